This is an optimization exercise on Yosys and OpenROAD, whose aim is small area, not a production implementation.
The RTL was checked by simulation tests, not by an equivalence proof against the original design.
Order is by start time. A run may have started before the one above it ended, and the first run may already hold edits.
Not every run is shown, and edits may drop behaviour that the tests do not exercise.
The clock port is modelled as an ideal driver; clocking choices that lean on that would not hold on a real chip.
Power figures rest on the tool's default switching activity, not on a simulated workload.

### design/flow/config.mk
export PLATFORM = sky130hd
export DESIGN_NAME = sse_top
export DESIGN_NICKNAME = sse_top
export VERILOG_FILES = /design/flow/design.v
export SDC_FILE = /design/flow/constraint.sdc
export NUM_CORES = 4
export LEC_CHECK = 0
export CAP_MARGIN = 20
export CORE_MARGIN = 2
export CORE_UTILIZATION = 40
export SLEW_MARGIN = 20
### design/flow/run.sh
#!/bin/bash
# synth_recipe.tcl (not shown) runs the flow's synth.tcl, then flattens the netlist and writes it again
# the make line also repeats each setting of config.mk as NAME=value (left out here)
make -C /OpenROAD-flow-scripts/flow DESIGN_CONFIG=/design/flow/config.mk WORK_HOME=/design/flow/orfs CLKGATE_MAP_FILE= SYNTH_SCRIPT=/design/flow/synth_recipe.tcl finish
### design/flow/constraint.sdc
create_clock -name core_clock -period 10.0 [get_ports {clk}]
set_input_delay 2.0000 -clock core_clock [delete_from_list [all_inputs] [get_ports {clk}]]
set_output_delay 2.0000 -clock core_clock [all_outputs]
set_load 0.01 [all_outputs]
### design/flow/design.v
module sse_top (
	input  logic                     clk,
	input  logic                     rst,
	input  logic                     clear,
	input  logic                     sample_valid,
	input  logic [31:0]              sample,
	input  logic [31:0]              golden,
	output logic                     busy,
	output logic                     ready,
	output logic [32+16-1:0] status
);
	localparam logic [3:0] S_IDLE = 4'd0;
	localparam logic [3:0] S_CHK  = 4'd1;      
	localparam logic [3:0] S_AL0  = 4'd2;      
	localparam logic [3:0] S_AL   = 4'd3;      
	localparam logic [3:0] S_ADD  = 4'd4;
	localparam logic [3:0] S_NEG  = 4'd5;      
	localparam logic [3:0] S_NORM = 4'd6;
	localparam logic [3:0] S_RND  = 4'd7;
	localparam logic [3:0] S_PRND = 4'd8;      
	localparam logic [3:0] S_SQ0  = 4'd9;
	localparam logic [3:0] S_SQ1  = 4'd10;
	localparam logic [3:0] S_MULA = 4'd11;
	localparam logic [3:0] S_MULS = 4'd12;
	localparam logic [3:0] S_SQF  = 4'd13;
	localparam logic [3:0] S_ACF  = 4'd14;
	localparam logic [1:0] P_SUB = 2'd0;
	localparam logic [1:0] P_SQ  = 2'd1;
	localparam logic [1:0] P_ACC = 2'd2;
	localparam logic [1:0] F_KEEP = 2'd0;
	localparam logic [1:0] F_NAN  = 2'd1;
	localparam logic [1:0] F_INF  = 2'd2;
	localparam logic [1:0] F_COMP = 2'd3;
	logic [3:0] state;
	logic [1:0] phase;
	logic [27:0] x;
	logic [26:0] y;
	logic [9:0] e;
	logic [7:0] eb;
	logic effsub, swy, seen;
	logic [4:0] cnt;
	logic [30:0] sum;
	logic [16-1:0] count;
	assign status = {1'b0, sum, count};
	assign busy = (state != S_IDLE);
	wire a_fnz  = |x[25:3];
	wire b_fnz  = |y[25:3];
	wire a_max  = &e[7:0];
	wire b_max  = &eb;
	wire a_zero = ~|e[7:0];
	wire b_zero = ~|eb;
	wire a_nan  = a_max & a_fnz;
	wire b_nan  = b_max & b_fnz;
	wire a_inf  = a_max & ~a_fnz;
	wire b_inf  = b_max & ~b_fnz;
	wire s_max  = &sum[30:23];
	wire s_zero = ~|sum[30:23];
	wire s_nan  = s_max & sum[22];
	logic ag, aiy, acin, arnd;
	wire rnd = x[2] & (x[1] | x[0] | x[3]);
	wire [23:0] ym = y[26:3];
	wire mbit = ym[cnt];
	wire [27:0] opy = {aiy, (y & {27{ag}}) ^ {27{aiy}}} | {24'd0, arnd & rnd, 3'd0};
	wire [27:0] addo = x + opy + {27'd0, acin};
	wire [27:0] x_shr = {1'b0, x[27:2], x[1] | x[0]};
	always_comb begin
		ag = 1'b0;
		aiy = 1'b0;
		acin = 1'b0;
		arnd = 1'b0;
		case (state)
			S_ADD: begin
				ag = 1'b1;
				aiy = effsub;
				acin = effsub;
			end
			S_RND: arnd = 1'b1;
			S_MULA: ag = mbit;
			default: ;
		endcase
	end
	logic [9:0] ek;
	wire [9:0] eadd = e + ek;
	always_comb begin
		case (state)
			S_NORM:  ek = x[27] ? 10'd1 : 10'h3ff;
			S_SQ0:   ek = 10'h3c1;     
			default: ek = 10'd1;
		endcase
	end
	wire e_gt = e[7:0] > eb;
	wire e_eq = e[7:0] == eb;
	wire e_ovf = e >= 10'd255;
	logic fin;
	logic [1:0] ftype;
	always_comb begin
		fin = 1'b0;
		ftype = F_KEEP;
		case (state)
			S_CHK: begin
				if (a_nan | b_nan | (a_inf & b_inf & effsub)) begin
					fin = 1'b1;
					ftype = F_NAN;
				end else if (a_inf | b_inf) begin
					fin = 1'b1;
					ftype = F_INF;
				end else if (a_zero & b_zero) begin
					fin = 1'b1;
				end
			end
			S_NORM: begin
				if (!x[27] && !x[26] && (e <= 10'd1 || cnt == 5'd27))
					fin = 1'b1;     
			end
			S_SQ1: begin
				if (!e[9] && (e[8] | e[7])) begin
					fin = 1'b1;
					ftype = F_INF;
				end else if (e[9] || e == 10'd0) begin
					fin = 1'b1;
				end
			end
			S_SQF: begin
				if (e_ovf) begin
					fin = 1'b1;
					ftype = F_INF;
				end else if (s_max) begin
					fin = 1'b1;
				end
			end
			S_ACF: begin
				fin = 1'b1;
				ftype = e_ovf ? F_INF : F_COMP;
			end
			default: ;
		endcase
	end
	always_ff @(posedge clk) begin
		if (rst) begin
			state <= S_IDLE;
			ready <= 1'b0;
			sum <= '0;
			count <= '0;
		end else begin
			ready <= fin;
			if (clear) begin
				sum <= '0;
				count <= '0;
			end else if (fin) begin
				if (count != '1)
					count <= count + 1'b1;
				case (ftype)
					F_NAN:  sum <= 31'h7fc00000;
					F_INF:  if (!s_nan) sum <= 31'h7f800000;
					F_COMP: sum <= {e[7:0], x[25:3]};
					default: ;
				endcase
			end
			if (fin) begin
				state <= S_IDLE;
			end else begin
				case (state)
					S_IDLE: if (sample_valid) state <= S_CHK;
					S_CHK: state <= b_zero ? S_SQ0 : S_AL0;
					S_AL0: state <= S_AL;
					S_AL: if (e_eq || cnt == 5'd27) state <= S_ADD;
					S_ADD: state <= S_NORM;
					S_NEG: if (cnt == 5'd27) state <= S_NORM;
					S_NORM: begin
						if (x[27] & effsub)
							state <= S_NEG;
						else if (x[27] | x[26])
							state <= S_RND;
					end
					S_RND: state <= S_PRND;
					S_PRND: begin
						case (phase)
							P_SUB: state <= S_SQ0;
							P_SQ: state <= S_SQF;
							default: state <= S_ACF;
						endcase
					end
					S_SQ0: state <= S_SQ1;
					S_SQ1: state <= S_MULA;
					S_MULA: state <= S_MULS;
					S_MULS: state <= (cnt == 5'd23) ? S_NORM : S_MULA;
					S_SQF: state <= S_AL0;
					default: state <= S_IDLE;
				endcase
			end
		end
	end
	always_ff @(posedge clk) begin
		case (state)
			S_IDLE: begin
				x <= {2'b01, sample[22:0], 3'b000};
				y <= {1'b1, golden[22:0], 3'b000};
				e <= {2'b00, sample[30:23]};
				eb <= golden[30:23];
				effsub <= ~(sample[31] ^ golden[31]);
				phase <= P_SUB;
			end
			S_CHK: if (a_zero) x <= '0;
			S_AL0: begin
				cnt <= '0;
				swy <= e_gt;
				if (e_gt) begin
					e <= {2'b00, eb};
					eb <= e[7:0];
				end
			end
			S_AL: begin
				if (e_eq) begin
				end else if (cnt == 5'd27) begin
					e <= {2'b00, eb};
				end else begin
					if (swy)
						y <= {1'b0, y[26:2], y[1] | y[0]};
					else
						x <= x_shr;
					e <= eadd;
					cnt <= cnt + 1'b1;
				end
			end
			S_ADD: begin
				x <= addo;
				cnt <= '0;
			end
			S_NEG: begin
				x <= {x[0] ^ seen, x[27:1]};
				seen <= seen | x[0];
				cnt <= (cnt == 5'd27) ? 5'd0 : cnt + 1'b1;
			end
			S_NORM: begin
				if (x[27] & effsub) begin
					seen <= 1'b0;
					cnt <= '0;
				end else if (x[27]) begin
					x <= x_shr;
					e <= eadd;
				end else if (!x[26]) begin
					x <= {x[26:0], 1'b0};
					e <= eadd;
					cnt <= cnt + 1'b1;
				end
			end
			S_RND: x <= addo;
			S_PRND: begin
				if (x[27]) begin
					x <= x_shr;
					e <= eadd;
				end
			end
			S_SQ0: begin
				y <= {x[26:3], 3'b000};
				x <= '0;
				e <= eadd;
				phase <= P_SQ;
				effsub <= 1'b0;
			end
			S_SQ1: begin
				e <= {e[8:0], 1'b0};
				cnt <= '0;
			end
			S_MULA: x <= addo;
			S_MULS: begin
				x <= x_shr;
				cnt <= (cnt == 5'd23) ? 5'd0 : cnt + 1'b1;
			end
			S_SQF: begin
				y <= {x[26:3], 3'b000};
				eb <= e[7:0];
				x <= {1'b0, ~s_zero, sum[22:0], 3'b000};
				e <= {2'b00, sum[30:23]};
				phase <= P_ACC;
			end
			default: ;
		endcase
	end
endmodule
==> flow_summary.ini, run 1 <==
[sta]
actual_slew_at_the_worst_max_slew_pin_ps = 1060
clock.fmax_mhz = 180
drv_slew = 0
finClkSkew_ps = 13.9
grt_setup_unrepaired = false
min_cycle_time_layout_ps = 5570
hold_viol = 0
finalCritPeriodShare_pct = 55.7
fin_setup_tns_ps = 0
worst_hold_slack_ps = 507
timing.slew.headroom_pct = 29.4
setup_violations = 0

[power]
power_uw = 2470
combinationalPowerShare_pct = 31.3
ir_worst_vdd_mv = 0.0987
net_sw_power_uw = 1020
power_frac_seq_pct = 42.3
power.internal_uw = 1450
cellLeakagePower_uw = 0.00449
pwr-share-clk_pct = 26.4
switching_share_pct = 41.2
cellPowerDensity_mw_per_mm2 = 207

[cells_and_area]
post_route_cells_drive_above_1_share_pct = 7.81
n_fill_cell = 2413
antenna_cells_inserted = 0
finalNetCount = 1344
area_growth_syn_to_layout_pct = 21.1
fin_area_sq_mm = 0.0119
final_standard_cell_utilization_of_the_core_pct = 49.1

[critical_path]
timing.rr.end = x[27]
crit_start = cnt[0]
timing.rr.start = cnt[0]
crit_type = reg2reg
worstSetupEndpointType = register
crit_path_top_delay_cell = sky130_fd_sc_hd__edfxtp_1
required_ps = 10190
path_cells = mux4_2 > a22o_1 > a31oi_2 > nand2_1 > a41o_1 > nand2_1 > xor2_1 > ha_1 > a21o_1 > or3_1 > o31ai_1 > a21boi_1 > or4_4 > a31oi_4 > o31ai_1 > xnor2_1 > a32o_1
max_incr_delay_on_cp_ps = 710
cp-endpoint = x[27]
path_max_fanout = 27
worst-r2r-setup-slack_ps = 4430
r2r_cells = 17
cp_data_arrival_time_ps = 5750
cp-start-kind = register
cp_num_cells = 17
worst_path_dominant_cell_family = compound AO/OA/AOI/OAI gates
critical_path_buf_inv_count = 0

[yosys]
post_synth_inst_count = 1144
synth.area.top_cells = sky130_fd_sc_hd__edfxtp_1, sky130_fd_sc_hd__dfxtp_1, sky130_fd_sc_hd__ha_1
synth-seq-cells = 135
synth_seq_area_share_pct = 35.9
synth.yosys.warnings = 1
mappedNetlistArea_sq_mm = 0.00984
yosys.area.top_type_share_pct = 25.3
synth_top_area_cell = sky130_fd_sc_hd__edfxtp_1
yosys_most_used_dff = sky130_fd_sc_hd__edfxtp_1
synthArstFlopShare_pct = 0
synth.lib_cells_used.distinct = 80
syn_avg_cell_area_sq_um = 8.60
synth.net_count = 1259
synth_enable_flop_cells = 83

[routing]
drt_pass1_iterations = 6
detail_route.iter0.violations = 1045
routedWlPerCell_microns = 20.8
drc = 0
drtAntennaViolNets = 0
route.vias.total = 9360
detail_route.vias_per_cell = 5.98
drt_wl_total_microns = 32600

[placement]
area_of_placed_instances_sq_mm = 0.0113
dp.final_hpwl_microns = 23600
portBuffers = 116
routabilityCongestion = 0.901

[cts]
post_cts.resized_instances = 0
clock_tree_from_tritoncts = built
insertion_delay_to_the_later_sink_of_the_worst_skew_pair_ps = 440
clk_pin_slew_ps = 70
cts.hold.buffers_added = 0
clock_tree.htree_level_count = 4
cts_made_buffers = 17
clock_path_buffers = 2
cts_setup_buffers = 0
cts_num_sinks = 135
clock_tree.root_cell = sky130_fd_sc_hd__clkbuf_16

[global_route]
grt_start_max_net_pins = 42
grt.total_usage_pct = 25.2
grt_antenna_before_repair = 0
vias_in_the_first_global_route = 8929
grt_first_pass_wirelength_microns = 51600
overflow = 0

[die]
die_w_microns = 161
coreArea_sq_mm = 0.0242
height_of_the_die_microns = 161
fp-row-count = 57
initial_core_util_pct = 40.6
io-pin-count = 118
floorplan.die_area_sq_mm = 0.0259

[min_path]
worst_hold_startpoint = sum[27]
timing.hold.worst.class = reg2reg

[run_status]
run_status = timing/DRC/antenna clean

[run]
max_cap_violations = 0
metrics by stage:
stage	instances	setup WS, ps
after global placement	1534	4600
after CTS	1566	4470
after global routing	1566	4120
final	1566	4430
after floorplan	1144	5170
after detailed placement	1534	4490
worst reg2reg max path, delay by kind of cell, from the launching register on:
| family | cells | cell delay, ps |
|---|---|---|
| compound gates | 9 | 2280 |
| xor+xnor | 2 | 290 |
| fa+ha+maj | 1 | 310 |
| flops | 1 | 710 |
| mux | 1 | 580 |
| simple gates | 4 | 1160 |
registers in the layout, indices dropped and copies added (netlist names):
| name | count |
|---|---|
| cnt | 5 |
| eb | 8 |
| effsub | 1 |
| y | 27 |
| state | 4 |
| x | 28 |
| ready | 1 |
| e | 10 |
| swy | 1 |
| count | 16 |
| sum | 31 |
| seen | 1 |
| phase | 2 |
worst min-delay path by stage:
stage               depth (start not counted)  slack (ps)      end
floorplan                                   2         500  sum[28]
global placement                            2         490  sum[26]
finish                                      2         510  sum[27]
global route                                2         550  sum[24]
CTS                                         2         510  sum[27]
detailed placement                          2         500  sum[27]
power groups by stage:
stage | combinational, uW | sequential, uW | clock [uW]
global placement | 756 | 1040 | 0
CTS | 766 | 1030 | 662
floorplan | 577 | 898 | 0
detailed placement | 762 | 1040 | 0
finish | 772 | 1040 | 653
global route | 858 | 1060 | 681
cell usage in the layout (no fill, tap or decap), types with 6 or more instances in the layout:
cell type and count:
sky130_fd_sc_hd__a21oi_1 72, sky130_fd_sc_hd__nand2_1 127, sky130_fd_sc_hd__dfxtp_1 52, sky130_fd_sc_hd__xor2_1 47, sky130_fd_sc_hd__and3_1 9, sky130_fd_sc_hd__ha_1 45, sky130_fd_sc_hd__nor4_1 17, sky130_fd_sc_hd__clkdlybuf4s50_1 116
sky130_fd_sc_hd__o211ai_1 6, sky130_fd_sc_hd__xnor2_1 24, sky130_fd_sc_hd__nor2b_1 13, sky130_fd_sc_hd__o21ai_0 55, sky130_fd_sc_hd__a221oi_1 22, sky130_fd_sc_hd__buf_4 21, sky130_fd_sc_hd__edfxtp_1 83, sky130_fd_sc_hd__mux2_2 13
sky130_fd_sc_hd__nand2b_1 17, sky130_fd_sc_hd__clkbuf_16 17, sky130_fd_sc_hd__nand4_1 16, sky130_fd_sc_hd__a22oi_1 49, sky130_fd_sc_hd__a222oi_1 8, sky130_fd_sc_hd__mux2i_1 10, sky130_fd_sc_hd__inv_6 6, sky130_fd_sc_hd__o21a_1 6
sky130_fd_sc_hd__a21o_1 20, sky130_fd_sc_hd__inv_1 38, sky130_fd_sc_hd__a211oi_1 6, sky130_fd_sc_hd__nor3_1 21, sky130_fd_sc_hd__a221o_1 18, sky130_fd_sc_hd__a31oi_1 12, sky130_fd_sc_hd__nand3_1 20, sky130_fd_sc_hd__nor2_1 134
cell type report:
cell class,instances,area [sq um],share of cell area [%]
Timing Repair Buffer,137,1320,11.1
Clock inverter,14,151,1.27
Sequential cell,135,3530,29.7
Clock buffer,18,439,3.69
Inverter,38,143,1.20
Tap cell,324,405,3.40
Multi-Input combinational cell,900,5930,49.7
Yosys cell counts (all sizes together), types with 7 or more instances:
cell and n:
a21o 20, and3 9, a221oi 23, a21oi 73, nor2 137, o21ai 57, xor2 47, nand2b 17
a222oi 8, nor4 17, nor2b 13, ha 45, nand4 16, clkbuf 57, xnor2 24, a31oi 14
nor3 22, inv 38, a221o 18, mux2 13, buf 14, a22oi 49, edfxtp 83, mux2i 10
nand2 128, a211oi 7, dfxtp 52, nand3 20
metal layers:
layer	up-vias	part of all wire (%)	track usage, %
li1	4453	-	-
met1	4490	48	38.5
met2	393	42	36.3
met3	24	8.6	5.53
met4	0	1.3	5.48
met5	-	0	0
logic make-up after synthesis:
| logic type | share of synthesized area [%] |
|---|---|
| AOI/OAI and AO/OA | 23.9 |
| xor gates and xnor gates | 6.32 |
| and+or+nand+nor | 20.0 |
| other | 0.0381 |
| adders and majority gates | 6.13 |
| muxes | 3.42 |
| buffers and inverters | 4.27 |
| DFF | 35.9 |
==> run 2, diff against run 1 <==
--- a/design/flow/design.v
+++ b/design/flow/design.v
@@ -35,7 +35,7 @@
 	logic [1:0] phase;
 	logic [27:0] x;
 	logic [26:0] y;
-	logic [9:0] e;
+	logic [8:0] e;
 	logic [7:0] eb;
 	logic effsub, swy, seen;
 	logic [4:0] cnt;
@@ -56,15 +56,34 @@
 	wire s_max  = &sum[30:23];
 	wire s_zero = ~|sum[30:23];
 	wire s_nan  = s_max & sum[22];
-	logic ag, aiy, acin, arnd;
+	logic ag, ax, aiy, acin, arnd;
 	wire rnd = x[2] & (x[1] | x[0] | x[3]);
 	wire [23:0] ym = y[26:3];
-	wire mbit = ym[cnt];
-	wire [27:0] opy = {aiy, (y & {27{ag}}) ^ {27{aiy}}} | {24'd0, arnd & rnd, 3'd0};
-	wire [27:0] addo = x + opy + {27'd0, acin};
-	wire [27:0] x_shr = {1'b0, x[27:2], x[1] | x[0]};
+	logic mb;     
+	wire [27:0] opy = {aiy, ((y & {27{ag}}) | (x[26:0] & {27{ax}})) ^ {27{aiy}}} | {24'd0, arnd & rnd, 3'd0};
+	logic [27:0] addo;
+	logic [16:0] ac;
+	logic [12:0] ah0, ah1;
+	logic [11:0] as0, as1;
+	always_comb begin
+		ac[0] = acin;
+		for (int i = 0; i < 16; i++) begin
+			addo[i] = x[i] ^ opy[i] ^ ac[i];
+			ac[i+1] = (x[i] & opy[i]) | (x[i] & ac[i]) | (opy[i] & ac[i]);
+		end
+		ah0[0] = 1'b0;
+		ah1[0] = 1'b1;
+		for (int i = 0; i < 12; i++) begin
+			as0[i] = x[16+i] ^ opy[16+i] ^ ah0[i];
+			ah0[i+1] = (x[16+i] & opy[16+i]) | (x[16+i] & ah0[i]) | (opy[16+i] & ah0[i]);
+			as1[i] = x[16+i] ^ opy[16+i] ^ ah1[i];
+			ah1[i+1] = (x[16+i] & opy[16+i]) | (x[16+i] & ah1[i]) | (opy[16+i] & ah1[i]);
+		end
+		addo[27:16] = ac[16] ? as1 : as0;
+	end
 	always_comb begin
 		ag = 1'b0;
+		ax = 1'b0;
 		aiy = 1'b0;
 		acin = 1'b0;
 		arnd = 1'b0;
@@ -75,22 +94,23 @@
 				acin = effsub;
 			end
 			S_RND: arnd = 1'b1;
-			S_MULA: ag = mbit;
+			S_NORM: ax = !x[27] && !x[26];     
+			S_MULA: ag = mb;
 			default: ;
 		endcase
 	end
-	logic [9:0] ek;
-	wire [9:0] eadd = e + ek;
+	logic [8:0] ek;
+	wire [8:0] eadd = e + ek;
 	always_comb begin
 		case (state)
-			S_NORM:  ek = x[27] ? 10'd1 : 10'h3ff;
-			S_SQ0:   ek = 10'h3c1;     
-			default: ek = 10'd1;
+			S_NORM:  ek = x[27] ? 9'd1 : 9'h1ff;
+			S_SQ0:   ek = 9'h1c1;     
+			default: ek = 9'd1;
 		endcase
 	end
 	wire e_gt = e[7:0] > eb;
 	wire e_eq = e[7:0] == eb;
-	wire e_ovf = e >= 10'd255;
+	wire e_ovf = e >= 9'd255;
 	logic fin;
 	logic [1:0] ftype;
 	always_comb begin
@@ -109,14 +129,14 @@
 				end
 			end
 			S_NORM: begin
-				if (!x[27] && !x[26] && (e <= 10'd1 || cnt == 5'd27))
+				if (!x[27] && !x[26] && (e <= 9'd1 || cnt == 5'd27))
 					fin = 1'b1;     
 			end
 			S_SQ1: begin
-				if (!e[9] && (e[8] | e[7])) begin
+				if (!e[8] && e[7]) begin
 					fin = 1'b1;
 					ftype = F_INF;
-				end else if (e[9] || e == 10'd0) begin
+				end else if (e[8] || e == 9'd0) begin
 					fin = 1'b1;
 				end
 			end
@@ -135,6 +155,12 @@
 			default: ;
 		endcase
 	end
+	logic [16-1:0] cnt_tog;
+	always_comb begin
+		cnt_tog[0] = fin & ~&count;
+		for (int i = 1; i < 16; i++)
+			cnt_tog[i] = cnt_tog[i-1] & count[i-1];
+	end
 	always_ff @(posedge clk) begin
 		if (rst) begin
 			state <= S_IDLE;
@@ -143,12 +169,10 @@
 			count <= '0;
 		end else begin
 			ready <= fin;
+			count <= (count ^ cnt_tog) & {16{~clear}};
 			if (clear) begin
 				sum <= '0;
-				count <= '0;
 			end else if (fin) begin
-				if (count != '1)
-					count <= count + 1'b1;
 				case (ftype)
 					F_NAN:  sum <= 31'h7fc00000;
 					F_INF:  if (!s_nan) sum <= 31'h7f800000;
@@ -183,51 +207,118 @@
 					S_SQ0: state <= S_SQ1;
 					S_SQ1: state <= S_MULA;
 					S_MULA: state <= S_MULS;
-					S_MULS: state <= (cnt == 5'd23) ? S_NORM : S_MULA;
+					S_MULS: state <= (cnt == 5'd24) ? S_NORM : S_MULA;
 					S_SQF: state <= S_AL0;
 					default: state <= S_IDLE;
 				endcase
 			end
 		end
 	end
-	always_ff @(posedge clk) begin
+	logic x_ld, x_add, x_shr, x_neg;
+	logic y_ld, y_shr, y_cp;
+	logic e_ld, e_sum, e_eb, e_add, e_dbl;
+	logic eb_ld, eb_e;
+	logic al_step;
+	always_comb begin
+		al_step = !e_eq && cnt != 5'd27;
+		x_ld = 1'b0;
+		x_add = 1'b0;
+		x_shr = 1'b0;
+		x_neg = 1'b0;
+		y_ld = 1'b0;
+		y_shr = 1'b0;
+		y_cp = 1'b0;
+		e_ld = 1'b0;
+		e_sum = 1'b0;
+		e_eb = 1'b0;
+		e_add = 1'b0;
+		e_dbl = 1'b0;
+		eb_ld = 1'b0;
+		eb_e = 1'b0;
 		case (state)
 			S_IDLE: begin
-				x <= {2'b01, sample[22:0], 3'b000};
-				y <= {1'b1, golden[22:0], 3'b000};
-				e <= {2'b00, sample[30:23]};
-				eb <= golden[30:23];
-				effsub <= ~(sample[31] ^ golden[31]);
-				phase <= P_SUB;
+				x_ld = 1'b1;
+				y_ld = 1'b1;
+				e_ld = 1'b1;
+				eb_ld = 1'b1;
 			end
-			S_CHK: if (a_zero) x <= '0;
+			S_CHK: x_ld = a_zero;     
 			S_AL0: begin
-				cnt <= '0;
-				swy <= e_gt;
-				if (e_gt) begin
-					e <= {2'b00, eb};
-					eb <= e[7:0];
-				end
+				e_eb = e_gt;
+				eb_e = e_gt;
 			end
 			S_AL: begin
-				if (e_eq) begin
-				end else if (cnt == 5'd27) begin
-					e <= {2'b00, eb};
-				end else begin
-					if (swy)
-						y <= {1'b0, y[26:2], y[1] | y[0]};
-					else
-						x <= x_shr;
-					e <= eadd;
-					cnt <= cnt + 1'b1;
+				e_eb = !e_eq && cnt == 5'd27;
+				e_add = al_step;
+				x_shr = al_step & ~swy;
+				y_shr = al_step & swy;
+			end
+			S_ADD: x_add = 1'b1;
+			S_NEG: x_neg = 1'b1;
+			S_NORM: begin
+				if (!(x[27] & effsub)) begin
+					x_shr = x[27];
+					x_add = !x[27] && !x[26];
+					e_add = x[27] || !x[26];
 				end
 			end
-			S_ADD: begin
-				x <= addo;
+			S_RND: x_add = 1'b1;
+			S_PRND: begin
+				x_shr = x[27];
+				e_add = x[27];
+			end
+			S_SQ0: begin
+				y_cp = 1'b1;
+				x_ld = 1'b1;     
+				e_add = 1'b1;
+			end
+			S_SQ1: e_dbl = 1'b1;
+			S_MULA: x_add = 1'b1;
+			S_MULS: x_shr = 1'b1;
+			S_SQF: begin
+				y_cp = 1'b1;
+				eb_e = 1'b1;
+				x_ld = 1'b1;
+				e_sum = 1'b1;
+			end
+			default: ;
+		endcase
+	end
+	wire idle = (state == S_IDLE);
+	wire sqf = (state == S_SQF);
+	wire [27:0] x_ldv = {1'b0, idle | (sqf & ~s_zero),
+		(sample[22:0] & {23{idle}}) | (sum[22:0] & {23{sqf}}), 3'b000};
+	wire [27:0] x_sh = {x_neg & (x[0] ^ seen), x[27:2], x[1] | (x[0] & ~x_neg)};
+	wire [27:0] x_d = (x_ldv & {28{x_ld}}) | (addo & {28{~(x_ld | x_shr | x_neg)}}) | (x_sh & {28{x_shr | x_neg}});
+	wire [26:0] y_d = ({1'b1, golden[22:0], 3'b000} & {27{y_ld}})
+		| ({1'b0, y[26:2], y[1] | y[0]} & {27{y_shr}})
+		| ({x[26:3], 3'b000} & {27{y_cp}});
+	wire [8:0] e_d = ({1'b0, sample[30:23]} & {9{e_ld}})
+		| ({1'b0, sum[30:23]} & {9{e_sum}})
+		| ({1'b0, eb} & {9{e_eb}})
+		| (eadd & {9{e_add}})
+		| ({e[7:0], 1'b0} & {9{e_dbl}});
+	wire [7:0] eb_d = (golden[30:23] & {8{eb_ld}}) | (e[7:0] & {8{eb_e}});
+	always_ff @(posedge clk) begin
+		x <= x_d;
+		if (y_ld | y_shr | y_cp)
+			y <= y_d;
+		if (e_ld | e_sum | e_eb | e_add | e_dbl)
+			e <= e_d;
+		if (eb_ld | eb_e)
+			eb <= eb_d;
+		case (state)
+			S_IDLE: begin
+				effsub <= ~(sample[31] ^ golden[31]);
+				phase <= P_SUB;
+			end
+			S_AL0: begin
 				cnt <= '0;
+				swy <= e_gt;
 			end
+			S_AL: if (al_step) cnt <= cnt + 1'b1;
+			S_ADD: cnt <= '0;
 			S_NEG: begin
-				x <= {x[0] ^ seen, x[27:1]};
 				seen <= seen | x[0];
 				cnt <= (cnt == 5'd27) ? 5'd0 : cnt + 1'b1;
 			end
@@ -235,45 +326,25 @@
 				if (x[27] & effsub) begin
 					seen <= 1'b0;
 					cnt <= '0;
-				end else if (x[27]) begin
-					x <= x_shr;
-					e <= eadd;
-				end else if (!x[26]) begin
-					x <= {x[26:0], 1'b0};
-					e <= eadd;
+				end else if (!x[27] && !x[26]) begin
 					cnt <= cnt + 1'b1;
 				end
 			end
-			S_RND: x <= addo;
-			S_PRND: begin
-				if (x[27]) begin
-					x <= x_shr;
-					e <= eadd;
-				end
-			end
 			S_SQ0: begin
-				y <= {x[26:3], 3'b000};
-				x <= '0;
-				e <= eadd;
 				phase <= P_SQ;
 				effsub <= 1'b0;
 			end
 			S_SQ1: begin
-				e <= {e[8:0], 1'b0};
 				cnt <= '0;
+				mb <= y[3];
 			end
-			S_MULA: x <= addo;
+			S_MULA: cnt <= cnt + 1'b1;
 			S_MULS: begin
-				x <= x_shr;
-				cnt <= (cnt == 5'd23) ? 5'd0 : cnt + 1'b1;
-			end
-			S_SQF: begin
-				y <= {x[26:3], 3'b000};
-				eb <= e[7:0];
-				x <= {1'b0, ~s_zero, sum[22:0], 3'b000};
-				e <= {2'b00, sum[30:23]};
-				phase <= P_ACC;
+				mb <= ym[cnt];
+				if (cnt == 5'd24)
+					cnt <= '0;
 			end
+			S_SQF: phase <= P_ACC;
 			default: ;
 		endcase
 	end
==> design/flow/flow/run.sh (new file) <==
#!/bin/bash
# The standard layout (standard.sh, unchanged synthesis and flow scripts), with two choices
# passed to ORFS through its own variables:
#  - BUFFER_PORTS_ARGS: port buffers use the smallest buffer cell (buf_1)
#  - CTS_ARGS: no dummy clock loads, and clock tree buffers of one size (clkbuf_8)
# The full make output goes to standard_flow.log in this folder; ORFS's per-step logs stay
# under orfs/logs/.
set -euo pipefail
export BUFFER_PORTS_ARGS="-buffer_cell sky130_fd_sc_hd__buf_1"
export CTS_ARGS="-sink_clustering_enable -repair_clock_nets -dont_use_dummy_load -buf_list sky130_fd_sc_hd__clkbuf_8"
bash standard.sh > standard_flow.log 2>&1
==> design/flow/standard.sh (new file) <==
#!/bin/bash
# synth_recipe.tcl (not shown) runs the flow's synth.tcl, then flattens the netlist and writes it again
# the make line also repeats each setting of config.mk as NAME=value (left out here)
make -C /OpenROAD-flow-scripts/flow DESIGN_CONFIG=/design/flow/config.mk WORK_HOME=/design/flow/orfs CLKGATE_MAP_FILE= SYNTH_SCRIPT=/design/flow/synth_recipe.tcl "${@:-finish}"
--- a/design/flow/config.mk
+++ b/design/flow/config.mk
@@ -7,5 +7,5 @@
 export LEC_CHECK = 0
 export CAP_MARGIN = 20
 export CORE_MARGIN = 2
-export CORE_UTILIZATION = 40
+export CORE_UTILIZATION = 55
 export SLEW_MARGIN = 20
removed: design/flow/run.sh
==> flow_summary.ini, run 2 <==
[power]
power_uw = 1940
cellPowerDensity_mw_per_mm2 = 210
power_frac_seq_pct = 51.8
net_sw_power_uw = 788
combinationalPowerShare_pct = 31.0
ir_worst_vdd_mv = 0.102
cellLeakagePower_uw = 0.00379
power.internal_uw = 1150
switching_share_pct = 40.7
pwr-share-clk_pct = 17.2

[critical_path]
worstSetupEndpointType = register
crit_type = reg2reg
worst-r2r-setup-slack_ps = 370
critical_path_buf_inv_count = 0
cp_data_arrival_time_ps = 9990
path_max_fanout = 6
worst_path_dominant_cell_family = adder cells
cp-start-kind = register
max_incr_delay_on_cp_ps = 510
required_ps = 10360
critical-path-top-cell-by-count = sky130_fd_sc_hd__fa_1
crit_path_top_delay_cell = sky130_fd_sc_hd__or4_1

[yosys]
netlist_top_cells_count = sky130_fd_sc_hd__dfxtp_1, sky130_fd_sc_hd__inv_1, sky130_fd_sc_hd__edfxtp_1, sky130_fd_sc_hd__a222oi_1, sky130_fd_sc_hd__nand2_1
yosys.area.top_type_share_pct = 19.6
synth-seq-cells = 135
synth.most_common_cell = sky130_fd_sc_hd__dfxtp_1
synth_seq_area_share_pct = 38.7
yosys_most_used_dff = sky130_fd_sc_hd__dfxtp_1
synth_enable_flop_cells = 55
mappedNetlistArea_sq_mm = 0.00841
synth_top_area_cell = sky130_fd_sc_hd__edfxtp_1
synth.net_count = 976
syn_avg_cell_area_sq_um = 9.93
synthArstFlopShare_pct = 0
post_synth_inst_count = 847
synth.area.top_cells = sky130_fd_sc_hd__edfxtp_1, sky130_fd_sc_hd__dfxtp_1, sky130_fd_sc_hd__ha_1
synth.yosys.warnings = 1
synth.lib_cells_used.distinct = 71

[global_route]
grt_antenna_before_repair = 0
grt_first_pass_wirelength_microns = 39200
grt_start_max_net_pins = 66
overflow = 0
vias_in_the_first_global_route = 7220
grt.total_usage_pct = 30.7

[cts]
cts_setup_buffers = 0
post_cts.resized_instances = 0
clock_path_buffers = 2
cts.hold.buffers_added = 0
clk_pin_slew_ps = 60
clock_tree.htree_level_count = 4
cts_num_sinks = 135
cts_made_buffers = 17
clock_tree.root_cell = sky130_fd_sc_hd__clkbuf_8
insertion_delay_to_the_later_sink_of_the_worst_skew_pair_ps = 440
clock_tree_from_tritoncts = built

[routing]
drt_pass1_iterations = 11
routedWlPerCell_microns = 21.9
route.vias.total = 7466
metal_1_wl_microns = 10400
drt_wl_total_microns = 24800
drtAntennaViolNets = 0
drc = 0
met3_wirelength_microns = 2060
met2_length_microns = 11900
detail_route.vias_per_cell = 6.61
dr.max_layer_used = met4
detail_route.iter0.violations = 1030

[sta]
finClkSkew_ps = 31.9
timing.slew.headroom_pct = 29.1
finalCritPeriodShare_pct = 96.3
grt_setup_unrepaired = true
min_cycle_time_layout_ps = 9630
clock.fmax_mhz = 104
drv_slew = 0
actual_slew_at_the_worst_max_slew_pin_ps = 1060
setup_violations = 0
hold_viol = 0

[die]
die_w_microns = 128
io-pin-count = 118
floorplan.die_area_sq_mm = 0.0163
fp-row-count = 45
coreArea_sq_mm = 0.0151
height_of_the_die_microns = 128
initial_core_util_pct = 55.8

[placement]
dpl.cell_count = 1113
routabilityCongestion = 0.971
portBuffers = 116
dp.final_hpwl_microns = 18200

[run]
max_cap_violations = 0

[cells_and_area]
final_standard_cell_utilization_of_the_core_pct = 61.1
final-instance-count-excl-fill = 1130
mostFrequentLayoutCell = sky130_fd_sc_hd__buf_1
largest_register_ffs = 31
largestRegisters = sum x31, x x28, y x27
finalNetCount = 1073
area_growth_syn_to_layout_pct = 9.59
top_register = sum
antenna_cells_inserted = 0
most-common-layout-cells = sky130_fd_sc_hd__buf_1, sky130_fd_sc_hd__dfxtp_1, sky130_fd_sc_hd__inv_1, sky130_fd_sc_hd__edfxtp_1, sky130_fd_sc_hd__a222oi_1
post_route_cells_drive_above_1_share_pct = 7.96

[min_path]
timing.hold.worst.class = reg2reg

[run_status]
run_status = timing/DRC/antenna clean
-- run 2: kinds of logic (layout without fill, tap and decap cells) --
family / Yosys count / in the layout / synth area share [%]
AO/OA/AOI/OAI: 259 / 259 / 24.7
AND/OR/NAND/NOR: 209 / 209 / 12.8
flip-flops: 135 / 135 / 38.7
buffers and inverters: 123 / 218 / 5.99
adder cells (fa/ha/maj): 61 / 61 / 10.5
XOR/XNOR: 49 / 49 / 5.10
multiplexers: 10 / 10 / 2.25
other: 1 / 1 / 0.0446
-- run 2: cell type report --
cell class,instances,area (sq um)
clock buffer,17,234
inverter,67,251
multi-input combinational,589,4680
sequential,135,3250
tap,188,235
timing repair buffer,134,571
fill,1330,5870
-- run 2: path summary, 6_finish.rpt --
kind                 start  endpoint  cells after the start
setup / recovery  state[2]     x[27]                     28
hold reg to reg    sum[17]   sum[17]                      1
hold / removal     sum[17]   sum[17]                      1
setup reg to reg  state[2]     x[27]                     28
-- run 2: layer usage --
metal	GRT usage, %	vias to the layer above
met2	49.8	370
met3	6.26	31
li1	-	3440
met5	0	-
met4	9.44	0
met1	41.7	3625
-- run 2: power groups by stage --
stage	registers (uW)	logic, uW	clock network [uW]
6_report	1000	601	333
4_1_cts	996	598	338
5_1_grt	1020	667	358
3_3_place_gp	1000	577	0
3_5_place_dp	1010	592	0
2_1_floorplan	892	463	0
-- run 2: through the flow --
stage,hold WS (ps),setup WS [ps],area (sq um),TNS (ps)
CTS,502,267,9220,0
floorplan,530,501,8410,0
finish,503,370,9220,0
global route,516,-75.9,9220,-116
detailed placement,482,269,8980,0
global placement,478,517,8980,0
==> run 3, diff against run 2 <==
--- a/design/flow/design.v
+++ b/design/flow/design.v
@@ -24,6 +24,7 @@
 	localparam logic [3:0] S_MULS = 4'd12;
 	localparam logic [3:0] S_SQF  = 4'd13;
 	localparam logic [3:0] S_ACF  = 4'd14;
+	localparam logic [3:0] S_YNEG = 4'd15;     
 	localparam logic [1:0] P_SUB = 2'd0;
 	localparam logic [1:0] P_SQ  = 2'd1;
 	localparam logic [1:0] P_ACC = 2'd2;
@@ -56,17 +57,17 @@
 	wire s_max  = &sum[30:23];
 	wire s_zero = ~|sum[30:23];
 	wire s_nan  = s_max & sum[22];
-	logic ag, ax, aiy, acin, arnd;
+	logic ag, ax, arnd;
 	wire rnd = x[2] & (x[1] | x[0] | x[3]);
 	wire [23:0] ym = y[26:3];
 	logic mb;     
-	wire [27:0] opy = {aiy, ((y & {27{ag}}) | (x[26:0] & {27{ax}})) ^ {27{aiy}}} | {24'd0, arnd & rnd, 3'd0};
+	wire [27:0] opy = {ag & effsub, (y & {27{ag}}) | (x[26:0] & {27{ax}})} | {24'd0, arnd & rnd, 3'd0};
 	logic [27:0] addo;
 	logic [16:0] ac;
 	logic [12:0] ah0, ah1;
 	logic [11:0] as0, as1;
 	always_comb begin
-		ac[0] = acin;
+		ac[0] = 1'b0;
 		for (int i = 0; i < 16; i++) begin
 			addo[i] = x[i] ^ opy[i] ^ ac[i];
 			ac[i+1] = (x[i] & opy[i]) | (x[i] & ac[i]) | (opy[i] & ac[i]);
@@ -84,15 +85,9 @@
 	always_comb begin
 		ag = 1'b0;
 		ax = 1'b0;
-		aiy = 1'b0;
-		acin = 1'b0;
 		arnd = 1'b0;
 		case (state)
-			S_ADD: begin
-				ag = 1'b1;
-				aiy = effsub;
-				acin = effsub;
-			end
+			S_ADD: ag = 1'b1;
 			S_RND: arnd = 1'b1;
 			S_NORM: ax = !x[27] && !x[26];     
 			S_MULA: ag = mb;
@@ -187,7 +182,8 @@
 					S_IDLE: if (sample_valid) state <= S_CHK;
 					S_CHK: state <= b_zero ? S_SQ0 : S_AL0;
 					S_AL0: state <= S_AL;
-					S_AL: if (e_eq || cnt == 5'd27) state <= S_ADD;
+					S_AL: if (e_eq || cnt == 5'd27) state <= effsub ? S_YNEG : S_ADD;
+					S_YNEG: if (cnt == 5'd26) state <= S_ADD;
 					S_ADD: state <= S_NORM;
 					S_NEG: if (cnt == 5'd27) state <= S_NORM;
 					S_NORM: begin
@@ -215,7 +211,7 @@
 		end
 	end
 	logic x_ld, x_add, x_shr, x_neg;
-	logic y_ld, y_shr, y_cp;
+	logic y_ld, y_shr, y_neg, y_cp;
 	logic e_ld, e_sum, e_eb, e_add, e_dbl;
 	logic eb_ld, eb_e;
 	logic al_step;
@@ -227,6 +223,7 @@
 		x_neg = 1'b0;
 		y_ld = 1'b0;
 		y_shr = 1'b0;
+		y_neg = 1'b0;
 		y_cp = 1'b0;
 		e_ld = 1'b0;
 		e_sum = 1'b0;
@@ -255,6 +252,7 @@
 			end
 			S_ADD: x_add = 1'b1;
 			S_NEG: x_neg = 1'b1;
+			S_YNEG: y_neg = 1'b1;
 			S_NORM: begin
 				if (!(x[27] & effsub)) begin
 					x_shr = x[27];
@@ -290,8 +288,9 @@
 		(sample[22:0] & {23{idle}}) | (sum[22:0] & {23{sqf}}), 3'b000};
 	wire [27:0] x_sh = {x_neg & (x[0] ^ seen), x[27:2], x[1] | (x[0] & ~x_neg)};
 	wire [27:0] x_d = (x_ldv & {28{x_ld}}) | (addo & {28{~(x_ld | x_shr | x_neg)}}) | (x_sh & {28{x_shr | x_neg}});
+	wire [26:0] y_sh = {y_neg & (y[0] ^ seen), y[26:2], y[1] | (y[0] & ~y_neg)};
 	wire [26:0] y_d = ({1'b1, golden[22:0], 3'b000} & {27{y_ld}})
-		| ({1'b0, y[26:2], y[1] | y[0]} & {27{y_shr}})
+		| (y_sh & {27{y_shr | y_neg}})
 		| ({x[26:3], 3'b000} & {27{y_cp}});
 	wire [8:0] e_d = ({1'b0, sample[30:23]} & {9{e_ld}})
 		| ({1'b0, sum[30:23]} & {9{e_sum}})
@@ -301,7 +300,7 @@
 	wire [7:0] eb_d = (golden[30:23] & {8{eb_ld}}) | (e[7:0] & {8{eb_e}});
 	always_ff @(posedge clk) begin
 		x <= x_d;
-		if (y_ld | y_shr | y_cp)
+		if (y_ld | y_shr | y_neg | y_cp)
 			y <= y_d;
 		if (e_ld | e_sum | e_eb | e_add | e_dbl)
 			e <= e_d;
@@ -316,7 +315,18 @@
 				cnt <= '0;
 				swy <= e_gt;
 			end
-			S_AL: if (al_step) cnt <= cnt + 1'b1;
+			S_AL: begin
+				if (al_step) begin
+					cnt <= cnt + 1'b1;
+				end else begin
+					cnt <= '0;
+					seen <= 1'b0;
+				end
+			end
+			S_YNEG: begin
+				seen <= seen | y[0];
+				cnt <= cnt + 1'b1;
+			end
 			S_ADD: cnt <= '0;
 			S_NEG: begin
 				seen <= seen | x[0];
==> flow_summary.ini, run 3 <==
[die]
floorplan.die_area_sq_mm = 0.0159
initial_core_util_pct = 56.4
fp-row-count = 44
coreArea_sq_mm = 0.0145
height_of_the_die_microns = 126
die_w_microns = 126
io-pin-count = 118

[routing]
route.vias.total = 7355
drt_wl_total_microns = 23800
detail_route.vias_per_cell = 6.62
drc = 0
drtAntennaViolNets = 0
routedWlPerCell_microns = 21.5
detail_route.iter0.violations = 1046
drt_pass1_iterations = 10

[critical_path]
worstSetupEndpointType = register
cp_data_arrival_time_ps = 9910
crit_type = reg2reg
cp-start-kind = register
required_ps = 10310
path_max_fanout = 7

[global_route]
vias_in_the_first_global_route = 7176
grt_antenna_before_repair = 0
grt_start_max_net_pins = 66
grt_first_pass_wirelength_microns = 38700
grt.total_usage_pct = 30.3
overflow = 0

[sta]
actual_slew_at_the_worst_max_slew_pin_ps = 956
clock.fmax_mhz = 104
setup_violations = 0
hold_viol = 0
finalCritPeriodShare_pct = 96.0
timing.slew.headroom_pct = 36.0
finClkSkew_ps = 40.1
drv_slew = 0
fin_setup_tns_ps = 0
min_cycle_time_layout_ps = 9600

[cells_and_area]
area_growth_syn_to_layout_pct = 10.4
post_route_cells_drive_above_1_share_pct = 7.23
multiInputGateArea_sq_mm = 0.00455
top_register = sum
layout.area.seq_sq_mm = 0.00325
mostFrequentLayoutCell = sky130_fd_sc_hd__buf_1
final_standard_cell_utilization_of_the_core_pct = 62.3
largestRegisters = sum x31, x x28, y x27
n_fill_cell = 1270
largest_register_ffs = 31
most-common-layout-cells = sky130_fd_sc_hd__buf_1, sky130_fd_sc_hd__dfxtp_1, sky130_fd_sc_hd__nand2_1, sky130_fd_sc_hd__inv_1, sky130_fd_sc_hd__a22o_1
antenna_cells_inserted = 0
finalNetCount = 1059

[yosys]
post_synth_inst_count = 827
synth.lib_cells_used.distinct = 65
synth_seq_area_share_pct = 39.7
yosys.area.top_type_share_pct = 20.1
synth.net_count = 957
synth.yosys.warnings = 1
syn_avg_cell_area_sq_um = 9.92
synth_enable_flop_cells = 55
synthArstFlopShare_pct = 0
yosys_most_used_dff = sky130_fd_sc_hd__dfxtp_1
netlist_top_cells_count = sky130_fd_sc_hd__dfxtp_1, sky130_fd_sc_hd__nand2_1, sky130_fd_sc_hd__a22o_1, sky130_fd_sc_hd__inv_1, sky130_fd_sc_hd__edfxtp_1
synth.most_common_cell = sky130_fd_sc_hd__dfxtp_1
synth_top_area_cell = sky130_fd_sc_hd__edfxtp_1
synth-seq-cells = 135
mappedNetlistArea_sq_mm = 0.00820
synth.area.top_cells = sky130_fd_sc_hd__edfxtp_1, sky130_fd_sc_hd__dfxtp_1, sky130_fd_sc_hd__ha_1

[run]
max_cap_violations = 0

[cts]
cts_made_buffers = 17
clk_pin_slew_ps = 60
insertion_delay_to_the_later_sink_of_the_worst_skew_pair_ps = 460
clock_tree.root_cell = sky130_fd_sc_hd__clkbuf_8
cts_num_sinks = 135
clock_path_buffers = 2
clock_tree.htree_level_count = 4
cts.hold.buffers_added = 0
clock_tree_from_tritoncts = built

[power]
cellLeakagePower_uw = 0.00378
power_uw = 2490
cellPowerDensity_mw_per_mm2 = 275
ir_worst_vdd_mv = 0.206

[placement]
portBuffers = 116
dp.final_hpwl_microns = 17300
routabilityCongestion = 0.910

[min_path]
timing.hold.worst.class = reg2reg

[run_status]
run_status = timing/DRC/antenna clean
==> run 3: worst paths after layout <==
check	from	to	slack (ps)	depth (start not counted)
max	state[0]	x[25]	400	27
min	sum[27]	sum[27]	500	2
max reg2reg	state[0]	x[25]	400	27
min reg2reg	sum[27]	sum[27]	500	2
==> run 3: layer usage <==
| metal | up-vias | part of all wire (%) | track usage [%] |
|---|---|---|---|
| met3 | 30 | 9.3 | 5.35 |
| met5 | - | 0 | 0 |
| met2 | 414 | 46 | 47.0 |
| met4 | 0 | 1.4 | 8.86 |
| li1 | 3390 | - | - |
| met1 | 3521 | 43 | 43.7 |
==> run 3: logic make-up (layout without fill, tap and decap cells) <==
| group | Yosys count | count (layout) | share of synthesized area (%) |
|---|---|---|---|
| XOR/XNOR | 29 | 29 | 3.10 |
| flip-flops | 135 | 135 | 39.7 |
| AND/OR/NAND/NOR | 223 | 223 | 13.5 |
| multiplexers | 10 | 10 | 2.29 |
| adder cells (fa/ha/maj) | 62 | 62 | 10.9 |
| other | 1 | 1 | 0.0457 |
| AO/OA/AOI/OAI | 257 | 257 | 25.2 |
| buffers and inverters | 110 | 210 | 5.35 |
==> run 3: what timing repair did <==
action	CTS	global route
endpoints found under the setup margin	0	1
endpoints found under the hold margin	0	0
gates resized for setup	0	1
setup buffers	0	1
==> run 3: worst max-delay path, stage by stage (launching register included) <==
cell,delay (ps)
sky130_fd_sc_hd__dfxtp_1,470
sky130_fd_sc_hd__or4b_1,230
sky130_fd_sc_hd__o31ai_4,100
sky130_fd_sc_hd__a22o_1,240
sky130_fd_sc_hd__ha_1,200
sky130_fd_sc_hd__fa_1,410
sky130_fd_sc_hd__fa_1,430
sky130_fd_sc_hd__fa_1,430
sky130_fd_sc_hd__fa_1,430
sky130_fd_sc_hd__fa_1,430
sky130_fd_sc_hd__fa_1,430
sky130_fd_sc_hd__fa_1,430
sky130_fd_sc_hd__fa_1,430
sky130_fd_sc_hd__fa_1,430
sky130_fd_sc_hd__fa_1,430
sky130_fd_sc_hd__fa_1,450
sky130_fd_sc_hd__fa_1,450
sky130_fd_sc_hd__fa_1,430
sky130_fd_sc_hd__fa_1,460
sky130_fd_sc_hd__fa_1,460
sky130_fd_sc_hd__or2_2,330
sky130_fd_sc_hd__a31oi_1,200
sky130_fd_sc_hd__a32oi_1,150
sky130_fd_sc_hd__a2111oi_4,470
sky130_fd_sc_hd__o21bai_1,150
sky130_fd_sc_hd__a31oi_1,210
sky130_fd_sc_hd__xor2_1,160
sky130_fd_sc_hd__o21ai_1,70
==> run 3: final cells by class <==
class	instances	share of cell area, %
Sequential cell	135	35.9
Tap cell	184	2.54
Clock buffer	17	2.58
Inverter	60	2.49
Timing Repair Buffer	133	6.22
Multi-Input combinational cell	582	50.3
==> run 3: stage by stage <==
stage,hold WS [ps],cells,worst slack [ps],area [sq um]
after floorplan,502,827,671,8200
after global placement,478,1093,526,8810
after detailed placement,485,1093,395,8810
after CTS,500,1110,389,9040
after global routing,522,1111,-9.38,9060
final,504,1111,401,9060
==> run 3: power breakdown <==
part	internal [uW]	switching, uW	leakage (uW)
Clock	149	184	0.000122
Sequential	830	322	0.00121
Combinational	411	593	0.00245
==> run 4, diff against run 3 <==
--- a/design/flow/design.v
+++ b/design/flow/design.v
@@ -59,7 +59,7 @@
 	wire s_nan  = s_max & sum[22];
 	logic ag, ax, arnd;
 	wire rnd = x[2] & (x[1] | x[0] | x[3]);
-	wire [23:0] ym = y[26:3];
+	wire [31:0] ym = {8'd0, y[26:3]};     
 	logic mb;     
 	wire [27:0] opy = {ag & effsub, (y & {27{ag}}) | (x[26:0] & {27{ax}})} | {24'd0, arnd & rnd, 3'd0};
 	logic [27:0] addo;
@@ -210,7 +210,7 @@
 			end
 		end
 	end
-	logic x_ld, x_add, x_shr, x_neg;
+	logic x_ld, x_shr, x_neg;     
 	logic y_ld, y_shr, y_neg, y_cp;
 	logic e_ld, e_sum, e_eb, e_add, e_dbl;
 	logic eb_ld, eb_e;
@@ -218,7 +218,6 @@
 	always_comb begin
 		al_step = !e_eq && cnt != 5'd27;
 		x_ld = 1'b0;
-		x_add = 1'b0;
 		x_shr = 1'b0;
 		x_neg = 1'b0;
 		y_ld = 1'b0;
@@ -250,17 +249,14 @@
 				x_shr = al_step & ~swy;
 				y_shr = al_step & swy;
 			end
-			S_ADD: x_add = 1'b1;
 			S_NEG: x_neg = 1'b1;
 			S_YNEG: y_neg = 1'b1;
 			S_NORM: begin
 				if (!(x[27] & effsub)) begin
 					x_shr = x[27];
-					x_add = !x[27] && !x[26];
 					e_add = x[27] || !x[26];
 				end
 			end
-			S_RND: x_add = 1'b1;
 			S_PRND: begin
 				x_shr = x[27];
 				e_add = x[27];
@@ -271,7 +267,6 @@
 				e_add = 1'b1;
 			end
 			S_SQ1: e_dbl = 1'b1;
-			S_MULA: x_add = 1'b1;
 			S_MULS: x_shr = 1'b1;
 			S_SQF: begin
 				y_cp = 1'b1;
==> flow_summary.ini, run 4 <==
[run_status]
run_status = timing/DRC/antenna clean

[power]
combinationalPowerShare_pct = 41.0
switching_share_pct = 44.4
power_uw = 2540
ir_worst_vdd_mv = 0.151
cellLeakagePower_uw = 0.00376
net_sw_power_uw = 1130
cellPowerDensity_mw_per_mm2 = 281
power_frac_seq_pct = 45.9
pwr-share-clk_pct = 13.1
power.internal_uw = 1410

[critical_path]
worst_path_dominant_cell_family = adder cells
cp-start-kind = register
crit_type = reg2reg
cp_data_arrival_time_ps = 9860
critical-path-top-cell-by-count = sky130_fd_sc_hd__fa_1
worstSetupEndpointType = register
r2r_cells = 28
max_incr_delay_on_cp_ps = 490
crit_path_top_delay_cell = sky130_fd_sc_hd__a2111oi_4
path_max_fanout = 11
timing.rr.start = state[0]
timing.rr.end = x[25]
worst-r2r-setup-slack_ps = 440
required_ps = 10300
critical_path_buf_inv_count = 1

[cells_and_area]
layout.area.seq_sq_mm = 0.00326
largestRegisters = sum x31, x x28, y x27
top_register = sum
finalNetCount = 1055
mostFrequentLayoutCell = sky130_fd_sc_hd__buf_1
n_fill_cell = 1265
antenna_cells_inserted = 0
final-instance-count-excl-fill = 1107
multiInputGateArea_sq_mm = 0.00455
post_route_cells_drive_above_1_share_pct = 6.72
final_standard_cell_utilization_of_the_core_pct = 62.2
largest_register_ffs = 31
area_growth_syn_to_layout_pct = 10.2
most-common-layout-cells = sky130_fd_sc_hd__buf_1, sky130_fd_sc_hd__dfxtp_1, sky130_fd_sc_hd__nand2_1, sky130_fd_sc_hd__a22o_1, sky130_fd_sc_hd__inv_1

[die]
initial_core_util_pct = 56.4
coreArea_sq_mm = 0.0145
height_of_the_die_microns = 126
io-pin-count = 118
fp-row-count = 44
floorplan.die_area_sq_mm = 0.0159
die_w_microns = 126

[min_path]
holdPathStages = 1
worst_hold_startpoint = sum[7]
hold_path_end = sum[7]
timing.hold.worst.class = reg2reg

[sta]
finClkSkew_ps = 33.7
worst_hold_slack_ps = 503
setup_violations = 0
fin_setup_tns_ps = 0
clock.fmax_mhz = 105
grt_setup_unrepaired = false
finalCritPeriodShare_pct = 95.6
hold_viol = 0
actual_slew_at_the_worst_max_slew_pin_ps = 1000
drv_slew = 0
timing.slew.headroom_pct = 33.2
min_cycle_time_layout_ps = 9560

[cts]
clock_tree.htree_level_count = 4
clock_path_buffers = 2
cts_num_sinks = 135
clock_tree.root_cell = sky130_fd_sc_hd__clkbuf_8
insertion_delay_to_the_later_sink_of_the_worst_skew_pair_ps = 450
cts_setup_buffers = 0
cts_made_buffers = 17
clk_pin_slew_ps = 70
clock_tree_from_tritoncts = built

[routing]
drc = 0
met3_wirelength_microns = 2020
detail_route.iter0.violations = 958
drt_pass1_iterations = 9
route.vias.total = 7374
detail_route.vias_per_cell = 6.66
drt_wl_total_microns = 24400
metal_1_wl_microns = 10500
dr.max_layer_used = met4
drtAntennaViolNets = 0
met2_length_microns = 11400
routedWlPerCell_microns = 22.0

[yosys]
netlist_top_cells_count = sky130_fd_sc_hd__dfxtp_1, sky130_fd_sc_hd__nand2_1, sky130_fd_sc_hd__a22o_1, sky130_fd_sc_hd__inv_1, sky130_fd_sc_hd__edfxtp_1
synth.yosys.warnings = 1
synth-seq-cells = 135
synth.lib_cells_used.distinct = 68
synth_seq_area_share_pct = 39.7
synthArstFlopShare_pct = 0
synth.most_common_cell = sky130_fd_sc_hd__dfxtp_1
synth_enable_flop_cells = 55
synth.area.top_cells = sky130_fd_sc_hd__edfxtp_1, sky130_fd_sc_hd__dfxtp_1, sky130_fd_sc_hd__ha_1
synth_top_area_cell = sky130_fd_sc_hd__edfxtp_1
syn_avg_cell_area_sq_um = 9.94
mappedNetlistArea_sq_mm = 0.00820
synth.net_count = 955
post_synth_inst_count = 825
yosys.area.top_type_share_pct = 20.1
yosys_most_used_dff = sky130_fd_sc_hd__dfxtp_1

[placement]
portBuffers = 116
dpl.cell_count = 1090
routabilityCongestion = 0.933
dp.final_hpwl_microns = 17700

[global_route]
grt.total_usage_pct = 30.9
vias_in_the_first_global_route = 7382
grt_antenna_before_repair = 0
grt_first_pass_wirelength_microns = 39300
grt_start_max_net_pins = 64
overflow = 0

[run]
max_cap_violations = 0
-- run 4: routing by layer --
layer	vias to the layer above	GRT usage, %
met2	363	49.9
li1	3373	-
met4	0	8.47
met5	-	0
met1	3597	42.9
met3	41	5.78
-- run 4: per-stage QoR --
stage | setup slack, ps | cell area (sq um)
final | 444 | 9040
after global routing | 3.61 | 9040
after CTS | 376 | 9010
after detailed placement | 423 | 8780
after global placement | 571 | 8780
after floorplan | 511 | 8200
-- run 4: power groups by stage --
stage	sequential, uW	combinational, uW	clock (uW)
finish	1170	1040	333
floorplan	1010	802	0
detailed placement	1170	1020	0
global route	1200	1150	361
global placement	1160	989	0
CTS	1160	1030	338
-- run 4: cell families after synthesis --
family / share of synthesized area, %
multiplexers: 2.43
XOR/XNOR: 3.10
other: 0.0457
flip-flops: 39.7
buffers and inverters: 5.23
adder cells (fa/ha/maj): 10.9
AND/OR/NAND/NOR: 13.6
AO/OA/AOI/OAI: 25.0
-- run 4: what timing repair did --
action | 4_1_cts | 5_1_grt
gates resized for setup | 0 | 7
setup endpoints to repair | 0 | 4
hold buffers | 0 | 0
-- run 4: final cells by class --
type,count,area share (%)
tap,184,2.55
clock buffer,17,2.59
inverter,59,2.45
timing repair buffer,130,5.98
multi-input combinational,582,50.4
sequential,135,36.0
-- run 4: worst reg2reg max path: cells and delay by family, from the launching register on --
kind	cells	cell delay, ps
compound gates	8	1570
xor+xnor	1	200
fa+ha+maj	16	6590
buf+inv	1	200
flops	1	380
simple gates	2	500
-- run 4: worst max path at each step --
stage                     startpoint     to  slack (ps)  cells past startpoint
final                       state[0]  x[25]         440                     28
after global routing        state[0]  x[25]           4                     28
after CTS                   state[1]  x[27]         380                     28
after detailed placement    state[1]  x[25]         420                     28
after global placement      state[1]  x[25]         570                     28
after floorplan             state[3]  x[25]         510                     31
==> run 5, diff against run 4 <==
==> design/flow/flow/run.sh (replaced) <==
#!/bin/bash
# The standard layout (standard.sh, unchanged synthesis and flow scripts), with choices
# passed to ORFS through its own variables:
#  - BUFFER_PORTS_ARGS: port buffers use the smallest buffer cell (buf_1)
#  - PRE_CTS_TCL: flow/clock_tree.tcl builds a balanced two-level clock tree (10 leaf
#    clkbuf_8 under one clkbuf_16 root) that clock_tree_synthesis then leaves alone
#  - CTS_ARGS: no dummy clock loads
# The full make output goes to standard_flow.log in this folder; ORFS's per-step logs stay
# under orfs/logs/.
set -euo pipefail
export BUFFER_PORTS_ARGS="-buffer_cell sky130_fd_sc_hd__buf_1"
export PRE_CTS_TCL="$(pwd)/flow/clock_tree.tcl"
export CTS_GROUP=14
export CTS_LEAF_CELL=sky130_fd_sc_hd__clkbuf_8
export CTS_ROOT_CELL=sky130_fd_sc_hd__clkbuf_16
export CTS_ARGS="-sink_clustering_enable -repair_clock_nets -dont_use_dummy_load -buf_list sky130_fd_sc_hd__clkbuf_8"
bash standard.sh > standard_flow.log 2>&1
==> design/flow/flow/clock_tree.tcl (new file) <==
# Run by ORFS's cts step before clock_tree_synthesis (PRE_CTS_TCL).
# Builds a two-level clock tree by hand: the flip-flops are split into groups of at most
# CTS_GROUP by a capacity-limited k-means on their placed locations; each group gets one
# leaf clock buffer at its centre, and one root buffer at the centre of the leaves drives
# the leaves from the clock port. Every flip-flop is two buffers from the port. The nets
# built here are passed to set_cts_config -skip_nets, so TritonCTS leaves them as they are.
set block [ord::get_db_block]
set db [ord::get_db]
set clk_net [$block findNet clk]
set leaf_master [$db findMaster $::env(CTS_LEAF_CELL)]
set root_master [$db findMaster $::env(CTS_ROOT_CELL)]
set cap $::env(CTS_GROUP)

set sinks {}
foreach it [$clk_net getITerms] {
  if {[$it getIoType] ne "INPUT"} { continue }
  set loc [[$it getInst] getLocation]
  lappend sinks [list $it [lindex $loc 0] [lindex $loc 1]]
}
set n [llength $sinks]
set ngroups [expr {int(ceil(double($n) / $cap))}]

# initial groups: strips along x
set per [expr {int(ceil(double($n) / $ngroups))}]
set byx [lsort -integer -index 1 $sinks]
set groups {}
for {set g 0} {$g < $ngroups} {incr g} {
  set part [lrange $byx [expr {$g * $per}] [expr {($g + 1) * $per - 1}]]
  if {[llength $part]} { lappend groups $part }
}

proc centres {groups} {
  set cs {}
  foreach g $groups {
    set sx 0; set sy 0
    foreach s $g { incr sx [lindex $s 1]; incr sy [lindex $s 2] }
    lappend cs [list [expr {$sx / [llength $g]}] [expr {$sy / [llength $g]}]]
  }
  return $cs
}

# capacity-limited k-means: closest (flip-flop, centre) pairs are assigned first
for {set iter 0} {$iter < 12} {incr iter} {
  set cs [centres $groups]
  set pairs {}
  set i 0
  foreach s $sinks {
    set j 0
    foreach c $cs {
      lappend pairs [list [expr {abs([lindex $s 1] - [lindex $c 0]) + abs([lindex $s 2] - [lindex $c 1])}] $i $j]
      incr j
    }
    incr i
  }
  set pairs [lsort -integer -index 0 $pairs]
  set taken [lrepeat $n 0]
  set fill [lrepeat [llength $cs] 0]
  set newg [lrepeat [llength $cs] {}]
  foreach p $pairs {
    set i [lindex $p 1]; set j [lindex $p 2]
    if {[lindex $taken $i] || [lindex $fill $j] >= $cap} { continue }
    lset taken $i 1
    lset fill $j [expr {[lindex $fill $j] + 1}]
    lset newg $j [concat [lindex $newg $j] [list [lindex $sinks $i]]]
  }
  set groups {}
  foreach g $newg { if {[llength $g]} { lappend groups $g } }
}

set root [odb::dbInst_create $block $root_master clk_root_buf]
set rootnet [odb::dbNet_create $block clk_root_net]
$rootnet setSigType CLOCK
set skip [list clk_root_net]
set k 0
set lx 0; set ly 0
foreach g $groups c [centres $groups] {
  set b [odb::dbInst_create $block $leaf_master clk_leaf_buf_$k]
  $b setLocation [lindex $c 0] [lindex $c 1]
  $b setPlacementStatus PLACED
  set net [odb::dbNet_create $block clk_leaf_net_$k]
  $net setSigType CLOCK
  foreach s $g {
    set it [lindex $s 0]
    $it disconnect
    $it connect $net
  }
  [$b findITerm X] connect $net
  [$b findITerm A] connect $rootnet
  lappend skip clk_leaf_net_$k
  incr lx [lindex $c 0]; incr ly [lindex $c 1]
  incr k
}
$root setLocation [expr {$lx / $k}] [expr {$ly / $k}]
$root setPlacementStatus PLACED
[$root findITerm X] connect $rootnet
[$root findITerm A] connect $clk_net
set sizes {}
foreach g $groups { lappend sizes [llength $g] }
puts "clock_tree.tcl: $n flip-flops in $k groups: $sizes"
set_cts_config -skip_nets $skip
==> flow_summary.ini, run 5 <==
[run_status]
run_status = timing/DRC/antenna clean

[sta]
fin_setup_tns_ps = 0
finalCritPeriodShare_pct = 95.2
setup_violations = 0
actual_slew_at_the_worst_max_slew_pin_ps = 972
hold_viol = 0
min_cycle_time_layout_ps = 9520
clock.fmax_mhz = 105
timing.slew.headroom_pct = 35.0
drv_slew = 0
finClkSkew_ps = 23.8

[min_path]
timing.hold.worst.class = reg2reg

[die]
initial_core_util_pct = 56.4
fp-row-count = 44
io-pin-count = 118
height_of_the_die_microns = 126
coreArea_sq_mm = 0.0145
die_w_microns = 126
floorplan.die_area_sq_mm = 0.0159

[routing]
drt_pass1_iterations = 9
detail_route.iter0.violations = 960
route.vias.total = 7386
detail_route.vias_per_cell = 6.71
routedWlPerCell_microns = 22.1
drtAntennaViolNets = 0
drt_wl_total_microns = 24400
drc = 0

[yosys]
syn_avg_cell_area_sq_um = 9.94
synth.yosys.warnings = 1
synth.net_count = 955
synth.lib_cells_used.distinct = 68
synth_seq_area_share_pct = 39.7
synth_enable_flop_cells = 55
synthArstFlopShare_pct = 0
synth_top_area_cell = sky130_fd_sc_hd__edfxtp_1
post_synth_inst_count = 825
yosys_most_used_dff = sky130_fd_sc_hd__dfxtp_1
synth.area.top_cells = sky130_fd_sc_hd__edfxtp_1, sky130_fd_sc_hd__dfxtp_1, sky130_fd_sc_hd__ha_1
synth-seq-cells = 135
yosys.area.top_type_share_pct = 20.1
mappedNetlistArea_sq_mm = 0.00820
netlist_top_cells_count = sky130_fd_sc_hd__dfxtp_1, sky130_fd_sc_hd__nand2_1, sky130_fd_sc_hd__a22o_1, sky130_fd_sc_hd__inv_1, sky130_fd_sc_hd__edfxtp_1
synth.most_common_cell = sky130_fd_sc_hd__dfxtp_1

[power]
switching_share_pct = 45.2
power.internal_uw = 1370
net_sw_power_uw = 1130
power_frac_seq_pct = 46.6
ir_worst_vdd_mv = 0.181
cellPowerDensity_mw_per_mm2 = 279
cellLeakagePower_uw = 0.00372
combinationalPowerShare_pct = 41.6
pwr-share-clk_pct = 11.8

[placement]
portBuffers = 116
area_of_placed_instances_sq_mm = 0.00878
routabilityCongestion = 0.933
dp.final_hpwl_microns = 17700

[global_route]
vias_in_the_first_global_route = 7363
grt_antenna_before_repair = 0
overflow = 0
grt.total_usage_pct = 30.1
grt_first_pass_wirelength_microns = 39400
grt_start_max_net_pins = 64

[critical_path]
crit_type = reg2reg
required_ps = 10270
worstSetupEndpointType = register
path_max_fanout = 11
cp_data_arrival_time_ps = 9790
critical-path-top-cell-by-count = sky130_fd_sc_hd__fa_1
crit_path_top_delay_cell = sky130_fd_sc_hd__a2111oi_4
cp-start-kind = register
max_incr_delay_on_cp_ps = 490

[cts]
insertion_delay_to_the_later_sink_of_the_worst_skew_pair_ps = 390
cts.hold.buffers_added = 0
post_cts.resized_instances = 0
clk_pin_slew_ps = 110
cts_setup_buffers = 0

[cells_and_area]
layout.area.seq_sq_mm = 0.00326
post_route_cells_drive_above_1_share_pct = 6.11
finalNetCount = 1049
antenna_cells_inserted = 0
multiInputGateArea_sq_mm = 0.00455
area_growth_syn_to_layout_pct = 9.31
most-common-layout-cells = sky130_fd_sc_hd__buf_1, sky130_fd_sc_hd__dfxtp_1, sky130_fd_sc_hd__nand2_1, sky130_fd_sc_hd__a22o_1, sky130_fd_sc_hd__inv_1
fin_area_sq_mm = 0.00896
top_register = sum
largestRegisters = sum x31, x x28, y x27
mostFrequentLayoutCell = sky130_fd_sc_hd__buf_1
n_fill_cell = 1267
final_standard_cell_utilization_of_the_core_pct = 61.7
largest_register_ffs = 31

[run]
max_cap_violations = 0
run 5: cell counts after synthesis:
Identical to the previous run, type by type.
run 5: logic make-up (layout without fill, tap and decap cells):
group	Yosys count	count (layout)	share of synthesized area, %
AND/OR/NAND/NOR	220	220	13.6
other	1	1	0.0457
XOR/XNOR	29	29	3.10
flip-flops	135	135	39.7
multiplexers	11	11	2.43
buffers and inverters	108	200	5.23
AO/OA/AOI/OAI	259	259	25.0
adder cells (fa/ha/maj)	62	62	10.9
run 5: worst paths after layout:
path	startpoint	endpoint	slack (ps)	cells after the start
setup / recovery	state[0]	x[25]	480	28
hold / removal	sum[8]	sum[8]	510	1
setup reg to reg	state[0]	x[25]	480	28
hold reg to reg	sum[8]	sum[8]	510	1
run 5: per-layer routing:
layer  routed length [microns]  up-vias  track usage, %
li1                          -     3363               -
met1                     10300     3605            42.3
met2                     11400      375            50.4
met3                      2100       43            3.48
met4                       552        0            6.14
met5                         0        -               0
run 5: final cells by class:
cell class | count | share of cell area [%]
Buffer | 11 | 1.81
Inverter | 59 | 2.47
Multi-Input combinational cell | 582 | 50.8
Sequential cell | 135 | 36.3
Tap cell | 184 | 2.57
Timing Repair Buffer | 130 | 6.03
run 5: through the flow:
stage | std cells | worst slack, ps | hold WS (ps) | total power [uW]
after floorplan | 825 | 511 | 502 | 1810
after global placement | 1090 | 571 | 477 | 2150
after detailed placement | 1090 | 423 | 485 | 2190
after CTS | 1101 | 396 | 488 | 2400
after global routing | 1101 | -22.2 | 525 | 2660
final | 1101 | 476 | 508 | 2500
run 5: power groups by stage:
| stage | Combinational [uW] | Sequential [uW] | Clock [uW] |
|---|---|---|---|
| floorplan | 802 | 1010 | 0 |
| global placement | 989 | 1160 | 0 |
| detailed placement | 1020 | 1170 | 0 |
| CTS | 1030 | 1170 | 203 |
| global route | 1150 | 1190 | 320 |
| finish | 1040 | 1170 | 296 |
run 5: worst max-delay path: cells and delay by family (launching register included):
| kind | cells | cell delay, ps |
|---|---|---|
| AND/OR/NAND/NOR | 2 | 500 |
| AO/OA/AOI/OAI | 8 | 1560 |
| XOR/XNOR | 1 | 200 |
| adder cells (fa/ha/maj) | 16 | 6570 |
| buffers and inverters | 1 | 190 |
| flip-flops | 1 | 390 |
==> run 6, diff against run 5 <==
--- a/design/flow/config.mk
+++ b/design/flow/config.mk
@@ -7,5 +7,6 @@
 export LEC_CHECK = 0
 export CAP_MARGIN = 20
 export CORE_MARGIN = 2
-export CORE_UTILIZATION = 55
+export CORE_UTILIZATION = 70
+export PLACE_DENSITY = 0.85
 export SLEW_MARGIN = 20
==> flow_summary.ini, run 6 <==
[sta]
actual_slew_at_the_worst_max_slew_pin_ps = 895
fin_setup_tns_ps = 0
finClkSkew_ps = 12.3
drv_slew = 0
timing.slew.headroom_pct = 40.2
min_cycle_time_layout_ps = 9630
grt_setup_unrepaired = false
clock.fmax_mhz = 104
hold_viol = 0
fin_ws_ps = 375
setup_violations = 0
finalCritPeriodShare_pct = 96.3

[min_path]
holdPathStages = 1
timing.hold.worst.class = reg2reg
hold_path_end = sum[4]
worst_hold_startpoint = sum[4]

[placement]
area_of_placed_instances_sq_mm = 0.00872
portBuffers = 116
routabilityCongestion = 0.998
dp.final_hpwl_microns = 17600
pre_cts_ws_ps = 237

[die]
height_of_the_die_microns = 112
io-pin-count = 118
fp-row-count = 39
die_w_microns = 112
coreArea_sq_mm = 0.0114
floorplan.die_area_sq_mm = 0.0126
initial_core_util_pct = 71.8

[routing]
drtAntennaViolNets = 0
routedWlPerCell_microns = 23.1
drt_wl_total_microns = 24500
detail_route.iter0.violations = 1542
drc = 0
route.vias.total = 7717
drt_pass1_iterations = 14
detail_route.vias_per_cell = 7.29

[yosys]
post_synth_inst_count = 825
synthArstFlopShare_pct = 0
synth_enable_flop_cells = 55
syn_avg_cell_area_sq_um = 9.94
synth.lib_cells_used.distinct = 68
synth-seq-cells = 135
synth.yosys.warnings = 1
synth_seq_area_share_pct = 39.7
yosys.area.top_type_share_pct = 20.1
mappedNetlistArea_sq_mm = 0.00820
synth.area.top_cells = sky130_fd_sc_hd__edfxtp_1, sky130_fd_sc_hd__dfxtp_1, sky130_fd_sc_hd__ha_1
synth.most_common_cell = sky130_fd_sc_hd__dfxtp_1
synth_top_area_cell = sky130_fd_sc_hd__edfxtp_1
synth.net_count = 955
netlist_top_cells_count = sky130_fd_sc_hd__dfxtp_1, sky130_fd_sc_hd__nand2_1, sky130_fd_sc_hd__a22o_1, sky130_fd_sc_hd__inv_1, sky130_fd_sc_hd__edfxtp_1
yosys_most_used_dff = sky130_fd_sc_hd__dfxtp_1

[cells_and_area]
finalNetCount = 1048
n_fill_cell = 748
mostFrequentLayoutCell = sky130_fd_sc_hd__buf_1
fin_area_sq_mm = 0.00889
largestRegisters = sum x31, x x28, y x27
area_growth_syn_to_layout_pct = 8.36
top_register = sum
largest_register_ffs = 31
multiInputGateArea_sq_mm = 0.00454
post_route_cells_drive_above_1_share_pct = 5.46
antenna_cells_inserted = 0
layout.area.seq_sq_mm = 0.00326
most-common-layout-cells = sky130_fd_sc_hd__buf_1, sky130_fd_sc_hd__dfxtp_1, sky130_fd_sc_hd__nand2_1, sky130_fd_sc_hd__a22o_1, sky130_fd_sc_hd__inv_1

[critical_path]
crit_type = reg2reg
timing.rr.end = x[27]
cp-start-kind = register
cp_data_arrival_time_ps = 9870
crit_path_top_delay_cell = sky130_fd_sc_hd__fa_1
timing.rr.start = state[2]
max_incr_delay_on_cp_ps = 470
required_ps = 10250
worstSetupEndpointType = register
critical-path-top-cell-by-count = sky130_fd_sc_hd__fa_1
critical_path_buf_inv_count = 0
worst-r2r-setup-slack_ps = 370
path_max_fanout = 13
cp_num_cells = 28
crit_start = state[2]
r2r_cells = 28
worst_path_dominant_cell_family = adder cells

[power]
ir_worst_vdd_mv = 0.353
cellPowerDensity_mw_per_mm2 = 283
cellLeakagePower_uw = 0.00371
power.internal_uw = 1370
switching_share_pct = 45.5
net_sw_power_uw = 1140
combinationalPowerShare_pct = 42.1
power_frac_seq_pct = 46.6
pwr-share-clk_pct = 11.2
power_uw = 2510

[global_route]
overflow = 0
vias_in_the_first_global_route = 7359
grt.total_usage_pct = 38.0
grt_first_pass_wirelength_microns = 39200
grt_start_max_net_pins = 64
grt_antenna_before_repair = 0

[cts]
cts.hold.buffers_added = 0
clk_pin_slew_ps = 90
insertion_delay_to_the_later_sink_of_the_worst_skew_pair_ps = 370

[run_status]
run_status = timing/DRC/antenna clean

[run]
max_cap_violations = 0
-- run 6: cell count changes in the layout (fill, tap and decap cells not counted), sizes merged --
cell,change
buf,-1
-- run 6: metal layers --
metal / track usage [%] / share of wire [%]
met1: 53.7 / 38
met2: 61.6 / 47
met3: 5.62 / 12
met4: 10.8 / 3.2
met5: 0 / 0
-- run 6: worst max-delay path by stage --
stage,end,slack [ps]
after global placement,x[25],480
after CTS,x[27],230
after global routing,x[27],10
after detailed placement,x[27],240
final,x[27],370
after floorplan,x[25],510
-- run 6: power by group through the flow --
stage / combinational, uW / sequential, uW / clock [uW]
3_5_place_dp: 1020 / 1160 / 0
2_1_floorplan: 802 / 1010 / 0
4_1_cts: 1030 / 1170 / 203
5_1_grt: 1160 / 1190 / 300
3_3_place_gp: 965 / 1150 / 0
6_report: 1060 / 1170 / 283
-- run 6: worst reg2reg max path: cells and delay by family, from the launching register on --
| kind | cells | cell delay [ps] |
|---|---|---|
| fa+ha+maj | 16 | 6710 |
| compound gates | 7 | 1500 |
| simple gates | 4 | 760 |
| flops | 1 | 410 |
| xor+xnor | 1 | 140 |
-- run 6: logic make-up (layout without fill, tap and decap cells) --
group                      Yosys count  in the layout  share of synthesized area, %
DFF                                135            135                          39.7
muxes                               11             11                          2.43
xor gates and xnor gates            29             29                          3.10
and+or+nand+nor                    220            220                          13.6
buffers and inverters              108            199                          5.23
other                                1              1                        0.0457
AOI/OAI and AO/OA                  259            259                          25.0
adders and majority gates           62             62                          10.9
-- run 6: layout make-up --
class	instances	share of cell area, %
multi-input cells	582	51.0
flip-flops and latches	135	36.6
repair buffers	129	6.00
inverters	59	2.49
well taps	143	2.01
plain buffers	11	1.83
-- run 6: metrics by stage --
step | cells | utilization [%] | hold WS [ps]
6_report | 1059 | 77.8 | 502
5_1_grt | 1059 | 77.8 | 531
4_1_cts | 1059 | 77.8 | 486
3_5_place_dp | 1048 | 76.4 | 484
3_3_place_gp | 1048 | 76.4 | 479
2_1_floorplan | 825 | - | 502
-- run 6: repair_timing --
action                     4_1_cts  5_1_grt
resized for setup                0        2
setup endpoints to repair        0        3
setup buffers                    0        0

[port drivers added, routing unchanged]
How much do the figures lean on ideal ports? The routed layouts below were timed once more, with nothing changed but the port constraints. Step 1, drivers: a clkbuf_16 drives clk and a buf_2 each remaining input, both assumed. Step 2 moves the port delays by t, midway between the first and last clock arrival at a register: inputs arrive t later, outputs are due t later. That takes back most of the time a late clock gives input paths. Slacks: no drivers / after step 1 / after step 2; pairs: no drivers / after step 1.
| run | shift t [ns] | setup slack, ns | worst setup path after step 2 | worst data-port slew with drivers (ns) |
|---|---|---|---|---|
| run 1 | 0.484 | 4.435 / 4.435 / 4.435 | register to register | 0.05 |
| run 2 | 0.465 | 0.370 / 0.370 / 0.370 | register to register | 0.04 |
| run 3 | 0.477 | 0.401 / 0.401 / 0.401 | register to register | 0.05 |
| run 4 | 0.472 | 0.444 / 0.444 / 0.444 | register to register | 0.06 |
| run 5 | 0.419 | 0.476 / 0.476 / 0.476 | register to register | 0.06 |
| run 6 | 0.403 | 0.375 / 0.375 / 0.375 | register to register | 0.06 |
After both steps setup and hold are still met in every run listed.
